Background: an optimization exercise with open tools, aiming at small area and a short achievable clock period. Do not read the settings as production practice.
At most, simulation tests tie the RTL to the original design; equivalence was not proved.
Runs are listed by start time; runs that overlapped did not see each other's results, and the first one shown may already differ from the original design.
The series may have gaps, and a smaller design here may also do less where the tests do not look.
For runs 4, 6 to 8, 13 and 17, only the layout was checked, not whether the RTL still works.
No activity file was given, so power comes from the tool's default toggle rates.

==> design/flow/design.v <==
`timescale 1ns/1ps
package mul_types_pkg;
  typedef logic [24-1:0] operand_t;
  typedef logic [48-1:0] product_t;
  typedef logic [24*48-1:0] pp_rows_t;
endpackage
`timescale 1ns/1ps
package csa_geom_pkg;
  function automatic integer rows_after(input integer n);
    rows_after = 2 * (n / 3) + n % 3;
  endfunction
  function automatic integer rows_after_layers(input integer n, input integer layers);
    integer rows;
    integer i;
    rows = n;
    for (i = 0; i < layers; i = i + 1) begin
      rows = 2 * (rows / 3) + rows % 3;
    end
    rows_after_layers = rows;
  endfunction
  function automatic integer layers_to_two(input integer n);
    integer rows;
    integer depth;
    integer i;
    rows  = n;
    depth = 0;
    for (i = 0; i < 32; i = i + 1) begin
      if (rows > 2) begin
        rows  = 2 * (rows / 3) + rows % 3;
        depth = depth + 1;
      end
    end
    layers_to_two = depth;
  endfunction
endpackage
`timescale 1ns/1ps
module pp_array (
  input  logic                      clk,
  input  logic                      rst_n,
  input  logic                      in_valid,
  input  mul_types_pkg::operand_t   a,
  input  mul_types_pkg::operand_t   b,
  output logic                      pp_valid,
  output mul_types_pkg::pp_rows_t   rows
);
  mul_types_pkg::pp_rows_t rows_d;
  for (genvar i = 0; i < 24; i++) begin : g_row
    assign rows_d[i*48 +: 48] = {{(48-24){1'b0}}, (b[i] ? a : {24{1'b0}})} << i;
  end
  always_ff @(posedge clk) begin
    if (!rst_n) begin
      pp_valid <= 1'b0;
    end else begin
      pp_valid <= in_valid;
    end
  end
  always_ff @(posedge clk) begin
    rows <= rows_d;
  end
endmodule
`timescale 1ns/1ps
module csa_layer #(
  parameter int ROWS_IN  = 3,
  parameter int ROWS_OUT = 2 * (ROWS_IN / 3) + ROWS_IN % 3
) (
  input  logic [ROWS_IN*48-1:0]  rows_in,     
  output logic [ROWS_OUT*48-1:0] rows_out
);
  localparam int W      = 48;
  localparam int GROUPS = ROWS_IN / 3;
  localparam int LEFT   = ROWS_IN % 3;
  for (genvar g = 0; g < GROUPS; g++) begin : g_grp
    logic [W-1:0] x;
    logic [W-1:0] y;
    logic [W-1:0] z;
    assign x = rows_in[(3*g)*W +: W];
    assign y = rows_in[(3*g+1)*W +: W];
    assign z = rows_in[(3*g+2)*W +: W];
    assign rows_out[(2*g)*W +: W]   = x ^ y ^ z;
    assign rows_out[(2*g+1)*W +: W] = ((x & y) | (x & z) | (y & z)) << 1;
  end
  for (genvar r = 0; r < LEFT; r++) begin : g_pass
    assign rows_out[(2*GROUPS+r)*W +: W] = rows_in[(3*GROUPS+r)*W +: W];
  end
endmodule
`timescale 1ns/1ps
module csa_tree (
  input  logic     clk,
  input  logic     rst_n,
  input  logic     pp_valid,
  input  mul_types_pkg::pp_rows_t rows,
  output logic     red_valid,
  output mul_types_pkg::product_t sum_row,
  output mul_types_pkg::product_t carry_row
);
  localparam int PP_ROWS  = 24;
  localparam int LAYERS   = csa_geom_pkg::layers_to_two(PP_ROWS);                    
  localparam int MID_ROWS = csa_geom_pkg::rows_after_layers(PP_ROWS, 4);
    localparam int W = 48;
  logic [(LAYERS+1)*PP_ROWS*W-1:0] lvl;
  logic [MID_ROWS*W-1:0]           mid_rows;
  logic                            mid_valid;
  for (genvar l = 0; l < LAYERS; l++) begin : g_layer
    localparam int N_IN  = csa_geom_pkg::rows_after_layers(PP_ROWS, l);
    localparam int N_OUT = csa_geom_pkg::rows_after_layers(PP_ROWS, l + 1);
    if (l == 4) begin : g_src_mid
      csa_layer #(
        .ROWS_IN (N_IN),
        .ROWS_OUT(N_OUT)
      ) u_layer (
        .rows_in (mid_rows),
        .rows_out(lvl[(l+1)*PP_ROWS*W +: N_OUT*W])
      );
    end else begin : g_src_prev
      csa_layer #(
        .ROWS_IN (N_IN),
        .ROWS_OUT(N_OUT)
      ) u_layer (
        .rows_in (lvl[l*PP_ROWS*W +: N_IN*W]),
        .rows_out(lvl[(l+1)*PP_ROWS*W +: N_OUT*W])
      );
    end
    if (N_OUT < PP_ROWS) begin : g_pad
      assign lvl[(l+1)*PP_ROWS*W+N_OUT*W +: (PP_ROWS-N_OUT)*W] = '0;
    end
  end
  assign lvl[0 +: PP_ROWS*W] = rows;
  always_ff @(posedge clk) begin
    if (!rst_n) begin
      mid_valid <= 1'b0;
      red_valid <= 1'b0;
    end else begin
      mid_valid <= pp_valid;
      red_valid <= mid_valid;
    end
  end
  always_ff @(posedge clk) begin
    mid_rows  <= lvl[4*PP_ROWS*W +: MID_ROWS*W];
    sum_row   <= lvl[LAYERS*PP_ROWS*W +: W];
    carry_row <= lvl[LAYERS*PP_ROWS*W+W +: W];
  end
endmodule
`timescale 1ns/1ps
module final_adder (
  input  logic                      clk,
  input  logic                      rst_n,
  input  logic                      red_valid,
  input  mul_types_pkg::product_t   sum_row,
  input  mul_types_pkg::product_t   carry_row,
  output logic                      out_valid,
  output mul_types_pkg::product_t   product
);
  localparam int LO_W = 24;
  localparam int HI_W = 48 - 24;
  logic [LO_W:0]   lo_add;       
  logic [HI_W:0]   hi_add;
  logic [LO_W-1:0] lo_q;
  logic            lo_cy_q;
  logic [HI_W-1:0] sum_hi_q;
  logic [HI_W-1:0] carry_hi_q;
  logic            s2_valid;     
  assign lo_add = {1'b0, sum_row[LO_W-1:0]} + {1'b0, carry_row[LO_W-1:0]};
  always_ff @(posedge clk) begin
    lo_q       <= lo_add[LO_W-1:0];
    lo_cy_q    <= lo_add[LO_W];
    sum_hi_q   <= sum_row[48-1:LO_W];
    carry_hi_q <= carry_row[48-1:LO_W];
  end
  assign hi_add = {1'b0, sum_hi_q} + {1'b0, carry_hi_q} + {{HI_W{1'b0}}, lo_cy_q};
  always_ff @(posedge clk) begin
    product <= {hi_add[HI_W-1:0], lo_q};
  end
  always_ff @(posedge clk) begin
    if (!rst_n) begin
      s2_valid  <= 1'b0;
      out_valid <= 1'b0;
    end else begin
      s2_valid  <= red_valid;
      out_valid <= s2_valid;
    end
  end
endmodule
`timescale 1ns/1ps
module wt_mul_top (
  input  logic                    clk,
  input  logic                    rst_n,
  input  logic                    in_valid,
  input  logic [24-1:0]   a,
  input  logic [24-1:0]   b,
  output logic                    out_valid,
  output logic [48-1:0]   product
);
  logic                    pp_valid;
  mul_types_pkg::pp_rows_t rows;
  logic                    red_valid;
  mul_types_pkg::product_t sum_row;
  mul_types_pkg::product_t carry_row;
  pp_array u_pp (
    .clk     (clk),
    .rst_n   (rst_n),
    .in_valid(in_valid),
    .a       (a),
    .b       (b),
    .pp_valid(pp_valid),
    .rows    (rows)
  );
  csa_tree u_tree (
    .clk      (clk),
    .rst_n    (rst_n),
    .pp_valid (pp_valid),
    .rows     (rows),
    .red_valid(red_valid),
    .sum_row  (sum_row),
    .carry_row(carry_row)
  );
  final_adder u_add (
    .clk      (clk),
    .rst_n    (rst_n),
    .red_valid(red_valid),
    .sum_row  (sum_row),
    .carry_row(carry_row),
    .out_valid(out_valid),
    .product  (product)
  );
endmodule
==> design/flow/run.sh <==
#!/bin/bash
# synth_recipe.tcl (not shown) runs the flow's synth.tcl, then flattens the netlist and writes it again
# the make line also repeats each setting of config.mk as NAME=value (left out here)
make -C /OpenROAD-flow-scripts/flow DESIGN_CONFIG=/design/flow/config.mk WORK_HOME=/design/flow/orfs CLKGATE_MAP_FILE= SYNTH_SCRIPT=/design/flow/synth_recipe.tcl finish
==> design/flow/config.mk <==
export PLATFORM = sky130hd
export DESIGN_NAME = wt_mul_top
export DESIGN_NICKNAME = wt_mul_top
export VERILOG_FILES = /design/flow/design.v
export SDC_FILE = /design/flow/constraint.sdc
export NUM_CORES = 4
export LEC_CHECK = 0
export CAP_MARGIN = 20
export CORE_MARGIN = 2
export CORE_UTILIZATION = 40
export SLEW_MARGIN = 20
==> design/flow/constraint.sdc <==
create_clock -name core_clock -period 3.0 [get_ports {clk}]
set_input_delay 0.6000 -clock core_clock [delete_from_list [all_inputs] [get_ports {clk}]]
set_output_delay 0.6000 -clock core_clock [all_outputs]
set_load 0.01 [all_outputs]
==> results.txt, run 1 <==
status=timing/DRC/antenna clean; Root Buffer=clkbuf_16; number of max-cap violations=0; pwr/cell area=917.7 nW/µm²; FFs w/ async S/R, synth=0%; RR Startpoint=u_add.carry_hi_q[0]; Die ar.=100300 µm²; post-CTS sizing=0; Logic pwr share=28.9%; core area=between 90000 and 100000 µm²; Initial DRT Pass Iterations=5; IO Port Bufs=slightly below 100; RSZ-0062 raised after global routing=no; largest net degree at the start of global routing=25; WHS=between 300 and 400 ps; period utilization=approximately 93%; Seq cells post-synth=970; Post-synth EDFFs=0; Initial Util=between 40 and 50%; crit start category=flop; Critical Path Fanout Max=4; kind of cell adding the most delay to the critical path=compound AO/OA/AOI/OAI gates; Post-Syn Area per Cell=between 10 and 15 µm²; GP Congestion=slightly below 0.8; worst path buffer plus inverter count=0; Clock Latency Late Sink=around 670 ps; WL final=about 76 mm; RR Endpoint=u_add.product[44]; f_max=around 360 MHz; Max Buffers Root-to-Sink=3; 1st-iter DRT viols=800; Post-Layout Cell Count=around 4700; total design power=~41000 µW; Rel. slew slack=around 46%; Syn Nets=3895; cell count of the worst reg-to-reg path=9; fillers=between 8000 and 9000; via count=between 15000 and 20000; Final Hold Vio Count=0; Reg2Reg Setup Slack=around 200 ps; Hold Crit Start=u_add.lo_q[5]; Max VDD drop=between 500 and 600 µV; CP Class=reg -> reg; final count of negative-setup-slack endpoints=0; setup_tns=0 ps; Cell variety after synth=just under 60; Final #Nets=between 4000 and 5000; post-route cell area=between 40000 and 50000 µm²; sequential fraction of the synthesis area=between 40% and 50%; global route overflow=0; Area Overhead vs Synth=15.46%; CTS clock-pin slew for the worst setup and hold paths=about 60 ps; Routed Antenna Nets=0; via count of the first global-routing pass=roughly 21000; Syn Inst Count=around 3200; Required @ worst endpoint=between 3000 and 4000 ps; clock share of power=31.2%; sw frac=a little under a third; # IOs=100; post-DP HPWL=53.30 mm; DRC Markers=0; main flop type after synthesis=dfxtp_1; Hold Path End=u_add.product[5]; CTS tree=built; Num CTS Buffers=97; Hold Crit Depth=0; commonest cells after routing, fill and taps aside=dfxtp_1, inv_1, and2_1; type of the worst min-delay path=reg -> reg; sw power=~13000 µW; share of layout cells above drive strength 1=6.630%; min Tclk post-route=2797 ps; Crit. End Element=flop; Final Max Tran Viols=0; initial antenna violation count=2; CP max stage cell=fa_1; placed insts=~4500; Slew @ Worst Pin=814.1 ps; hold_buf cts=0; Yosys Warn Count=3; most common cell after layout, fill and taps aside=dfxtp_1; crit path DAT=around 3400 ps; number of setup buffers added after CTS=0; first-pass GRT wire length=approximately 120 mm; WL/cell=16.04 µm; CP peak stage delay=between 400 and 500 ps; Vias/cell=4.193; Post-Syn Area=just under 40000 µm²; die height=between 300 and 400 µm; die width=316.7 µm; H-tree depth=3; Cell Rows=114; CP Cell Sequence=fa_1, fa_1, a211oi_1, o21ai_0, a211oi_2, o21a_2, o2111ai_1, a21oi_1, xnor2_1; Sequential Power Share=40.0%; most used cell, CP=fa_1; Total GRT Usage=between 10% and 20%; Setup Skew=between 20 and 30 ps; area post-placement=~42000 µm²; Internal=28870 µW; P_leak=between 0.02 and 0.025 µW; Num Clock Sinks=970
[final cells by class]
cell class | instances | area (µm²) | area share (%)
Sequential cell | 970 | 19420 | 43.00
Multi-Input combinational cell | 1419 | 16580 | 36.72
Clock buffer | 133 | 2795 | 6.190
Inverter | 723 | 2714 | 6.010
Tap cell | 1276 | 1597 | 3.536
Timing Repair Buffer | 150 | 1374 | 3.042
Clock inverter | 44 | 669.4 | 1.482
Antenna cell | 3 | 7.507 | 0.01662
[power groups by stage]
stage               Clock [µW]  Combinational (µW)  Sequential (µW)
finish                   12900               12000            16600
global route             13800               14000            16800
CTS                      13200               12300            16600
detailed placement           0               12200            16900
global placement             0               11900            16800
floorplan                    0                7730            16800
[how the worst max path moves through the flow]
stage                   startpoint                   to  slack [ps]  cells past startpoint
2_1_floorplan       u_pp.rows[605]  u_tree.mid_rows[29]         390                      8
3_3_place_gp   u_add.carry_hi_q[0]    u_add.product[46]         140                      9
3_5_place_dp   u_add.carry_hi_q[0]    u_add.product[46]          90                      9
4_1_cts        u_add.carry_hi_q[0]    u_add.product[44]          50                      9
5_1_grt        u_add.carry_hi_q[0]    u_add.product[44]          20                      9
6_report       u_add.carry_hi_q[0]    u_add.product[44]         200                      9
[cells in the mapped netlist, types with 4 or more instances]
library cell  instances  area share [%]
xor2_1               10            0.22
dfxtp_1             970              50
ha_1                140             4.5
a21o_1               15            0.29
nor4_1                5           0.080
and2_1              582             9.3
clkbuf_1             97            0.93
fa_1                491              25
nand2_1              18            0.17
inv_1               723             6.9
o21bai_1              7            0.13
nor3_1                7           0.090
xnor2_1              20            0.45
o21ai_0              17            0.22
nor2_1               18            0.17
a211oi_1              4           0.077
a21oi_1              29            0.37
nand3_1               7           0.090
[worst reg2reg max path: stages, from the launching register on]
cell,delay [ps]
dfxtp_1,310
fa_1,460
fa_1,450
a211oi_1,290
o21ai_0,220
a211oi_2,280
o21a_2,250
o2111ai_1,150
a21oi_1,200
xnor2_1,130
[per-layer routing]
layer	share of wire, %	track usage (%)	vias to the layer above	wire length (µm)
met5	0	0	-	0
met4	2.3	5.103	0	1778
met3	3.9	2.661	126	2980
met2	45	25.11	292	34130
met1	49	22.44	9813	36780
li1	-	-	9550	-
[flip-flops by register name, summed over array words and instances (netlist names), 24 cells and up]
signal	flops
u_tree.sum_row	48
u_add.carry_hi_q	24
u_tree.carry_row	40
u_add.lo_q	24
u_tree.mid_rows	180
u_add.product	48
u_pp.rows	576
u_add.sum_hi_q	24
[through the flow]
stage | utilization [%] | worst slack (ps)
after floorplan | - | 391.3
after global placement | 43.03 | 141.5
after detailed placement | 43.03 | 87.09
after CTS | 46.61 | 52.37
after global routing | 46.62 | 24.55
final | 46.63 | 203.4
[cell families (layout without fill, tap and decap cells)]
group	Yosys count	after routing	synth area share (%)
flops	970	970	49.65
buf+inv	824	1050	7.966
simple gates	657	657	10.26
fa+ha+maj	631	631	29.61
compound gates	99	99	1.785
xor+xnor	30	30	0.6718
mux	2	2	0.05439
other cells	0	3	0
--- run 2: outline of the changes from run 1 ---
design/flow/design.v: 225 -> 1154 lines; modules unchanged: 0
  wt_mul_top: edited, 42 -> 1153 lines, shown in part
  removed: pp_array, csa_layer, csa_tree, final_adder
  code outside the modules changed too, not shown
==> module wt_mul_top, changes in run 2, first 74 of 1193 lines <==
@@ -1,42 +1,1153 @@
 module wt_mul_top (
-  input  logic                    clk,
-  input  logic                    rst_n,
-  input  logic                    in_valid,
-  input  logic [24-1:0]   a,
-  input  logic [24-1:0]   b,
-  output logic                    out_valid,
-  output logic [48-1:0]   product
+  input  logic        clk,
+  input  logic        rst_n,
+  input  logic        in_valid,
+  input  logic [23:0] a,
+  input  logic [23:0] b,
+  output logic        out_valid,
+  output logic [47:0] product
 );
-  logic                    pp_valid;
-  mul_types_pkg::pp_rows_t rows;
-  logic                    red_valid;
-  mul_types_pkg::product_t sum_row;
-  mul_types_pkg::product_t carry_row;
-  pp_array u_pp (
-    .clk     (clk),
-    .rst_n   (rst_n),
-    .in_valid(in_valid),
-    .a       (a),
-    .b       (b),
-    .pp_valid(pp_valid),
-    .rows    (rows)
-  );
-  csa_tree u_tree (
-    .clk      (clk),
-    .rst_n    (rst_n),
-    .pp_valid (pp_valid),
-    .rows     (rows),
-    .red_valid(red_valid),
-    .sum_row  (sum_row),
-    .carry_row(carry_row)
-  );
-  final_adder u_add (
-    .clk      (clk),
-    .rst_n    (rst_n),
-    .red_valid(red_valid),
-    .sum_row  (sum_row),
-    .carry_row(carry_row),
-    .out_valid(out_valid),
-    .product  (product)
-  );
+  logic [3:0] vld;
+  logic [23:0] a_q;
+  logic [11:0] one, two, neg;
+  logic [11:0] one_d, two_d, neg_d;
+  logic b23_q;
+  logic s1, c2;
+  logic s3, c4;
+  logic s5, c6;
+  logic s7, c8;
+  logic s9, c10;
+  logic s11, c12;
+  logic s13, c14;
+  logic s15, c16;
+  logic s17, c18;
+  logic s19, c20;
+  logic s21, c22;
+  logic s23, c24;
+  logic s25, c26;
+  logic s27, c28;
+  logic s29, c30;
+  logic s31, c32;
+  logic s33, c34;
+  logic s35, c36;
+  logic s37, c38;
+  logic s39, c40;
==> results.txt, run 2 <==
area post-placement=24970 µm²; main flop type after synthesis=dfxtp_1; biggest regs=p1: 186 flops, product: 48 flops, r0_q: 48 flops; most used cell, CP=nand2_1; RSZ-0062 raised after global routing=no; post-synth top area share=between 30% and 40%; hold_buf cts=0; Final #Nets=around 2600; Num CTS Buffers=42; die height=roughly 240 µm; worst path buffer plus inverter count=0; FFs w/ async S/R, synth=0%; IO Port Bufs=99; 1st-iter DRT viols=1615; P_leak=0.01130 µW; CTS tree=built; Cell variety after synth=between 50 and 60; commonest cells after routing, fill and taps aside=dfxtp_1, inv_1, xnor2_1; cell taking the most area after synthesis=dfxtp_1; GP Congestion=0.8894; Final Max Tran Viols=0; Clock Latency Late Sink=about 600 ps; largest net degree at the start of global routing=28; crit start category=flop; first-pass GRT wire length=between 90 and 100 mm; Cell Rows=87; sw power=around 12000 µW; WL final=approximately 65 mm; final count of negative-setup-slack endpoints=0; via count of the first global-routing pass=approximately 17000; Required @ worst endpoint=between 3000 and 4000 ps; die width=243.4 µm; antenna cells=0; via count=between 15000 and 20000; share of layout cells above drive strength 1=~8.0%; Max VDD drop=528.7 µV; period utilization=between 90% and 100%; CP Cell Sequence=ha_1, nand2_1, or3_1, a21boi_2, a221o_1, o21ai_2, o31ai_4, nand2_1, nand3_1, nor3b_1; CP peak stage delay=about 430 ps; Synth top cells by count=dfxtp_1, inv_1, xnor2_1; Syn Inst Count=between 2000 and 2500; Rel. slew slack=50.91%; Post-Syn Area=22930 µm²; CP Class=reg -> reg; max reg flops=186; WHS=328.6 ps; DRC Markers=0; sw frac=about two fifths; Post-Syn Area per Cell=around 11 µm²; Crit. End Element=flop; Vias/cell=5.321; # IOs=100; Total GRT Usage=around 22%; Slew @ Worst Pin=735.4 ps; clock share of power=a little under a fifth; number of setup buffers added after CTS=0; Num Clock Sinks=between 300 and 400; Syn Nets=~2600; Critical Path Fanout Max=5; global route overflow=0; Setup WS post-layout=167.0 ps; Yosys Warn Count=1; post-DP HPWL=44.85 mm; Area Overhead vs Synth=15.30%; post-route cell area=26440 µm²; total design power=slightly below 30000 µW; fillers=5125; Top reg by flops=p1; kind of cell adding the most delay to the critical path=compound AO/OA/AOI/OAI gates; most numerous cell in the Yosys netlist=dfxtp_1; f_max=between 300 and 400 MHz; status=timing/DRC/antenna clean; Place WS=roughly 250 ps; Post-synth EDFFs=0; most common cell after layout, fill and taps aside=dfxtp_1; Initial Util=between 40% and 50%; ranking of synthesized cells by area=dfxtp_1, fa_1, xnor2_1; min Tclk post-route=roughly 2800 ps; Logic pwr share=52.8%; setup_tns=0 ps; WL/cell=about 22 µm; core area=around 56000 µm²; Setup Skew=29.28 ps; Routed Antenna Nets=0; Initial DRT Pass Iterations=6; CP max stage cell=o31ai_4; CTS clock-pin slew for the worst setup and hold paths=around 60 ps; Die ar.=about 59000 µm²; Sequential Power Share=28.7%; Final Hold Vio Count=0; number of max-cap violations=0; Seq cells post-synth=between 300 and 400; Max Buffers Root-to-Sink=3; sequential fraction of the synthesis area=around 34%; initial antenna violation count=2; post-CTS sizing=0; crit path DAT=roughly 3300 ps; pwr/cell area=between 1000 and 1500 nW/µm²; Root Buffer=clkbuf_16; type of the worst min-delay path=reg -> reg; H-tree depth=2; Internal=around 17000 µW
==> run 2: cell families after synthesis <==
kind of cell	Yosys count	synth area share, %
buffers and inverters	477	7.815
AOI/OAI and AO/OA	420	13.36
DFF	391	34.14
xor gates and xnor gates	357	13.64
adders and majority gates	341	26.86
and+or+nand+nor	194	4.137
muxes	1	0.04911
==> run 2: power by group through the flow <==
stage / combinational (µW) / sequential, µW / clock [µW]
2_1_floorplan: 10000 / 8470 / 0
5_1_grt: 17600 / 8680 / 5790
3_5_place_dp: 15500 / 8590 / 0
6_report: 15600 / 8480 / 5450
4_1_cts: 15600 / 8500 / 5580
3_3_place_gp: 15200 / 8560 / 0
==> run 2: area by class of cell <==
| class | count | area (µm²) | share of cell area (%) |
|---|---|---|---|
| Sequential cell | 391 | 7828 | 29.61 |
| Tap cell | 756 | 945.9 | 3.578 |
| Inverter | 309 | 1160 | 4.388 |
| Multi-Input combinational cell | 1313 | 13310 | 50.34 |
| Clock inverter | 24 | 326.6 | 1.235 |
| Timing Repair Buffer | 179 | 1729 | 6.541 |
| Clock buffer | 52 | 1139 | 4.307 |
==> run 2: path summary, 6_finish.rpt <==
kind	start	endpoint	slack, ps	cells past startpoint
worst max-delay path	r0_q[5]	product[47]	170	10
worst min-delay path	p1[0]	r0_q[0]	330	0
worst max register to register	r0_q[5]	product[47]	170	10
worst min register to register	p1[0]	r0_q[0]	330	0
==> run 2: routing by layer <==
metal | wire, µm | GRT usage, % | share of wire [%]
met2 | 26690 | 31.09 | 41
met1 | 29620 | 32.07 | 45
met5 | 13 | 0 | 0.020
met3 | 6719 | 5.111 | 10
met4 | 2099 | 8.409 | 3.2
==> run 2: through the flow <==
stage                     utilization (%)  cells
final                               46.79   3024
after global routing                46.79   3024
after CTS                           46.79   3024
after detailed placement            44.20   2948
after global placement              44.20   2948
after floorplan                         -   2181
==> run 3, diff against run 2 <==
--- a/design/flow/config.mk
+++ b/design/flow/config.mk
@@ -5,6 +5,7 @@
 export SDC_FILE = /design/flow/constraint.sdc
 export NUM_CORES = 4
 export LEC_CHECK = 0
+export ABC_AREA = 1
 export CAP_MARGIN = 20
 export CORE_MARGIN = 2
 export CORE_UTILIZATION = 40
==> results.txt, run 3 <==
CTS tree=built; pwr/cell area=around 1100 nW/µm²; number of setup buffers added after CTS=0; Routed Antenna Nets=0; sw frac=roughly 44%; min Tclk post-route=approximately 2500 ps; crit start category=flop; Num Clock Sinks=~400; CTS clock-pin slew for the worst setup and hold paths=60 ps; most numerous cell in the Yosys netlist=inv_1; via count=~18000; Post-Layout Cell Count=approximately 3600; sw power=around 14000 µW; hold_buf cts=0; kind of cell adding the most delay to the critical path=adder cells; sequential fraction of the synthesis area=about a third; Final Hold Vio Count=0; IO Port Bufs=just under 100; Crit. End Element=flop; global route overflow=0; Final Util=between 40% and 50%; via count of the first global-routing pass=19120; Sequential Power Share=27.4%; Yosys Warn Count=1; Total GRT Usage=25.53%; main flop type after synthesis=dfxtp_1; CP peak stage delay=540 ps; setup_tns=0 ps; GP Congestion=roughly 0.97; CP Class=reg -> reg; post-synth top area share=32.21%; Logic pwr share=between 50% and 60%; Syn Inst Count=roughly 2700; CP max stage cell=fa_1; post-DP HPWL=roughly 58 mm; final count of negative-setup-slack endpoints=0; WL final=around 80 mm; Post-Syn Area per Cell=between 8 and 9 µm²; total design power=between 30000 and 40000 µW; die height=around 250 µm; type of the worst min-delay path=reg -> reg; Post-synth EDFFs=0; Root Buffer=clkbuf_16; Required @ worst endpoint=between 3000 and 4000 ps; Hold Crit Start=p1[4]; initial antenna violation count=2; period utilization=around 80%; Die ar.=roughly 63000 µm²; core area=between 60000 and 70000 µm²; Setup Skew=24.25 ps; Final #Nets=3203; Rel. slew slack=between 40% and 50%; first-pass GRT wire length=between 100 and 150 mm; Seq cells post-synth=a little under 400; DRC Markers=0; Num CTS Buffers=between 40 and 50; Initial DRT Pass Iterations=5; Max Buffers Root-to-Sink=3; biggest regs=p1: 186 flops, product: 48 flops, r0_q: 48 flops; Cell Rows=90; clock share of power=18.9%; Critical Path Fanout Max=11; 1st-iter DRT viols=around 1500; Internal=~17000 µW; die width=about 250 µm; Clock Latency Late Sink=590 ps; most common cell after layout, fill and taps aside=inv_1; Top reg by flops=p1; WL/cell=21.97 µm; placed insts=around 3500; f_max=between 400 and 500 MHz; FFs w/ async S/R, synth=0%; worst path buffer plus inverter count=3; RSZ-0062 raised after global routing=no; Hold Path End=r0_q[3]; Final Max Tran Viols=0; Syn Nets=3103; Synth top cells by count=inv_1, nand2_1, dfxtp_1; RR Startpoint=one[1]; Area Overhead vs Synth=15.31%; post-CTS sizing=0; Reg2Reg Setup Slack=around 550 ps; RR Endpoint=p1[41]; Max VDD drop=521.0 µV; ranking of synthesized cells by area=dfxtp_1, fa_1, xor2_1; Vias/cell=~5.1; cell taking the most area after synthesis=dfxtp_1; max reg flops=about 190; cell count of the worst reg-to-reg path=7; H-tree depth=2; share of layout cells above drive strength 1=9.350%; Initial Util=40.33%; status=timing/DRC/antenna clean; largest net degree at the start of global routing=28; # IOs=100; Slew @ Worst Pin=864.1 ps; P_leak=roughly 0.014 µW; Post-Syn Area=approximately 24000 µm²; crit path DAT=2920 ps; number of max-cap violations=0; Hold Crit Depth=0; CP Cell Sequence=inv_1, buf_4, o22ai_1, xor2_1, fa_1, inv_1, fa_1; commonest cells after routing, fill and taps aside=inv_1, nand2_1, dfxtp_1; Cell variety after synth=33
## run 3: changes by cell type after synthesis, moves of 91 or more
cell      delta
clkbuf_1    -91
xor2_1     +249
a22oi_1    -276
nand2_1    +334
xnor2_1    -277
o22ai_1    +276
inv_1      +266
## run 3: routing by layer
layer | part of all wire (%) | vias to the layer above | global-route usage [%] | wire (µm)
met5 | 0 | - | 0 | 0
met4 | 4.9 | 0 | 12.01 | 3897
met3 | 8.4 | 207 | 5.934 | 6714
met2 | 44 | 821 | 39.64 | 34850
met1 | 43 | 8938 | 33.70 | 34240
li1 | - | 8462 | - | -
## run 3: final cells by class
| class | count | area (µm²) |
|---|---|---|
| fillers | 5714 | 32230 |
| multi-input cells | 1603 | 13750 |
| flip-flops and latches | 391 | 7829 |
| inverters | 593 | 2226 |
| repair buffers | 177 | 1652 |
| clock buffers | 59 | 1250 |
| well taps | 782 | 978.4 |
| clock inverters | 22 | 332.8 |
| diodes | 1 | 2.502 |
## run 3: logic make-up after synthesis
kind of cell | synth area share, %
flip-flops | 32.21
AO/OA/AOI/OAI | 7.781
AND/OR/NAND/NOR | 11.04
adder cells (fa/ha/maj) | 25.35
buffers and inverters | 11.20
multiplexers | 0.5561
XOR/XNOR | 11.86
## run 3: worst max path at each step
stage / start / end / slack, ps / depth (start not counted)
after CTS: one[1] / p1[41] / 600 / 7
after floorplan: neg[4] / p1[49] / 720 / 7
after global routing: one[1] / p1[13] / 480 / 7
after detailed placement: one[1] / p1[41] / 580 / 7
after global placement: one[1] / p1[41] / 600 / 7
final: one[1] / p1[41] / 550 / 7
## run 3: worst reg2reg max path: stages (launching register included)
cell and delay [ps]:
dfxtp_1 310, inv_1 410, buf_4 290, o22ai_1 120
xor2_1 180, fa_1 540, inv_1 70, fa_1 430
## run 3: power groups by stage
stage,Clock (µW),Sequential [µW],Combinational [µW]
floorplan,0,8380,10800
global placement,0,8580,16500
detailed placement,0,8620,16800
CTS,6030,8510,16800
global route,6220,8670,19200
finish,5890,8510,16700
## run 3: metrics by stage
step | worst slack [ps] | hold slack (ps) | cell area [µm²]
finish | 546.3 | 326.2 | 28020
global route | 477.3 | 324.5 | 28020
CTS | 602.8 | 315.1 | 28020
detailed placement | 576.5 | 312.1 | 26430
global placement | 602.0 | 311.5 | 26430
floorplan | 720.9 | 309.6 | 24300
--- run 4: outline of the changes from run 3 ---
design/flow/design.v: 1154 -> 1145 lines; modules unchanged: 0
  wt_mul_top: edited, 1153 -> 1144 lines, shown in part
==> module wt_mul_top as of run 4, first 92 of 1144 lines <==
module wt_mul_top (
  input  logic        clk,
  input  logic        rst_n,
  input  logic        in_valid,
  input  logic [23:0] a,
  input  logic [23:0] b,
  output logic        out_valid,
  output logic [47:0] product
);
  logic [2:0] vld;
  logic [11:0] one, two, neg;
  logic s1, c2;
  logic s3, c4;
  logic s5, c6;
  logic s7, c8;
  logic s9, c10;
  logic s11, c12;
  logic s13, c14;
  logic s15, c16;
  logic s17, c18;
  logic s19, c20;
  logic s21, c22;
  logic s23, c24;
  logic s25, c26;
  logic s27, c28;
  logic s29, c30;
  logic s31, c32;
  logic s33, c34;
  logic s35, c36;
  logic s37, c38;
  logic s39, c40;
  logic s41, c42;
  logic s43, c44;
  logic s45, c46;
  logic s47, c48;
  logic s49, c50;
  logic s51, c52;
  logic s53, c54;
  logic s55, c56;
  logic s57, c58;
  logic s59, c60;
  logic s61, c62;
  logic s63, c64;
  logic s65, c66;
  logic s67, c68;
  logic s69, c70;
  logic s71, c72;
  logic s73, c74;
  logic s75, c76;
  logic s77, c78;
  logic s79, c80;
  logic s81, c82;
  logic s83, c84;
  logic s85, c86;
  logic s87, c88;
  logic s89, c90;
  logic s91, c92;
  logic s93, c94;
  logic s95, c96;
  logic s97, c98;
  logic s99, c100;
  logic s101, c102;
  logic s103, c104;
  logic s105, c106;
  logic s107, c108;
  logic s109, c110;
  logic s111, c112;
  logic s113, c114;
  logic s115, c116;
  logic s117, c118;
  logic s119, c120;
  logic s121, c122;
  logic s123, c124;
  logic s125, c126;
  logic s127, c128;
  logic s129, c130;
  logic s131, c132;
  logic s133, c134;
  logic s135, c136;
  logic s137, c138;
  logic s139, c140;
  logic s141, c142;
  logic s143, c144;
  logic s145, c146;
  logic s147, c148;
  logic s149, c150;
  logic s151, c152;
  logic s153, c154;
  logic s155, c156;
  logic s157, c158;
  logic s159, c160;
  logic s161, c162;
==> results.txt, run 4 <==
Routed Antenna Nets=0; hold_buf cts=0; CP Cell Sequence=clkdlybuf4s50_1, buf_4, or2_1, nor2_1, nor2_4, buf_4, o22ai_1, xor2_1, fa_1, fa_1; number of max-cap violations=0; die height=approximately 250 µm; CP Class=in -> reg; Num Clock Sinks=approximately 330; Required @ worst endpoint=around 3400 ps; Clock Latency Late Sink=between 500 and 600 ps; Reg area=roughly 6600 µm²; Rel. slew slack=between 60% and 70%; GP Congestion=between 0.9 and 1; Area Overhead vs Synth=18.91%; RR Startpoint=p1[119]; initial antenna violation count=1; IO Port Bufs=a little under 100; DRC Markers=0; kind of cell adding the most delay to the critical path=adder cells; CP peak stage delay=approximately 480 ps; final count of negative-setup-slack endpoints=0; first-pass GRT wire length=between 100 and 150 mm; metal3 WL=between 4 and 5 mm; FFs w/ async S/R, synth=0%; Total GRT Usage=about a quarter; M1 WL=between 30 and 40 mm; die width=between 200 and 250 µm; Seq cells post-synth=around 330; Critical Path Fanout Max=17; Sequential Power Share=about a quarter; Post-Syn Area=around 24000 µm²; Internal=15720 µW; Max Used Layer=met5; sequential fraction of the synthesis area=roughly 28%; type of the worst min-delay path=reg -> reg; Initial DRT Pass Iterations=5; clock share of power=15.8%; Cell Rows=89; Place WS=-793.5 ps; # IOs=100; sw power=around 13000 µW; RSZ-0062 raised after global routing=no; 1st-iter DRT viols=around 1300; Hold Crit Start=p1[3]; WHS=about 320 ps; Yosys Warn Count=1; via count of the first global-routing pass=roughly 18000; Setup WS post-layout=92.26 ps; number of setup buffers added after CTS=0; Max Buffers Root-to-Sink=3; Setup Skew=around 20 ps; cell taking the most area after synthesis=dfxtp_1; most common cell after layout, fill and taps aside=inv_1; Die ar.=61170 µm²; ranking of synthesized cells by area=dfxtp_1, fa_1, xor2_1; period utilization=a little over nine tenths; sw frac=between 40% and 50%; WL/cell=just under 20 µm; worst path buffer plus inverter count=3; most numerous cell in the Yosys netlist=inv_1; post-DP HPWL=approximately 55 mm; Slew @ Worst Pin=~570 ps; main flop type after synthesis=dfxtp_1; Vias/cell=4.986; Post-Syn Area per Cell=approximately 9.1 µm²; Cell variety after synth=34; post-synth top area share=27.81%; Top reg by flops=p1; Crit. End Element=flop; CTS tree=built; Initial Util=about two fifths; Syn Inst Count=around 2600; H-tree depth=2; met2 routed WL=between 30 and 40 mm; Synth top cells by count=inv_1, nand2_1, dfxtp_1; commonest cells after routing, fill and taps aside=inv_1, nand2_1, dfxtp_1; crit start category=primary input; core area=approximately 59000 µm²; status=timing/DRC/antenna clean; antenna cells=0; largest net degree at the start of global routing=36; Max VDD drop=between 600 and 700 µV; share of layout cells above drive strength 1=14.86%; Num CTS Buffers=37; WL final=71.46 mm; global route overflow=0; Final Max Tran Viols=0; max reg flops=around 190; P_leak=approximately 0.014 µW; biggest regs=p1: 185 flops, product: 48 flops, r0_q: 48 flops; pwr/cell area=slightly above 1000 nW/µm²; fillers=roughly 5600; CP Launch Point=b[17]; f_max=roughly 340 MHz; min Tclk post-route=2908 ps; Syn Nets=2998; Post-synth EDFFs=0; Final Hold Vio Count=0; via count=roughly 18000; Root Buffer=clkbuf_16; area of the multi-input gates=14450 µm²; Final #Nets=between 3000 and 4000; CP max stage cell=fa_1; CTS clock-pin slew for the worst setup and hold paths=approximately 60 ps; crit path DAT=roughly 3300 ps; Logic pwr share=between 50 and 60%
==> run 4: area by class of cell <==
class | instances | area share, %
clock buffers | 49 | 3.732
clock inverters | 16 | 0.5287
inverters | 505 | 6.731
multi-input cells | 1639 | 51.30
flip-flops and latches | 329 | 23.39
well taps | 773 | 3.434
repair buffers | 288 | 10.89
==> run 4: repair_timing <==
action                                 CTS  global route
endpoints found under the hold margin    0             0
resized for setup                        1             0
setup endpoints to repair               39             0
==> run 4: metrics by stage <==
| step | area, µm² | power (µW) | utilization, % | std cells | setup TNS [ps] |
|---|---|---|---|---|---|
| finish | 28160 | 28340 | 47.90 | 3599 | 0 |
| detailed placement | 26960 | 24010 | 45.85 | 3534 | -47060 |
| global route | 28160 | 31090 | 47.90 | 3599 | 0 |
| CTS | 28160 | 28550 | 47.90 | 3599 | 0 |
| floorplan | 23690 | 17790 | - | 2606 | 0 |
| global placement | 26960 | 23640 | 45.85 | 3534 | -42260 |
==> run 4: worst paths after layout <==
path,to,slack (ps),cells after the start
max,p1[130],90,10
min reg2reg,r0_q[2],320,0
min,r0_q[2],320,0
max reg2reg,r0_q[31],790,6
==> run 4: power by group through the flow <==
| stage | Sequential [µW] | Clock [µW] | Combinational (µW) |
|---|---|---|---|
| floorplan | 7430 | 0 | 10400 |
| global placement | 7510 | 0 | 16100 |
| detailed placement | 7550 | 0 | 16500 |
| CTS | 7470 | 4580 | 16500 |
| global route | 7620 | 4740 | 18700 |
| finish | 7450 | 4470 | 16400 |
==> run 4: worst register-to-register path, stage by stage, from the launching register on <==
cell,delay [ps]
dfxtp_1,310
ha_1,190
inv_1,70
fa_1,440
fa_1,540
inv_1,70
fa_1,460
==> run 4: routing by layer <==
layer  up-vias  global-route usage [%]
met5         -                       0
met4         2                   8.278
met3       150                   4.498
met2       665                   37.41
met1      8716                   32.54
li1       8410                       -
==> run 4: logic make-up after synthesis <==
logic type               count (synthesis)  share of synthesized area, %
AO/OA/AOI/OAI                          318                         11.86
AND/OR/NAND/NOR                        661                         11.32
XOR/XNOR                               319                         11.80
buffers and inverters                  638                         11.22
adder cells (fa/ha/maj)                341                         26.00
flip-flops                             329                         27.81
==> run 5, diff against run 4 <==
==> design/flow/design.v: back to that of run 2 <==
--- a/design/flow/config.mk
+++ b/design/flow/config.mk
@@ -9,4 +9,5 @@
 export CAP_MARGIN = 20
 export CORE_MARGIN = 2
 export CORE_UTILIZATION = 40
+export SETUP_SLACK_MARGIN = 0.5
 export SLEW_MARGIN = 20
==> results.txt, run 5 <==
main combinational cell family by area after synthesis=adder cells; CTS clock-pin slew for the worst setup and hold paths=60 ps; Final Util=46.54%; Required @ worst endpoint=roughly 3500 ps; Root Buffer=clkbuf_16; FFs w/ async S/R, synth=0%; Post-Syn Area per Cell=8.963 µm²; CP Class=reg -> reg; status=timing/DRC/antenna clean; die width=approximately 250 µm; RSZ-0062 raised after global routing=no; Area Overhead vs Synth=15.39%; ranking of synthesized cells by area=dfxtp_1, fa_1, xor2_1; post-synthesis compound-gate area fraction=under 10%; type of the worst min-delay path=reg -> reg; final count of negative-setup-slack endpoints=0; Final Hold Vio Count=0; Routed Antenna Nets=0; via count=between 15000 and 20000; adder-cell area share of the yosys netlist=25.35%; sequential fraction of the synthesis area=about a third; WL final=79.63 mm; Yosys Warn Count=1; Initial DRT Pass Iterations=5; area post-placement=between 20000 and 30000 µm²; placed insts=roughly 3500; Num CTS Buffers=45; crit path DAT=approximately 2900 ps; Max Buffers Root-to-Sink=3; share of layout cells above drive strength 1=roughly a tenth; via count of the first global-routing pass=approximately 19000; cell taking the most area after synthesis=dfxtp_1; Post-synth EDFFs=0; first-pass GRT wire length=approximately 120 mm; commonest cells after routing, fill and taps aside=inv_1, nand2_1, dfxtp_1; WL/cell=21.94 µm; Hold Crit Depth=0; fillers=5713; hold_buf cts=0; largest net degree at the start of global routing=28; 1st-iter DRT viols=1552; Syn Inst Count=roughly 2700; Final #Nets=between 3000 and 4000; CTS tree=built; Critical Path Fanout Max=11; post-route cell area=between 20000 and 30000 µm²; post-synth top area share=about a third; Setup Skew=23.60 ps; core area=around 60000 µm²; P_leak=between 0.01 and 0.015 µW; min Tclk post-route=~2400 ps; Synth top cells by count=inv_1, nand2_1, dfxtp_1; initial antenna violation count=2; global route overflow=0; GP Congestion=between 0.9 and 1; number of max-cap violations=0; Post-Syn Area=24300 µm²; f_max=between 400 and 500 MHz; Top reg by flops=p1; mux cell area share after synthesis=less than 1%; period utilization=between 80% and 90%; most common cell after layout, fill and taps aside=inv_1; IO Port Bufs=99; Post-Layout Cell Count=~3600; Seq cells post-synth=391; max reg flops=186; Rel. slew slack=41.58%; simple-gate share of the synthesized area=around 11%; # IOs=100; main flop type after synthesis=dfxtp_1; Num Clock Sinks=about 390; Crit. End Element=flop; pwr/cell area=roughly 1100 nW/µm²; Vias/cell=about 5.1; Cell Rows=90; XOR/XNOR Fraction of Synth Area=about an eighth; H-tree depth=2; Max VDD drop=around 520 µV; most numerous cell in the Yosys netlist=inv_1; crit start category=flop; setup_tns=0 ps; DRC Markers=0; biggest regs=p1: 186 flops, product: 48 flops, r0_q: 48 flops; Slew @ Worst Pin=~870 ps; Total GRT Usage=approximately a quarter; Die ar.=around 63000 µm²; Initial Util=between 40 and 50%; die height=250.5 µm; Final Max Tran Viols=0; Syn Nets=roughly 3100; post-DP HPWL=~58 mm; Clock Latency Late Sink=approximately 600 ps; cell count of the worst reg-to-reg path=7; Cell variety after synth=33; total design power=between 30000 and 40000 µW
-- run 5: layout make-up --
class | count | area [µm²] | area share [%]
multi-input cells | 1603 | 13750 | 49.04
flip-flops and latches | 391 | 7829 | 27.92
inverters | 593 | 2230 | 7.953
repair buffers | 179 | 1667 | 5.944
clock buffers | 59 | 1250 | 4.458
well taps | 782 | 978.4 | 3.490
clock inverters | 22 | 332.8 | 1.187
diodes | 1 | 2.502 | 0.008925
-- run 5: worst max-delay path, cell delays in order, from the launching register on --
cell	delay [ps]
dfxtp_1	310
inv_1	390
buf_4	300
o22ai_1	110
xor2_1	180
fa_1	540
inv_1	50
fa_1	410
-- run 5: cells by family (layout without fill, tap and decap cells) --
| group | Yosys count | in the layout |
|---|---|---|
| AND/OR/NAND/NOR | 617 | 617 |
| multiplexers | 12 | 12 |
| adder cells (fa/ha/maj) | 341 | 341 |
| buffers and inverters | 717 | 853 |
| flip-flops | 391 | 391 |
| AO/OA/AOI/OAI | 304 | 304 |
| XOR/XNOR | 329 | 329 |
| other | 0 | 1 |
-- run 5: layer usage --
metal  vias to the layer above  global-route usage, %  wire length (µm)
li1                       8467                      -                 -
met4                         0                  12.01              3929
met5                         -                      0                 0
met3                       211                  5.934              6856
met2                       885                  39.64             34660
met1                      8880                  33.70             34190
-- run 5: metrics by stage --
| stage | hold WS, ps | setup WS [ps] |
|---|---|---|
| 3_5_place_dp | 312.1 | 576.5 |
| 6_report | 326.2 | 579.7 |
| 3_3_place_gp | 311.5 | 602.0 |
| 2_1_floorplan | 309.6 | 720.9 |
| 5_1_grt | 324.5 | 531.7 |
| 4_1_cts | 315.1 | 602.8 |
-- run 5: final timing paths --
| kind | from | end | slack, ps |
|---|---|---|---|
| min reg2reg | p1[4] | r0_q[3] | 330 |
| max reg2reg | a_q[4] | p1[45] | 580 |
| max | a_q[4] | p1[45] | 580 |
| min | p1[4] | r0_q[3] | 330 |
-- run 5: where the power goes --
| part | switching, µW | internal [µW] |
|---|---|---|
| sequential | 948 | 7560 |
| combinational | 10400 | 6300 |
| clock | 2330 | 3560 |
-- run 5: timing repair --
item                                    in CTS  in global routing
endpoints found under the setup margin       0                  2
setup buffers                                0                  2
resized for setup                            0                  1
## Run 6: large edit since run 5, in outline
design/flow/design.v: 1154 -> 1190 lines; modules unchanged: 0
  wt_mul_top: edited, 1153 -> 1189 lines, shown in part
==> module wt_mul_top, changes in run 6, first 49 of 1208 lines <==
@@ -12,6 +12,7 @@
   logic [11:0] one, two, neg;
   logic [11:0] one_d, two_d, neg_d;
   logic b23_q;
+  logic [11:0] oneb_d, twob_d, negb_d, oneb, twob, negb;
   logic s1, c2;
   logic s3, c4;
   logic s5, c6;
@@ -185,11 +186,11 @@
   logic s341, c342;
   logic s343, c344;
   logic s345, c346;
-  logic [185:0] p1_d, p1;
   logic s347, c348;
   logic s349, c350;
   logic s351, c352;
   logic s353, c354;
+  logic [181:0] p1_d, p1;
   logic s355, c356;
   logic s357, c358;
   logic s359, c360;
@@ -354,6 +355,42 @@
   assign one_d[11] = b[22] ^ b[21];
   assign two_d[11] = (b[23] & ~b[22] & ~b[21]) | (~b[23] & b[22] & b[21]);
   assign neg_d[11] = b[23];
+  assign oneb_d[0] = (b[0] | 1'b0) & ~(b[0] & 1'b0);
+  assign twob_d[0] = (b[1] ^ b[0]) & ~(b[0] ^ 1'b0);
+  assign negb_d[0] = ~b[1];
+  assign oneb_d[1] = (b[2] | b[1]) & ~(b[2] & b[1]);
+  assign twob_d[1] = (b[3] ^ b[2]) & ~(b[2] ^ b[1]);
+  assign negb_d[1] = ~b[3];
+  assign oneb_d[2] = (b[4] | b[3]) & ~(b[4] & b[3]);
+  assign twob_d[2] = (b[5] ^ b[4]) & ~(b[4] ^ b[3]);
+  assign negb_d[2] = ~b[5];
+  assign oneb_d[3] = (b[6] | b[5]) & ~(b[6] & b[5]);
+  assign twob_d[3] = (b[7] ^ b[6]) & ~(b[6] ^ b[5]);
+  assign negb_d[3] = ~b[7];
+  assign oneb_d[4] = (b[8] | b[7]) & ~(b[8] & b[7]);
+  assign twob_d[4] = (b[9] ^ b[8]) & ~(b[8] ^ b[7]);
+  assign negb_d[4] = ~b[9];
+  assign oneb_d[5] = (b[10] | b[9]) & ~(b[10] & b[9]);
+  assign twob_d[5] = (b[11] ^ b[10]) & ~(b[10] ^ b[9]);
+  assign negb_d[5] = ~b[11];
+  assign oneb_d[6] = (b[12] | b[11]) & ~(b[12] & b[11]);
+  assign twob_d[6] = (b[13] ^ b[12]) & ~(b[12] ^ b[11]);
+  assign negb_d[6] = ~b[13];
+  assign oneb_d[7] = (b[14] | b[13]) & ~(b[14] & b[13]);
+  assign twob_d[7] = (b[15] ^ b[14]) & ~(b[14] ^ b[13]);
+  assign negb_d[7] = ~b[15];
--- a/design/flow/config.mk
+++ b/design/flow/config.mk
@@ -9,5 +9,4 @@
 export CAP_MARGIN = 20
 export CORE_MARGIN = 2
 export CORE_UTILIZATION = 40
-export SETUP_SLACK_MARGIN = 0.5
 export SLEW_MARGIN = 20
==> results.txt, run 6 <==
status=timing/DRC/antenna clean; most numerous cell in the Yosys netlist=inv_1; core area=61830 µm²; clock share of power=19.9%; Cell variety after synth=29; Syn Nets=3200; Routed Antenna Nets=0; Initial DRT Pass Iterations=5; via count=approximately 18000; hold_buf cts=0; global route overflow=0; crit path DAT=about 3000 ps; CP Class=reg -> reg; main flop type after synthesis=dfxtp_1; GP Congestion=~0.9; post-DP HPWL=around 62 mm; FFs w/ async S/R, synth=0%; total design power=about 32000 µW; most common cell after layout, fill and taps aside=inv_1; Required @ worst endpoint=about 3500 ps; final count of negative-setup-slack endpoints=0; number of setup buffers added after CTS=0; number of max-cap violations=0; Max Buffers Root-to-Sink=3; Setup Skew=about 37 ps; period utilization=83.45%; min Tclk post-route=between 2000 and 3000 ps; type of the worst min-delay path=reg -> reg; most used cell, CP=fa_1; Critical Path Fanout Max=24; Top reg by flops=p1; Reg2Reg Setup Slack=500 ps; sequential fraction of the synthesis area=32.80%; DRC Markers=0; Internal=18330 µW; CP Cell Sequence=inv_1, buf_4, o22ai_1, xor2_1, fa_1, fa_1; worst path buffer plus inverter count=2; Slew @ Worst Pin=676.5 ps; initial antenna violation count=0; die width=about 250 µm; die height=between 200 and 300 µm; pwr/cell area=1114 nW/µm²; Die ar.=64580 µm²; # IOs=100; cell taking the most area after synthesis=dfxtp_1; ranking of synthesized cells by area=dfxtp_1, fa_1, xor2_1; first-pass GRT wire length=roughly 120 mm; max reg flops=182; share of layout cells above drive strength 1=8.870%; post-CTS sizing=0; Clock Latency Late Sink=between 600 and 700 ps; post-synth top area share=32.80%; Num CTS Buffers=48; Area Overhead vs Synth=15.87%; Rel. slew slack=between 50% and 60%; via count of the first global-routing pass=approximately 18000; RSZ-0062 raised after global routing=no; Post-Syn Area=25020 µm²; 1st-iter DRT viols=~1300; WL/cell=about 21 µm; Synth top cells by count=inv_1, nand2_1, dfxtp_1; CP peak stage delay=about 520 ps; setup_tns=0 ps; H-tree depth=2; fillers=5958; commonest cells after routing, fill and taps aside=inv_1, nand2_1, dfxtp_1; Yosys Warn Count=1; Post-synth EDFFs=0; Vias/cell=4.816; P_leak=0.01425 µW; Final #Nets=between 3000 and 4000; Sequential Power Share=between 20% and 30%; CTS clock-pin slew for the worst setup and hold paths=60 ps; CTS tree=built; Final Hold Vio Count=0; WL final=roughly 78 mm; Syn Inst Count=2786; sw frac=43.25%; f_max=~400 MHz; IO Port Bufs=99; Num Clock Sinks=410; Logic pwr share=52.8%; Post-Syn Area per Cell=around 9 µm²; crit start category=flop; Root Buffer=clkbuf_16; sw power=13970 µW; Seq cells post-synth=a little over 400; Final Max Tran Viols=0; biggest regs=p1: 182 flops, product: 48 flops, r0_q: 48 flops; largest net degree at the start of global routing=25; CP max stage cell=fa_1; kind of cell adding the most delay to the critical path=adder cells; Max VDD drop=around 560 µV; Initial Util=40.48%; Crit. End Element=flop; Total GRT Usage=between 20% and 30%; Cell Rows=91
==> run 6: per-stage QoR <==
stage / hold slack [ps] / utilization, % / instance area (µm²) / std cells / worst slack, ps
final: 324.8 / 46.90 / 29000 / 3758 / 496.6
after global routing: 329.3 / 46.89 / 28990 / 3757 / 459.1
after CTS: 324.4 / 46.89 / 28990 / 3757 / 495.8
after detailed placement: 312.1 / 44.05 / 27230 / 3669 / 510.7
after global placement: 310.9 / 44.05 / 27230 / 3669 / 463.6
after floorplan: 309.6 / - / 25020 / 2786 / 811.6
==> run 6: worst register-to-register path: stages (launching register included) <==
cell	delay, ps
dfxtp_1	310
inv_1	50
buf_4	400
o22ai_1	180
xor2_1	360
fa_1	530
fa_1	520
==> run 6: final timing paths <==
check	start	to	cells after the start
setup / recovery	a_q[12]	p1[70]	6
hold / removal	p1[1]	r1_q[0]	0
setup reg to reg	a_q[12]	p1[70]	6
hold reg to reg	p1[1]	r1_q[0]	0
==> run 6: area by class of cell <==
type                            instances  area, µm²  share of cell area, %
Timing Repair Buffer                  168       1634                  5.636
Clock inverter                         29      456.7                  1.575
Clock buffer                           59       1303                  4.492
Sequential cell                       410       8208                  28.31
Antenna cell                            1      2.502               0.008630
Inverter                              614       2305                  7.949
Tap cell                              837       1047                  3.612
Multi-Input combinational cell       1640      14040                  48.42
==> run 6: cell families after synthesis <==
kind of cell | synth area share, %
XOR/XNOR | 11.90
multiplexers | 0.04500
adder cells (fa/ha/maj) | 25.71
AND/OR/NAND/NOR | 10.92
AO/OA/AOI/OAI | 7.535
flip-flops | 32.80
buffers and inverters | 11.09
==> run 6: power groups by stage <==
stage | sequential [µW] | clock, µW | combinational [µW]
2_1_floorplan | 8750 | 0 | 11100
3_3_place_gp | 8930 | 0 | 16900
3_5_place_dp | 8940 | 0 | 17200
4_1_cts | 8840 | 6560 | 17200
5_1_grt | 9010 | 6770 | 19600
6_report | 8830 | 6420 | 17000
==> run 6: routing by layer <==
| metal | wire, µm | global-route usage [%] | vias to the layer above | part of all wire (%) |
|---|---|---|---|---|
| met1 | 36430 | 34.86 | 8663 | 47 |
| li1 | - | - | 8652 | - |
| met5 | 0 | 0 | - | 0 |
| met4 | 2818 | 9.076 | 0 | 3.6 |
| met3 | 6120 | 5.736 | 133 | 7.8 |
| met2 | 32970 | 36.73 | 649 | 42 |
==> run 7, diff against run 6 <==
--- a/design/flow/config.mk
+++ b/design/flow/config.mk
@@ -9,4 +9,5 @@
 export CAP_MARGIN = 20
 export CORE_MARGIN = 2
 export CORE_UTILIZATION = 40
+export SETUP_SLACK_MARGIN = 0.75
 export SLEW_MARGIN = 20
==> results.txt, run 7 <==
area of the multi-input gates=~14000 µm²; Synth top cells by count=inv_1, nand2_1, dfxtp_1; CP peak stage delay=620 ps; Total GRT Usage=about a quarter; max reg flops=approximately 180; Final Hold Vio Count=0; post-route cell area=approximately 30000 µm²; Top reg by flops=p1; main flop type after synthesis=dfxtp_1; WL/cell=roughly 21 µm; Num Clock Sinks=410; number of max-cap violations=0; first-pass GRT wire length=roughly 120 mm; 1st-iter DRT viols=between 1000 and 1500; initial antenna violation count=0; min Tclk post-route=around 2300 ps; Critical Path Fanout Max=12; H-tree depth=2; WHS=roughly 320 ps; cell taking the most area after synthesis=dfxtp_1; largest net degree at the start of global routing=25; Reg area=between 8000 and 9000 µm²; commonest cells after routing, fill and taps aside=inv_1, nand2_1, dfxtp_1; RR Endpoint=p1[83]; type of the worst min-delay path=reg -> reg; GP Congestion=around 0.91; Rel. slew slack=69.12%; CP Cell Sequence=inv_4, buf_12, o22ai_2, xor2_1, fa_1, inv_2, fa_1; Syn Inst Count=2786; Levels on crit path=7; Post-Syn Area=between 20000 and 30000 µm²; WL final=~81 mm; Initial Util=40.48%; crit path DAT=between 2000 and 3000 ps; Vias/cell=~4.8; CTS clock-pin slew for the worst setup and hold paths=around 60 ps; Place WS=a little over 500 ps; Syn Nets=between 3000 and 4000; core area=between 60000 and 70000 µm²; Final Max Tran Viols=0; RR Startpoint=a_q[12]; post-DP HPWL=61.64 mm; Num CTS Buffers=48; Max Buffers Root-to-Sink=3; CP max stage cell=fa_1; f_max=~430 MHz; Seq cells post-synth=410; Required @ worst endpoint=3460 ps; via count=between 15000 and 20000; crit start category=flop; global route overflow=0; fillers=5873; die height=254.1 µm; post-synth top area share=~33%; Critical Path Sink=p1[83]; Clock Latency Late Sink=about 620 ps; pwr/cell area=approximately 1100 nW/µm²; die width=roughly 250 µm; share of layout cells above drive strength 1=13.42%; Yosys Warn Count=1; most common cell after layout, fill and taps aside=inv_1; P_leak=approximately 0.015 µW; Initial DRT Pass Iterations=5; ranking of synthesized cells by area=dfxtp_1, fa_1, xor2_1; sequential fraction of the synthesis area=32.80%; most numerous cell in the Yosys netlist=inv_1; Root Buffer=clkbuf_16; CP Class=reg -> reg; Crit. End Element=flop; final count of negative-setup-slack endpoints=0; Die ar.=64580 µm²; Post-Syn Area per Cell=8.982 µm²; kind of cell adding the most delay to the critical path=adder cells; DRC Markers=0; Post-synth EDFFs=0; Hold Crit Start=p1[1]; Slew @ Worst Pin=about 460 ps; Cell Rows=just over 90; period utilization=between 70% and 80%; status=timing/DRC/antenna clean; Setup WS post-layout=about 690 ps; Cell variety after synth=29; Setup Skew=around 38 ps; area post-placement=~27000 µm²; IO Port Bufs=99; CP Launch Point=a_q[12]; RSZ-0062 raised after global routing=yes; Reg2Reg Setup Slack=a little under 700 ps; Max VDD drop=around 560 µV; # IOs=100; most used cell, CP=fa_1; biggest regs=p1: 182 flops, product: 48 flops, r0_q: 48 flops; Area Overhead vs Synth=20.23%; Hold Crit Depth=0; setup_tns=0 ps; Final Util=48.67%; FFs w/ async S/R, synth=0%; CTS tree=built; Final #Nets=around 3300; worst path buffer plus inverter count=3; Routed Antenna Nets=0; cell count of the worst reg-to-reg path=7; via count of the first global-routing pass=between 15000 and 20000
[run 7: cell count changes in the layout (fill, tap and decap cells not counted), moves of 7 or more]
cell,before,now
clkinvlp_4,4,25
dfxtp_1,410,395
xor2_1,335,320
buf_12,10,23
xor2_2,0,15
dfxtp_2,0,13
buf_6,0,16
inv_2,25,32
inv_1,586,556
o22ai_1,276,243
o22ai_2,0,31
[run 7: power by group]
group,total [µW],internal [µW],switching (µW)
clock,6410,3910,2500
sequential,8850,7910,934
combinational,17300,6670,10600
total,32600,18500,14100
[run 7: metrics by stage]
stage	power (µW)	std cells
floorplan	19890	2786
global placement	25810	3669
detailed placement	26100	3669
CTS	32700	3773
global route	35650	3795
finish	32560	3796
[run 7: kinds of logic after synthesis]
family / share of synthesized area, %
flops: 32.80
buf+inv: 11.09
mux: 0.04500
xor+xnor: 11.90
compound gates: 7.535
simple gates: 10.92
fa+ha+maj: 25.71
[run 7: worst min path at each step]
stage	slack, ps	end
final	320	r1_q[0]
after detailed placement	310	r0_q[0]
after global routing	330	r1_q[0]
after floorplan	310	r0_q[0]
after CTS	320	r1_q[0]
after global placement	310	r0_q[0]
[run 7: what timing repair did]
action / 4_1_cts / 5_1_grt
hold endpoints to repair: 0 / 0
pin swaps: 17 / 39
hold buffers: 0 / 0
resized for setup: 64 / 101
setup buffers: 16 / 14
setup endpoints to repair: 50 / 63
cloned: 0 / 8
[run 7: layout make-up]
class / instances / area share, %
clock buffers: 59 / 4.329
well taps: 837 / 3.481
clock inverters: 29 / 1.518
multi-input cells: 1640 / 47.82
flip-flops and latches: 410 / 27.36
repair buffers: 203 / 7.477
inverters: 614 / 7.930
diodes: 1 / 0.008317
repair inverters: 3 / 0.07485
[run 7: metal layers]
layer	global-route usage, %	share of wire (%)	wire (µm)
met2	37.10	43	34740
met1	35.08	45	36360
met5	0	0	0
met4	9.513	3.6	2931
met3	5.377	8.0	6473
## Run 8: large edit since run 7, in outline
design/flow/design.v: 1190 -> 1192 lines; modules unchanged: 0
  wt_mul_top: edited, 1189 -> 1191 lines, shown in part
==> module wt_mul_top as of run 8, first 90 of 1191 lines <==
module wt_mul_top (
  input  logic        clk,
  input  logic        rst_n,
  input  logic        in_valid,
  input  logic [23:0] a,
  input  logic [23:0] b,
  output logic        out_valid,
  output logic [47:0] product
);
  logic [3:0] vld;
  logic [23:0] a_q;
  logic [23:0] a_qn;
  logic [11:0] one, two, neg;
  logic [11:0] one_d, two_d, neg_d;
  logic b23_q;
  logic [11:0] oneb_d, twob_d, negb_d, oneb, twob, negb;
  logic s1, c2;
  logic s3, c4;
  logic s5, c6;
  logic s7, c8;
  logic s9, c10;
  logic s11, c12;
  logic s13, c14;
  logic s15, c16;
  logic s17, c18;
  logic s19, c20;
  logic s21, c22;
  logic s23, c24;
  logic s25, c26;
  logic s27, c28;
  logic s29, c30;
  logic s31, c32;
  logic s33, c34;
  logic s35, c36;
  logic s37, c38;
  logic s39, c40;
  logic s41, c42;
  logic s43, c44;
  logic s45, c46;
  logic s47, c48;
  logic s49, c50;
  logic s51, c52;
  logic s53, c54;
  logic s55, c56;
  logic s57, c58;
  logic s59, c60;
  logic s61, c62;
  logic s63, c64;
  logic s65, c66;
  logic s67, c68;
  logic s69, c70;
  logic s71, c72;
  logic s73, c74;
  logic s75, c76;
  logic s77, c78;
  logic s79, c80;
  logic s81, c82;
  logic s83, c84;
  logic s85, c86;
  logic s87, c88;
  logic s89, c90;
  logic s91, c92;
  logic s93, c94;
  logic s95, c96;
  logic s97, c98;
  logic s99, c100;
  logic s101, c102;
  logic s103, c104;
  logic s105, c106;
  logic s107, c108;
  logic s109, c110;
  logic s111, c112;
  logic s113, c114;
  logic s115, c116;
  logic s117, c118;
  logic s119, c120;
  logic s121, c122;
  logic s123, c124;
  logic s125, c126;
  logic s127, c128;
  logic s129, c130;
  logic s131, c132;
  logic s133, c134;
  logic s135, c136;
  logic s137, c138;
  logic s139, c140;
  logic s141, c142;
  logic s143, c144;
  logic s145, c146;
  logic s147, c148;
--- a/design/flow/config.mk
+++ b/design/flow/config.mk
@@ -9,5 +9,4 @@
 export CAP_MARGIN = 20
 export CORE_MARGIN = 2
 export CORE_UTILIZATION = 40
-export SETUP_SLACK_MARGIN = 0.75
 export SLEW_MARGIN = 20
==> results.txt, run 8 <==
status=timing/DRC/antenna clean; Max Buffers Root-to-Sink=3; core area=around 63000 µm²; Place WS=approximately 460 ps; Seq cells post-synth=434; post-CTS sizing=0; Slew @ Worst Pin=about 770 ps; Num CTS Buffers=49; mux cell area share after synthesis=less than 1%; type of the worst min-delay path=reg -> reg; CTS tree=built; Initial Util=~40%; period utilization=between 80 and 90%; adder-cell area share of the yosys netlist=roughly 25%; Die ar.=65890 µm²; total design power=about 32000 µW; max reg flops=between 150 and 200; WHS=325.8 ps; Reg area=roughly 8700 µm²; Crit. End Element=flop; crit path DAT=about 3100 ps; GP Congestion=about 1.0; WL/cell=between 20 and 25 µm; Critical Path Fanout Max=13; final count of negative-setup-slack endpoints=0; most common cell after layout, fill and taps aside=inv_1; DRC Markers=0; Syn Inst Count=between 2000 and 3000; Syn Nets=3247; Hold Crit Depth=0; cell count of the worst reg-to-reg path=7; setup_tns=0 ps; Area Overhead vs Synth=14.42%; ranking of synthesized cells by area=dfxtp_1, fa_1, xor2_1; XOR/XNOR Fraction of Synth Area=between 10% and 20%; f_max=between 300 and 400 MHz; Vias/cell=~4.9; CP Class=reg -> reg; commonest cells after routing, fill and taps aside=inv_1, nand2_1, dfxtp_1; Cell Rows=92; Cell variety after synth=28; antenna cells=0; WL final=81.47 mm; Yosys Warn Count=1; Final #Nets=3331; Final Hold Vio Count=0; via count=18620; main flop type after synthesis=dfxtp_1; main combinational cell family by area after synthesis=adder cells; RSZ-0062 raised after global routing=no; # IOs=100; P_leak=0.01445 µW; Num Clock Sinks=434; Required @ worst endpoint=3440 ps; sequential fraction of the synthesis area=between 30% and 40%; die width=256.7 µm; Setup Skew=around 22 ps; initial antenna violation count=4; crit start category=flop; first-pass GRT wire length=between 100 and 150 mm; Top reg by flops=p1; biggest regs=p1: 182 flops, product: 48 flops, r0_q: 48 flops; Setup WS post-layout=between 300 and 400 ps; Post-Syn Area per Cell=around 9.0 µm²; CTS clock-pin slew for the worst setup and hold paths=roughly 70 ps; post-DP HPWL=between 60 and 70 mm; simple-gate share of the synthesized area=about a tenth; Synth top cells by count=inv_1, nand2_1, dfxtp_1; via count of the first global-routing pass=roughly 19000; most numerous cell in the Yosys netlist=inv_1; Post-Syn Area=25540 µm²; Post-synth EDFFs=0; Clock Latency Late Sink=roughly 620 ps; min Tclk post-route=between 2000 and 3000 ps; Final Max Tran Viols=0; RR Endpoint=p1[142]; Initial DRT Pass Iterations=5; post-synthesis compound-gate area fraction=7.318%; FFs w/ async S/R, synth=0%; Reg2Reg Setup Slack=~360 ps; H-tree depth=2; share of layout cells above drive strength 1=between 7 and 8%; largest net degree at the start of global routing=24; 1st-iter DRT viols=approximately 1600; pwr/cell area=between 1000 and 1500 nW/µm²; Hold Path End=r0_q[0]; number of setup buffers added after CTS=0; global route overflow=0; Max VDD drop=564.6 µV; post-synth top area share=between 30% and 40%; RR Startpoint=oneb[9]; die height=between 200 and 300 µm; hold_buf cts=0; fillers=slightly above 6000; number of max-cap violations=0; Hold Crit Start=p1[0]; cell taking the most area after synthesis=dfxtp_1; Total GRT Usage=about a quarter; area of the multi-input gates=13980 µm²; Rel. slew slack=between 40 and 50%; IO Port Bufs=99; Routed Antenna Nets=0; Root Buffer=clkbuf_16
## run 8: cells by family after synthesis
logic type,count (synthesis)
XOR/XNOR,340
AO/OA/AOI/OAI,302
multiplexers,1
adder cells (fa/ha/maj),363
buffers and inverters,761
flip-flops,434
AND/OR/NAND/NOR,632
## run 8: report_power, final
group / switching (µW) / internal (µW) / total, µW
clock network: 2550 / 3660 / 6210
registers: 1030 / 8250 / 9280
logic: 10400 / 6460 / 16800
total: 13900 / 18400 / 32300
## run 8: through the flow
| stage | cells | instance area [µm²] | utilization, % |
|---|---|---|---|
| floorplan | 2833 | 25540 | - |
| global placement | 3712 | 27560 | 43.68 |
| detailed placement | 3712 | 27560 | 43.68 |
| CTS | 3802 | 29230 | 46.33 |
| global route | 3802 | 29230 | 46.33 |
| finish | 3802 | 29230 | 46.33 |
## run 8: layout make-up
class,instances,area share [%]
flip-flops and latches,434,29.73
well taps,846,3.622
multi-input cells,1638,47.85
clock inverters,22,1.040
repair buffers,152,4.838
clock buffers,68,4.679
inverters,642,8.245
## run 8: metal layers
| metal | track usage (%) | vias up | share of wire [%] |
|---|---|---|---|
| met3 | 4.419 | 146 | 7.5 |
| met2 | 37.78 | 734 | 43 |
| met1 | 35.15 | 8983 | 46 |
| li1 | - | 8756 | - |
| met5 | 0 | - | 0 |
| met4 | 8.850 | 0 | 3.7 |
## run 8: critical path, cell delays in order, from the launching register on
cell     delay (ps)
dfxtp_1         370
inv_1           420
buf_12          220
o22ai_1         100
xor2_1          200
fa_1            550
inv_1            50
fa_1            540
## run 8: worst max path at each step
stage | slack [ps] | depth (start not counted) | start | endpoint
after floorplan | 660 | 8 | neg[11] | p1[106]
after global placement | 470 | 7 | oneb[9] | p1[142]
after detailed placement | 460 | 7 | oneb[9] | p1[142]
after CTS | 470 | 7 | oneb[9] | p1[142]
after global routing | 340 | 5 | oneb[0] | p1[45]
final | 360 | 7 | oneb[9] | p1[142]
==> run 9: too many edits to list; what changed since run 8 <==
design/flow/design.v: 1192 -> 1156 lines; modules unchanged: 0
  wt_mul_top: edited, 1191 -> 1155 lines, shown in part
==> module wt_mul_top as of run 9, first 90 of 1155 lines <==
module wt_mul_top (
  input  logic        clk,
  input  logic        rst_n,
  input  logic        in_valid,
  input  logic [23:0] a,
  input  logic [23:0] b,
  output logic        out_valid,
  output logic [47:0] product
);
  logic [3:0] vld;
  logic [23:0] a_n, a_n1;
  logic [11:0] one, two, neg;
  logic [11:0] one_d, two_d, neg_d;
  logic b23_q;
  logic [11:0] one_n, two_n, one_n1, two_n1, neg1;
  logic b23_n;
  logic s1, c2;
  logic s3, c4;
  logic s5, c6;
  logic s7, c8;
  logic s9, c10;
  logic s11, c12;
  logic s13, c14;
  logic s15, c16;
  logic s17, c18;
  logic s19, c20;
  logic s21, c22;
  logic s23, c24;
  logic s25, c26;
  logic s27, c28;
  logic s29, c30;
  logic s31, c32;
  logic s33, c34;
  logic s35, c36;
  logic s37, c38;
  logic s39, c40;
  logic s41, c42;
  logic s43, c44;
  logic s45, c46;
  logic s47, c48;
  logic s49, c50;
  logic s51, c52;
  logic s53, c54;
  logic s55, c56;
  logic s57, c58;
  logic s59, c60;
  logic s61, c62;
  logic s63, c64;
  logic s65, c66;
  logic s67, c68;
  logic s69, c70;
  logic s71, c72;
  logic s73, c74;
  logic s75, c76;
  logic s77, c78;
  logic s79, c80;
  logic s81, c82;
  logic s83, c84;
  logic s85, c86;
  logic s87, c88;
  logic s89, c90;
  logic s91, c92;
  logic s93, c94;
  logic s95, c96;
  logic s97, c98;
  logic s99, c100;
  logic s101, c102;
  logic s103, c104;
  logic s105, c106;
  logic s107, c108;
  logic s109, c110;
  logic s111, c112;
  logic s113, c114;
  logic s115, c116;
  logic s117, c118;
  logic s119, c120;
  logic s121, c122;
  logic s123, c124;
  logic s125, c126;
  logic s127, c128;
  logic s129, c130;
  logic s131, c132;
  logic s133, c134;
  logic s135, c136;
  logic s137, c138;
  logic s139, c140;
  logic s141, c142;
  logic s143, c144;
  logic s145, c146;
  logic s147, c148;
==> results.txt, run 9 <==
status=timing/DRC/antenna clean; Initial Util=40.57%; Initial DRT Pass Iterations=6; simple-gate share of the synthesized area=between 10% and 20%; Die ar.=approximately 66000 µm²; Area Overhead vs Synth=13.73%; final count of negative-setup-slack endpoints=0; Max Buffers Root-to-Sink=3; cell taking the most area after synthesis=dfxtp_1; hold_buf cts=0; setup_tns=0 ps; post-CTS sizing=0; die height=approximately 260 µm; Total GRT Usage=between 20% and 30%; Post-Layout Cell Count=around 3800; Num CTS Buffers=just over 50; period utilization=between 80% and 90%; Cell variety after synth=30; die width=257.2 µm; core area=around 63000 µm²; post-synth top area share=between 30% and 40%; Yosys Warn Count=1; Post-Syn Area=between 20000 and 30000 µm²; pwr/cell area=between 1000 and 1500 nW/µm²; Setup Skew=between 10 and 15 ps; Clock Latency Late Sink=roughly 590 ps; Vias/cell=about 5; antenna cells=0; main flop type after synthesis=dfxtp_1; FFs w/ async S/R, synth=0%; most numerous cell in the Yosys netlist=inv_1; Post-Syn Area per Cell=roughly 9 µm²; min Tclk post-route=2521 ps; global route overflow=0; CP Cell Sequence=nor2_1, xor2_1, ha_1, fa_1, inv_1, fa_1; largest net degree at the start of global routing=49; XOR/XNOR Fraction of Synth Area=around 11%; most common cell after layout, fill and taps aside=inv_1; via count of the first global-routing pass=roughly 19000; Root Buffer=clkbuf_16; post-synthesis compound-gate area fraction=7.848%; biggest regs=p1: 182 flops, product: 48 flops, r0_q: 48 flops; ranking of synthesized cells by area=dfxtp_1, fa_1, xor2_1; DRC Markers=0; WHS=~320 ps; CP Class=reg -> reg; Num Clock Sinks=about 450; IO Port Bufs=99; type of the worst min-delay path=reg -> reg; Syn Inst Count=between 2000 and 3000; P_leak=roughly 0.014 µW; 1st-iter DRT viols=1451; Syn Nets=between 3000 and 4000; Rel. slew slack=36.17%; number of max-cap violations=0; share of layout cells above drive strength 1=between 7 and 8%; GP Congestion=~0.93; Final Hold Vio Count=0; initial antenna violation count=0; crit path DAT=between 2000 and 3000 ps; Slew @ Worst Pin=957.5 ps; CTS clock-pin slew for the worst setup and hold paths=approximately 60 ps; CP peak stage delay=roughly 700 ps; Synth top cells by count=inv_1, dfxtp_1, nand2_1; Required @ worst endpoint=roughly 3500 ps; post-DP HPWL=about 60 mm; Critical Path Fanout Max=13; crit start category=flop; f_max=396.7 MHz; Final #Nets=about 3300; H-tree depth=2; CP max stage cell=dfxtp_1; adder-cell area share of the yosys netlist=approximately a quarter; WL final=72.97 mm; mux cell area share after synthesis=0%; Final Max Tran Viols=0; first-pass GRT wire length=about 110 mm; most used cell, CP=fa_1; Crit. End Element=flop; worst path buffer plus inverter count=1; # IOs=100; max reg flops=between 150 and 200; kind of cell adding the most delay to the critical path=adder cells; placed insts=around 3700; Post-synth EDFFs=0; via count=approximately 18000; Routed Antenna Nets=0; Max VDD drop=458.2 µV; main combinational cell family by area after synthesis=adder cells; Seq cells post-synth=448; Top reg by flops=p1; RSZ-0062 raised after global routing=no; WL/cell=about 19 µm; CTS tree=built; commonest cells after routing, fill and taps aside=inv_1, dfxtp_1, nand2_1; number of setup buffers added after CTS=0; Cell Rows=a little over 90; sequential fraction of the synthesis area=34.98%
[run 9: cell types whose count changed in the layout (fill, tap and decap cells not counted), moves of 10 or more]
cell	previous run	this run
inv_1	612	549
or2_2	0	28
buf_4	51	24
ha_1	111	89
nor2_1	73	91
dfxtp_1	434	448
o211ai_1	0	11
o21ai_0	2	13
xor2_1	336	325
nand3_1	37	47
[run 9: final timing paths]
check             cells after the start     start  slack, ps  endpoint
setup / recovery                      6  a_n1[23]        480   p1[154]
hold / removal                        0   p1[181]        320  r0_q[47]
setup reg to reg                      6  a_n1[23]        480   p1[154]
hold reg to reg                       0   p1[181]        320  r0_q[47]
[run 9: cells by family after synthesis]
family	Yosys count
xor gates and xnor gates	330
adders and majority gates	342
and+or+nand+nor	678
buffers and inverters	707
AOI/OAI and AO/OA	325
DFF	448
[run 9: stage by stage]
step,power [µW],setup WS (ps),cell area [µm²],util [%]
2_1_floorplan,18650,811.6,25640,-
5_1_grt,33030,447.1,29160,46.14
4_1_cts,30560,581.3,29160,46.14
3_3_place_gp,23750,565.3,27380,43.32
6_report,30210,479.4,29160,46.14
3_5_place_dp,23960,578.4,27380,43.32
[run 9: routing by layer]
| layer | track usage [%] | up-vias | share of wire, % |
|---|---|---|---|
| met5 | 0 | - | 0 |
| met3 | 3.842 | 132 | 7.6 |
| met4 | 7.138 | 0 | 3.0 |
| li1 | - | 8776 | - |
| met2 | 34.07 | 777 | 43 |
| met1 | 31.95 | 8776 | 46 |
[run 9: power breakdown]
part	total [µW]	leakage, µW	internal [µW]	switching [µW]
clock network	6510	0.000872	3930	2580
logic	14300	0.00962	5580	8730
registers	9380	0.00377	8180	1190
total	30200	0.0143	17700	12500
[run 9: layout make-up]
type / count / area, µm²
Timing Repair Buffer: 123 / 1166
Clock inverter: 27 / 329.1
Inverter: 580 / 2177
Tap cell: 846 / 1059
Sequential cell: 448 / 8969
Multi-Input combinational cell: 1675 / 14010
Clock buffer: 68 / 1450
Fill cell: 6042 / 34040
[run 9: worst register-to-register path, stage by stage (launching register included)]
cell	delay, ps
dfxtp_1	700
nor2_1	130
xor2_1	350
ha_1	320
fa_1	360
inv_1	80
fa_1	440
==> run 10, diff against run 9 <==
--- a/design/flow/config.mk
+++ b/design/flow/config.mk
@@ -8,5 +8,6 @@
 export ABC_AREA = 1
 export CAP_MARGIN = 20
 export CORE_MARGIN = 2
-export CORE_UTILIZATION = 40
+export CORE_UTILIZATION = 65
+export PLACE_DENSITY = 0.75
 export SLEW_MARGIN = 20
==> results.txt, run 10 <==
Final Hold Vio Count=0; Clock Latency Late Sink=590 ps; ranking of synthesized cells by area=dfxtp_1, fa_1, xor2_1; Reg2Reg Setup Slack=between 400 and 500 ps; DRC Markers=0; CTS clock-pin slew for the worst setup and hold paths=60 ps; area of the multi-input gates=roughly 14000 µm²; status=timing/DRC/antenna clean; Synth top cells by count=inv_1, dfxtp_1, nand2_1; RSZ-0062 raised after global routing=no; Die ar.=between 40000 and 50000 µm²; most common cell after layout, fill and taps aside=inv_1; Critical Path Fanout Max=11; commonest cells after routing, fill and taps aside=inv_1, dfxtp_1, nand2_1; first-pass GRT wire length=113.7 mm; WL/cell=about 21 µm; die width=approximately 200 µm; CP Class=reg -> reg; Area Overhead vs Synth=10.97%; Final Util=approximately 73%; final count of negative-setup-slack endpoints=0; FFs w/ async S/R, synth=0%; Syn Nets=between 3000 and 4000; Vias/cell=5.621; period utilization=85.33%; H-tree depth=2; via count of the first global-routing pass=roughly 20000; Syn Inst Count=about 2800; WL final=73.05 mm; # IOs=100; Max Buffers Root-to-Sink=3; largest net degree at the start of global routing=54; number of setup buffers added after CTS=0; Final #Nets=3262; Rel. slew slack=between 30% and 40%; Setup Skew=between 20 and 25 ps; Cell variety after synth=30; sequential fraction of the synthesis area=between 30% and 40%; share of layout cells above drive strength 1=about 7.3%; crit path DAT=2990 ps; cell taking the most area after synthesis=dfxtp_1; post-DP HPWL=around 55 mm; Final Max Tran Viols=0; Num Clock Sinks=between 400 and 500; initial antenna violation count=6; IO Port Bufs=99; WHS=around 330 ps; Top reg by flops=p1; Cell Rows=between 70 and 80; via count=19250; CTS tree=built; Initial Util=roughly two thirds; post-CTS sizing=0; main flop type after synthesis=dfxtp_1; area post-placement=approximately 27000 µm²; most numerous cell in the Yosys netlist=inv_1; post-route cell area=~28000 µm²; Post-Syn Area per Cell=approximately 9.1 µm²; GP Congestion=~0.98; global route overflow=0; setup_tns=0 ps; type of the worst min-delay path=reg -> reg; Crit. End Element=flop; Num CTS Buffers=46; number of max-cap violations=0; Total GRT Usage=between 30 and 40%; f_max=390.6 MHz; hold_buf cts=0; min Tclk post-route=about 2600 ps; max reg flops=182; biggest regs=p1: 182 flops, product: 48 flops, r0_q: 48 flops; fillers=about 2900; Root Buffer=clkbuf_16; die height=approximately 200 µm; Routed Antenna Nets=0; 1st-iter DRT viols=1907; Yosys Warn Count=1; Slew @ Worst Pin=approximately 960 ps; Max VDD drop=587.0 µV; Reg area=about 9000 µm²; Post-synth EDFFs=0; pwr/cell area=1054 nW/µm²; Seq cells post-synth=448; core area=just under 40000 µm²; post-synth top area share=between 30% and 40%; crit start category=flop; P_leak=0.01411 µW; Post-Syn Area=25640 µm²; total design power=between 20000 and 30000 µW; Required @ worst endpoint=~3400 ps; Initial DRT Pass Iterations=6
-- run 10: logic make-up (layout without fill, tap and decap cells) --
group           after synthesis  in the layout  synth area share [%]
other cells                   0              1                     0
fa+ha+maj                   342            342                 24.10
buf+inv                     707            783                 10.38
simple gates                678            678                 11.41
xor+xnor                    330            330                 11.27
flops                       448            448                 34.98
compound gates              325            325                 7.848
-- run 10: area by class of cell --
| cell class | instances | share of cell area, % |
|---|---|---|
| diodes | 1 | 0.008796 |
| flip-flops and latches | 448 | 31.53 |
| clock buffers | 61 | 4.455 |
| inverters | 580 | 7.653 |
| well taps | 518 | 2.278 |
| multi-input cells | 1675 | 49.23 |
| repair buffers | 118 | 3.967 |
| clock inverters | 24 | 0.8796 |
-- run 10: per-stage QoR --
step | worst slack [ps] | std cells
floorplan | 811.6 | 2830
global placement | 523.7 | 3339
detailed placement | 490.2 | 3339
CTS | 498.7 | 3424
global route | 411.7 | 3424
finish | 440.1 | 3425
-- run 10: worst max-delay path, stage by stage (launching register included) --
cell     delay (ps)
dfxtp_1         610
inv_1           440
xor2_1          290
fa_1            560
inv_1            60
fa_1            450
-- run 10: worst paths after layout --
check / start / cells past startpoint / endpoint
max: neg[2] / 5 / p1[81]
min: p1[181] / 0 / r0_q[47]
max reg2reg: neg[2] / 5 / p1[81]
min reg2reg: p1[181] / 0 / r0_q[47]
-- run 10: metal layers --
layer | part of all wire, % | routed length (µm) | up-vias | GRT usage, %
li1 | - | - | 8743 | -
met1 | 41 | 29590 | 9184 | 49.61
met2 | 45 | 32860 | 1108 | 57.85
met4 | 3.4 | 2495 | 10 | 11.76
met3 | 11 | 8000 | 207 | 8.411
met5 | 0.14 | 104 | - | 1.071
-- run 10: power breakdown --
group / switching, µW / internal, µW / total [µW] / leakage, µW
combinational: 9000 / 5790 / 14800 / 0.00960
clock: 2470 / 3270 / 5740 / 0.000742
sequential: 1280 / 8180 / 9460 / 0.00377
==> run 11, diff against run 10 <==
--- a/design/flow/config.mk
+++ b/design/flow/config.mk
@@ -10,4 +10,5 @@
 export CORE_MARGIN = 2
 export CORE_UTILIZATION = 65
 export PLACE_DENSITY = 0.75
+export SETUP_SLACK_MARGIN = 0.8
 export SLEW_MARGIN = 20
==> results.txt, run 11 <==
status=timing/DRC/antenna clean; WHS=roughly 330 ps; post-synth top area share=a little over a third; kind of cell adding the most delay to the critical path=adder cells; Final Hold Vio Count=0; DRC Markers=0; FFs w/ async S/R, synth=0%; RR Endpoint=p1[28]; main flop type after synthesis=dfxtp_1; crit path DAT=~2700 ps; most numerous cell in the Yosys netlist=inv_1; die width=around 200 µm; number of max-cap violations=0; Crit. End Element=flop; Max VDD drop=roughly 600 µV; IO Port Bufs=99; final count of negative-setup-slack endpoints=0; metal3 WL=8.385 mm; Cell Rows=just over 70; period utilization=73.82%; CP Class=reg -> reg; setup_tns=0 ps; RR Startpoint=a_n1[2]; CP max stage cell=dfxtp_1; Initial DRT Pass Iterations=5; Post-Layout Cell Count=~3400; cell taking the most area after synthesis=dfxtp_1; Post-Syn Area per Cell=slightly above 9 µm²; Initial Util=roughly two thirds; Total GRT Usage=a little over a third; commonest cells after routing, fill and taps aside=inv_1, nand2_1, dfxtp_1; Syn Nets=between 3000 and 4000; P_leak=0.01416 µW; Slew @ Worst Pin=between 900 and 1000 ps; via count of the first global-routing pass=around 20000; met2 routed WL=33.05 mm; die height=202.6 µm; WL final=approximately 74 mm; Post-synth EDFFs=0; Setup WS post-layout=785.4 ps; total design power=30050 µW; Hold Crit Start=p1[181]; hold_buf cts=0; Final #Nets=approximately 3300; Routed Antenna Nets=0; Vias/cell=between 5 and 6; Cell variety after synth=30; initial antenna violation count=3; RSZ-0062 raised after global routing=no; core area=38830 µm²; CP Cell Sequence=o22ai_1, xor2_1, fa_1, fa_1; # IOs=100; global route overflow=0; Num CTS Buffers=46; crit start category=flop; Required @ worst endpoint=roughly 3500 ps; CTS clock-pin slew for the worst setup and hold paths=approximately 60 ps; WL/cell=about 21 µm; sequential fraction of the synthesis area=a little over a third; Synth top cells by count=inv_1, dfxtp_1, nand2_1; f_max=between 400 and 500 MHz; cell count of the worst reg-to-reg path=4; Levels on crit path=4; Setup Skew=around 18 ps; Max Buffers Root-to-Sink=3; Max Used Layer=met4; type of the worst min-delay path=reg -> reg; Final Max Tran Viols=0; CTS tree=built; Yosys Warn Count=1; biggest regs=p1: 182 flops, product: 48 flops, r0_q: 48 flops; Root Buffer=clkbuf_16; max reg flops=about 180; pwr/cell area=approximately 1000 nW/µm²; worst path buffer plus inverter count=0; post-DP HPWL=55.37 mm; Critical Path Fanout Max=12; Die ar.=around 41000 µm²; Rel. slew slack=36.72%; Seq cells post-synth=448; Place WS=around 500 ps; Num Clock Sinks=between 400 and 500; CP peak stage delay=650 ps; Hold Crit Depth=0; GP Congestion=approximately 0.98; most used cell, CP=fa_1; H-tree depth=2; Syn Inst Count=approximately 2800; Post-Syn Area=between 20000 and 30000 µm²; Hold Path End=r0_q[47]; Top reg by flops=p1; first-pass GRT wire length=approximately 110 mm; placed insts=approximately 3300; M1 WL=slightly below 30 mm; largest net degree at the start of global routing=between 50 and 60; Clock Latency Late Sink=between 500 and 600 ps; Area Overhead vs Synth=12.18%; min Tclk post-route=roughly 2200 ps; ranking of synthesized cells by area=dfxtp_1, fa_1, xor2_1; via count=~19000; most common cell after layout, fill and taps aside=inv_1; share of layout cells above drive strength 1=between 10% and 20%; Reg2Reg Setup Slack=790 ps; 1st-iter DRT viols=1888
-- run 11: cell counts after synthesis --
Identical to the previous run, type by type.
-- run 11: power breakdown --
part           switching (µW)  leakage [µW]  total (µW)  internal (µW)
clock                    2480      0.000742        5750           3270
sequential               1280       0.00376        9480           8200
combinational            9010       0.00966       14800           5810
total                   12800        0.0142       30000          17300
-- run 11: area by class of cell --
cell class              count  area [µm²]
multi-input cells        1675       14040
fillers                  2851       10070
flip-flops and latches    448        9097
inverters                 580        2202
clock buffers              61        1267
repair buffers            134        1252
well taps                 518       648.1
clock inverters            24       250.2
diodes                      1       2.502
-- run 11: worst max path at each step --
| stage | startpoint | to | slack, ps |
|---|---|---|---|
| 2_1_floorplan | neg[8] | p1[88] | 810 |
| 3_3_place_gp | neg[2] | p1[81] | 520 |
| 3_5_place_dp | neg[2] | p1[65] | 490 |
| 4_1_cts | a_n[4] | p1[45] | 800 |
| 5_1_grt | one_n1[11] | p1[167] | 780 |
| 6_report | a_n1[2] | p1[28] | 790 |
-- run 11: per-stage QoR --
step           area, µm²  util [%]
2_1_floorplan      25640         -
3_3_place_gp       26930     69.35
3_5_place_dp       26930     69.35
4_1_cts            28590     73.64
5_1_grt            28760     74.06
6_report           28760     74.07
-- run 11: routing by layer --
layer | vias up | GRT usage [%]
met4 | 0 | 12.80
li1 | 8775 | -
met5 | - | 0.1190
met3 | 209 | 8.266
met2 | 1191 | 57.75
met1 | 9220 | 49.74
-- run 11: cells by family (layout without fill, tap and decap cells) --
kind of cell	Yosys count	after routing	share of synthesized area (%)
AOI/OAI and AO/OA	325	325	7.848
xor gates and xnor gates	330	330	11.27
adders and majority gates	342	342	24.10
buffers and inverters	707	799	10.38
DFF	448	448	34.98
other	0	1	0
and+or+nand+nor	678	678	11.41
-- run 11: repair_timing --
item	in CTS	in global routing
gates resized for setup	57	60
endpoints found under the setup margin	78	61
endpoints found under the hold margin	0	0
setup buffers	8	8
pin swaps	0	1
==> run 12, diff against run 11 <==
==> design/flow/flow/run.sh (new file) <==
#!/bin/bash
# Own flow: the standard synthesis; then netopt.py removes inverters from the netlist by
# flipping full adders (self-dual) and swapping xor2/xnor2 (no flip-flop is touched);
# then the standard layout, with buf_2 as the port buffer.
set -euo pipefail
R=orfs/results/${FLOW_PLATFORM}/wt_mul_top/base
bash standard.sh synth > synth.log 2>&1
cp "$R/1_2_yosys.v" netlist_standard.v
python3 flow/netopt.py netlist_standard.v netlist_opt.v > netopt.log 2>&1
cp netlist_opt.v "$R/1_2_yosys.v"
touch "$R/1_2_yosys.v"
export BUFFER_PORTS_ARGS="-buffer_cell sky130_fd_sc_hd__buf_2"
bash standard.sh finish > layout.log 2>&1
==> design/flow/flow/netopt.py (new file) <==
#!/usr/bin/env python3
"""Remove inverters from a mapped sky130hd netlist by choosing signal polarities.

A full adder is self-dual: complementing its three inputs complements both outputs, so
each fa cell may be flipped. An xor2/xnor2 cell absorbs any inversion on its inputs or
output by swapping between the two types. Every other pin keeps the polarity it had.
The script picks flips that need the fewest inverters, removes every inverter and adds
one back (inv_1) for each signal some pin needs complemented. Logic is unchanged, and
no flip-flop is touched.

usage: netopt.py IN.v OUT.v
"""
import re, sys, random

src = open(sys.argv[1]).read()
m = re.search(r'^(.*?\);\n)(.*)(endmodule\s*)$', src, re.S)
head, body, tail = m.group(1), m.group(2), m.group(3)

OUTS = {'X', 'Y', 'Q', 'Q_N', 'SUM', 'COUT', 'HI', 'LO'}
inst_re = re.compile(r'^\s*(sky130_fd_sc_hd__\w+)\s+(\\\S+ |\S+)\s*\((.*?)\);\s*$', re.S | re.M)
pin_re = re.compile(r'\.(\w+)\(\s*(\\\S+ |[^()\s]+)\s*\)')

decls = []
cells = []
pos = 0
for mm in inst_re.finditer(body):
    pre = body[pos:mm.start()]
    for l in pre.splitlines():
        if l.strip():
            decls.append(l)
    pos = mm.end()
    typ, name, pins = mm.group(1), mm.group(2), mm.group(3)
    pd = {p: n.strip() for p, n in pin_re.findall(pins)}
    cells.append([typ, name, pd])
rest = body[pos:]
for l in rest.splitlines():
    if l.strip():
        assert not l.strip().startswith('assign'), l
        decls.append(l)
assert not any(l.strip().startswith('assign') for l in decls)

# output ports (fixed loads)
outports = []
for l in head.splitlines() + decls:
    mo = re.match(r'\s*output\s+(\[(\d+):(\d+)\]\s+)?(\S+);', l)
    if mo:
        if mo.group(1):
            hi, lo = int(mo.group(2)), int(mo.group(3))
            outports += [f'{mo.group(4)}[{i}]' for i in range(lo, hi + 1)]
        else:
            outports.append(mo.group(4))

def short(t): return t.replace('sky130_fd_sc_hd__', '')
is_inv = lambda t: re.match(r'(inv|clkinv)_\d+$', short(t)) is not None
is_fa = lambda t: re.match(r'fa_\d+$', short(t)) is not None
is_xor = lambda t: re.match(r'x(n?)or2_\d+$', short(t)) is not None

drv = {}
for ci, (t, n, pd) in enumerate(cells):
    for p, net in pd.items():
        if p in OUTS:
            drv[net] = (ci, p)

def resolve(net):
    par = 0
    seen = 0
    while net in drv and is_inv(cells[drv[net][0]][0]):
        net = cells[drv[net][0]][2]['A']
        par ^= 1
        seen += 1
        assert seen < 100
    return net, par

# loads: list of (kind, cell index or None, pin, base, parity)
loads = {}
def addload(base, item):
    loads.setdefault(base, []).append(item)
for ci, (t, n, pd) in enumerate(cells):
    if is_inv(t):
        continue
    for p, net in pd.items():
        if p in OUTS:
            continue
        b, par = resolve(net)
        addload(b, (ci, p, par))
for op in outports:
    b, par = resolve(op)
    if (b, par) != (op, 0):
        addload(b, (None, op, par))

fa_cells = [ci for ci, c in enumerate(cells) if is_fa(c[0])]
xor_cells = [ci for ci, c in enumerate(cells) if is_xor(c[0])]
flip = {ci: 0 for ci in fa_cells}
opol = {ci: 0 for ci in xor_cells}

def dpol(base):
    if base in drv:
        ci, p = drv[base]
        if ci in flip: return flip[ci]
        if ci in opol: return opol[ci]
    return 0

def need(base):
    """0: none, 1: an inverter needed"""
    d = dpol(base)
    for ci, p, par in loads.get(base, []):
        if ci is not None and ci in opol:
            continue
        r = par ^ (flip[ci] if ci is not None and ci in flip else 0)
        if r != d:
            return 1
    return 0

bases = set(loads)
def cost(): return sum(need(b) for b in bases)

# signals touched by a variable
def touched(ci):
    s = set()
    t, n, pd = cells[ci]
    for p, net in pd.items():
        if p in OUTS:
            s.add(net)
        else:
            s.add(resolve(net)[0])
    return s

touch = {ci: touched(ci) for ci in fa_cells + xor_cells}
base_cost = cost()
best = None
random.seed(1)
for restart in range(6):
    if restart:
        for ci in fa_cells: flip[ci] = random.randint(0, 1)
        for ci in xor_cells: opol[ci] = random.randint(0, 1)
    improved = True
    while improved:
        improved = False
        order = fa_cells + xor_cells
        random.shuffle(order)
        for ci in order:
            var = flip if ci in flip else opol
            before = sum(need(b) for b in touch[ci])
            var[ci] ^= 1
            after = sum(need(b) for b in touch[ci])
            if after < before:
                improved = True
            elif after > before or random.random() < 0.5:
                var[ci] ^= 1
    c = cost()
    if best is None or c < best[0]:
        best = (c, dict(flip), dict(opol))
c, flip, opol = best
n_inv_before = sum(1 for t, n, pd in cells if is_inv(t))
print(f'inverters before {n_inv_before} (distinct signals {base_cost}), after {c}', file=sys.stderr)

# ---- rewrite
invnet = {}
new_cells = []
k = [0]
def lit(base, r):
    """net carrying base with physical polarity r"""
    if r == dpol(base):
        return base
    if base not in invnet:
        k[0] += 1
        nn = f'_ninv{k[0]}_'
        invnet[base] = nn
        new_cells.append(['sky130_fd_sc_hd__inv_1', f'_ninvc{k[0]}_', {'A': base, 'Y': nn}])
    return invnet[base]

out_cells = []
for ci, (t, n, pd) in enumerate(cells):
    if is_inv(t):
        continue
    npd = {}
    if ci in opol:
        kpar = 1 if 'xnor' in t else 0
        for p, net in pd.items():
            if p in OUTS:
                npd[p] = net
            else:
                b, par = resolve(net)
                npd[p] = b
                kpar ^= dpol(b) ^ par
        kpar ^= opol[ci]
        t = re.sub(r'x(n?)or2', 'xnor2' if kpar else 'xor2', t)
        outnet = npd.pop('X', None) or npd.pop('Y')
        npd['Y' if kpar else 'X'] = outnet
    else:
        f = flip.get(ci, 0)
        for p, net in pd.items():
            if p in OUTS:
                npd[p] = net
            else:
                b, par = resolve(net)
                npd[p] = lit(b, par ^ f)
    out_cells.append([t, n, npd])
# output ports that were driven through inverters
port_fix = []
for op in outports:
    b, par = resolve(op)
    if (b, par) != (op, 0):
        port_fix.append((op, b, par))
# ports: the port net itself must be driven; reconnect the driver
for op, b, par in port_fix:
    raise SystemExit(f'output port {op} driven through an inverter: not handled')

# drop wire declarations of removed inverter outputs? keep them (unused wires are harmless)
lines = [head]
lines += [l for l in decls]
for nn in invnet.values():
    lines.append(f'  wire {nn};')
for t, n, pd in out_cells + new_cells:
    pins = ',\n'.join(f'    .{p}({net}' + (' ' if net.startswith('\\') else '') + ')' for p, net in pd.items())
    lines.append(f'  {t} {n} (\n{pins}\n  );')
lines.append(tail)
open(sys.argv[2], 'w').write('\n'.join(lines))

if len(sys.argv) > 3:
    import collections
    cnt = collections.Counter()
    for b in bases:
        if need(b):
            d = drv.get(b)
            dt = short(cells[d[0]][0]) + '.' + d[1] if d else 'port'
            ls = set()
            for ci, p, par in loads[b]:
                if ci is None: ls.add('port'); continue
                if ci in opol: continue
                r = par ^ (flip[ci] if ci in flip else 0)
                if r != dpol(b): ls.add(short(cells[ci][0]) + '.' + p)
            cnt[(dt, tuple(sorted(ls)))] += 1
    for k_, v in cnt.most_common(25): print(v, k_, file=sys.stderr)
==> design/flow/standard.sh (new file) <==
#!/bin/bash
# synth_recipe.tcl (not shown) runs the flow's synth.tcl, then flattens the netlist and writes it again
# the make line also repeats each setting of config.mk as NAME=value (left out here)
make -C /OpenROAD-flow-scripts/flow DESIGN_CONFIG=/design/flow/config.mk WORK_HOME=/design/flow/orfs CLKGATE_MAP_FILE= SYNTH_SCRIPT=/design/flow/synth_recipe.tcl "${@:-finish}"
--- a/design/flow/config.mk
+++ b/design/flow/config.mk
@@ -9,6 +9,7 @@
 export CAP_MARGIN = 20
 export CORE_MARGIN = 2
 export CORE_UTILIZATION = 65
+export CTS_BUF_LIST = sky130_fd_sc_hd__clkbuf_8
 export PLACE_DENSITY = 0.75
 export SETUP_SLACK_MARGIN = 0.8
 export SLEW_MARGIN = 20
removed: design/flow/run.sh
==> results.txt, run 12 <==
Num CTS Buffers=75; Post-Layout Cell Count=3257; crit path DAT=approximately 2700 ps; RSZ-0062 raised after global routing=yes; Total GRT Usage=roughly 36%; WL/cell=between 20 and 25 µm; cell count of the worst reg-to-reg path=5; RR Endpoint=p1[105]; via count=18320; max reg flops=~180; Reg2Reg Setup Slack=between 700 and 800 ps; Setup Skew=approximately 38 ps; DRC Markers=0; Post-Syn Area per Cell=9.532 µm²; min Tclk post-route=2211 ps; Syn Inst Count=approximately 2600; Yosys Warn Count=1; post-DP HPWL=~53 mm; CTS tree=built; Max Buffers Root-to-Sink=3; pwr/cell area=between 1000 and 1500 nW/µm²; Top reg by flops=p1; RR Startpoint=neg[5]; biggest regs=p1: 182 flops, product: 48 flops, r0_q: 48 flops; # IOs=100; P_leak=0.01310 µW; die width=199.2 µm; Clock Latency Late Sink=660 ps; first-pass GRT wire length=between 100 and 150 mm; setup_tns=0 ps; Crit. End Element=flop; Slew @ Worst Pin=between 700 and 800 ps; Syn Nets=2991; Area Overhead vs Synth=10.95%; global route overflow=0; area post-placement=25600 µm²; fillers=2752; CP Launch Point=neg[5]; crit start category=flop; period utilization=about three quarters; status=timing/DRC/antenna clean; via count of the first global-routing pass=between 15000 and 20000; Max VDD drop=approximately 470 µV; hold_buf cts=0; initial antenna violation count=5; placed insts=roughly 3100; GP Congestion=roughly 0.96; Routed Antenna Nets=0; post-route cell area=about 27000 µm²; Root Buffer=clkbuf_8; core area=around 38000 µm²; Vias/cell=between 5 and 6; die height=199.2 µm; WL final=just under 70 mm; f_max=around 450 MHz; largest net degree at the start of global routing=23; commonest cells after routing, fill and taps aside=nand2_1, inv_1, dfxtp_1; most common cell after layout, fill and taps aside=nand2_1; share of layout cells above drive strength 1=between 10% and 20%; Cell Rows=between 70 and 80; Num Clock Sinks=~450; H-tree depth=3; Post-Syn Area=24770 µm²; Final Max Tran Viols=0; Required @ worst endpoint=3510 ps; Critical Path Sink=p1[105]; 1st-iter DRT viols=around 1500; Final #Nets=3081; Final Hold Vio Count=0; Initial Util=between 60% and 70%; IO Port Bufs=99; number of max-cap violations=0; Initial DRT Pass Iterations=7; type of the worst min-delay path=in -> reg; Die ar.=slightly below 40000 µm²; final count of negative-setup-slack endpoints=0; CP Class=reg -> reg; Critical Path Fanout Max=7; Rel. slew slack=between 50 and 60%; CTS clock-pin slew for the worst setup and hold paths=60 ps
[run 12: cell type report]
| class | instances | area [µm²] | share of cell area (%) |
|---|---|---|---|
| multi-input cells | 1675 | 14010 | 51.00 |
| flip-flops and latches | 448 | 9109 | 33.15 |
| clock buffers | 98 | 1349 | 4.909 |
| inverters | 348 | 1321 | 4.809 |
| repair buffers | 140 | 803.3 | 2.923 |
| well taps | 511 | 639.4 | 2.327 |
| clock inverters | 36 | 239.0 | 0.8698 |
| diodes | 1 | 2.502 | 0.009107 |
[run 12: per-stage QoR]
step	setup slack [ps]	util, %	hold WS [ps]	total power (µW)
2_1_floorplan	815.7	-	309.6	18380
3_3_place_gp	483.8	68.14	311.5	22330
3_5_place_dp	503.6	68.14	313.5	23180
4_1_cts	754.8	72.82	72.42	28990
5_1_grt	774.2	73.11	103.9	31240
6_report	789.4	73.12	101.9	28910
[run 12: critical path, cell delays in order (launching register included)]
cell        delay, ps
dfxtp_2           430
clkinvlp_4        210
buf_4             180
xnor2_1           230
fa_1              530
fa_1              480
[run 12: power by group]
| part | total (µW) | switching, µW | internal, µW |
|---|---|---|---|
| registers | 9530 | 1320 | 8210 |
| logic | 13800 | 8320 | 5450 |
| clock network | 5620 | 2500 | 3120 |
[run 12: what timing repair did]
item,4_1_cts,5_1_grt
gates resized for setup,61,54
setup buffers,12,4
endpoints found under the hold margin,0,0
setup endpoints to repair,89,60
[run 12: how the worst min path moves through the flow]
stage / startpoint / endpoint / depth (start not counted)
floorplan: p1[0] / r0_q[0] / 0
global placement: p1[1] / r1_q[0] / 0
detailed placement: p1[1] / r1_q[0] / 0
CTS: a[13] / a_n[13] / 2
global route: a[13] / a_n[13] / 2
finish: a[13] / a_n[13] / 2
[run 12: routing by layer]
| layer | vias up | routed length (µm) | global-route usage, % | share of wire [%] |
|---|---|---|---|---|
| li1 | 8400 | - | - | - |
| met1 | 8783 | 28690 | 49.39 | 41 |
| met2 | 986 | 30900 | 55.23 | 45 |
| met3 | 142 | 7509 | 10.24 | 11 |
| met4 | 4 | 2131 | 13.35 | 3.1 |
| met5 | - | 27 | 0 | 0.039 |
==> run 13: too many edits to list; what changed since run 12 <==
design/flow/design.v: 1156 -> 1150 lines; modules unchanged: 0
  wt_mul_top: edited, 1155 -> 1149 lines, shown in part
==> module wt_mul_top as of run 13, first 92 of 1149 lines <==
module wt_mul_top (
  input  logic        clk,
  input  logic        rst_n,
  input  logic        in_valid,
  input  logic [23:0] a,
  input  logic [23:0] b,
  output logic        out_valid,
  output logic [47:0] product
);
  logic [3:0] vld;
  logic [23:0] a_q;
  logic [11:0] one, two, neg;
  logic [11:0] one_d, two_d, neg_d;
  logic b23_q;
  logic s1, c2;
  logic s3, c4;
  logic s5, c6;
  logic s7, c8;
  logic s9, c10;
  logic s11, c12;
  logic s13, c14;
  logic s15, c16;
  logic s17, c18;
  logic s19, c20;
  logic s21, c22;
  logic s23, c24;
  logic s25, c26;
  logic s27, c28;
  logic s29, c30;
  logic s31, c32;
  logic s33, c34;
  logic s35, c36;
  logic s37, c38;
  logic s39, c40;
  logic s41, c42;
  logic s43, c44;
  logic s45, c46;
  logic s47, c48;
  logic s49, c50;
  logic s51, c52;
  logic s53, c54;
  logic s55, c56;
  logic s57, c58;
  logic s59, c60;
  logic s61, c62;
  logic s63, c64;
  logic s65, c66;
  logic s67, c68;
  logic s69, c70;
  logic s71, c72;
  logic s73, c74;
  logic s75, c76;
  logic s77, c78;
  logic s79, c80;
  logic s81, c82;
  logic s83, c84;
  logic s85, c86;
  logic s87, c88;
  logic s89, c90;
  logic s91, c92;
  logic s93, c94;
  logic s95, c96;
  logic s97, c98;
  logic s99, c100;
  logic s101, c102;
  logic s103, c104;
  logic s105, c106;
  logic s107, c108;
  logic s109, c110;
  logic s111, c112;
  logic s113, c114;
  logic s115, c116;
  logic s117, c118;
  logic s119, c120;
  logic s121, c122;
  logic s123, c124;
  logic s125, c126;
  logic s127, c128;
  logic s129, c130;
  logic s131, c132;
  logic s133, c134;
  logic s135, c136;
  logic s137, c138;
  logic s139, c140;
  logic s141, c142;
  logic s143, c144;
  logic s145, c146;
  logic s147, c148;
  logic s149, c150;
  logic s151, c152;
  logic s153, c154;
  logic s155, c156;
removed: design/flow/flow/run.sh
removed: design/flow/flow/netopt.py
removed: design/flow/standard.sh
==> design/flow/run.sh (new file) <==
#!/bin/bash
# synth_recipe.tcl (not shown) runs the flow's synth.tcl, then flattens the netlist and writes it again
# the make line also repeats each setting of config.mk as NAME=value (left out here)
make -C /OpenROAD-flow-scripts/flow DESIGN_CONFIG=/design/flow/config.mk WORK_HOME=/design/flow/orfs CLKGATE_MAP_FILE= SYNTH_SCRIPT=/design/flow/synth_recipe.tcl finish
--- a/design/flow/config.mk
+++ b/design/flow/config.mk
@@ -9,7 +9,6 @@
 export CAP_MARGIN = 20
 export CORE_MARGIN = 2
 export CORE_UTILIZATION = 65
-export CTS_BUF_LIST = sky130_fd_sc_hd__clkbuf_8
 export PLACE_DENSITY = 0.75
 export SETUP_SLACK_MARGIN = 0.8
 export SLEW_MARGIN = 20
==> results.txt, run 13 <==
die width=~200 µm; Root Buffer=clkbuf_16; Post-synth EDFFs=0; post-DP HPWL=54.37 mm; GP Congestion=between 0.9 and 1; Routed Antenna Nets=0; Final #Nets=between 3000 and 4000; Syn Nets=3094; crit start category=flop; Post-Syn Area per Cell=about 8.9 µm²; Setup WS post-layout=725.7 ps; Seq cells post-synth=roughly 390; Slew @ Worst Pin=between 600 and 700 ps; Final Hold Vio Count=0; Post-Syn Area=24170 µm²; Total GRT Usage=41.39%; antenna cells=0; CTS tree=built; Rel. slew slack=about three fifths; fillers=2349; most common cell after layout, fill and taps aside=inv_1; P_leak=about 0.014 µW; via count=~20000; kind of cell adding the most delay to the critical path=adder cells; main flop type after synthesis=dfxtp_1; Max VDD drop=around 580 µV; first-pass GRT wire length=118.6 mm; CP Class=reg -> reg; CP Cell Sequence=inv_1, buf_6, o22ai_1, xor2_1, fa_1, inv_1, fa_1; Setup Skew=roughly 35 ps; pwr/cell area=approximately 1100 nW/µm²; die height=a little under 200 µm; max reg flops=182; Required @ worst endpoint=around 3500 ps; Max Buffers Root-to-Sink=3; RSZ-0062 raised after global routing=yes; CP peak stage delay=~540 ps; CP max stage cell=fa_1; CTS clock-pin slew for the worst setup and hold paths=roughly 70 ps; sequential fraction of the synthesis area=32.05%; IO Port Bufs=99; Final Max Tran Viols=0; most numerous cell in the Yosys netlist=inv_1; Area Overhead vs Synth=18.72%; initial antenna violation count=0; via count of the first global-routing pass=between 20000 and 25000; Yosys Warn Count=1; Synth top cells by count=inv_1, nand2_1, dfxtp_1; setup_tns=0 ps; H-tree depth=2; Vias/cell=5.904; Cell Rows=70; share of layout cells above drive strength 1=13.64%; f_max=around 440 MHz; worst path buffer plus inverter count=3; ranking of synthesized cells by area=dfxtp_1, fa_1, xor2_1; biggest regs=p1: 182 flops, product: 48 flops, r0_q: 48 flops; hold_buf cts=0; WL final=just over 80 mm; WL/cell=24.27 µm; # IOs=100; core area=about 37000 µm²; crit path DAT=~2700 ps; Clock Latency Late Sink=about 600 ps; Critical Path Fanout Max=24; Cell variety after synth=31; final count of negative-setup-slack endpoints=0; number of max-cap violations=0; period utilization=about three quarters; largest net degree at the start of global routing=25; Num Clock Sinks=roughly 390; Top reg by flops=p1; Crit. End Element=flop; min Tclk post-route=around 2300 ps; cell taking the most area after synthesis=dfxtp_1; Syn Inst Count=2702; Initial Util=66.02%; Die ar.=just under 40000 µm²; global route overflow=0; DRC Markers=0; FFs w/ async S/R, synth=0%; Place WS=approximately 510 ps; Num CTS Buffers=42; post-synth top area share=between 30% and 40%; status=timing/DRC/antenna clean; 1st-iter DRT viols=between 2000 and 2500; commonest cells after routing, fill and taps aside=inv_1, nand2_1, dfxtp_1; Initial DRT Pass Iterations=6; type of the worst min-delay path=reg -> reg
-- run 13: what timing repair did --
action	in CTS	in global routing
gates resized for setup	63	169
setup buffers	19	9
cloned	1	3
pin swaps	4	39
endpoints found under the setup margin	83	64
-- run 13: cell type report --
| cell class | count | area [µm²] | area share [%] |
|---|---|---|---|
| inverter | 588 | 2267 | 7.901 |
| clock inverter | 23 | 396.6 | 1.382 |
| timing repair inverter | 1 | 7.507 | 0.02616 |
| tap | 468 | 585.6 | 2.041 |
| clock buffer | 55 | 1170 | 4.077 |
| timing repair buffer | 203 | 2241 | 7.810 |
| multi-input combinational | 1603 | 14250 | 49.68 |
| sequential | 387 | 7771 | 27.08 |
-- run 13: routing by layer --
metal / GRT usage, % / vias up / routed length (µm)
li1: - / 8481 / -
met1: 50.77 / 9398 / 29290
met2: 66.56 / 1426 / 36750
met3: 13.30 / 344 / 10260
met4: 19.63 / 0 / 4467
met5: 0 / - / 0
-- run 13: logic make-up after synthesis --
logic type               synth area share (%)
buffers and inverters                   11.19
multiplexers                           0.5591
adder cells (fa/ha/maj)                 25.48
AND/OR/NAND/NOR                         10.94
XOR/XNOR                                11.92
flip-flops                              32.05
AO/OA/AOI/OAI                           7.853
-- run 13: power breakdown --
part	switching, µW	internal, µW
sequential	1030	7510
clock	2280	3560
combinational	10700	6600
total	14000	17700
-- run 13: path summary, 6_finish.rpt --
kind	from	to	slack, ps	cells past startpoint
min	p1[7]	r0_q[4]	320	0
max	a_q[19]	p1[65]	730	7
min reg2reg	p1[7]	r0_q[4]	320	0
max reg2reg	a_q[19]	p1[65]	730	7
-- run 13: through the flow --
stage                     power (µW)  utilization [%]  instances  instance area [µm²]  hold WS [ps]
after CTS                      31120            75.94       3316                27800         324.4
final                          31630            78.38       3328                28690         321.5
after detailed placement       24700            70.53       3218                25820         314.3
after global placement         23840            70.53       3218                25820         313.2
after global routing           33800            78.38       3328                28690         339.8
after floorplan                18960                -       2702                24190         309.6
==> run 14, diff against run 13 <==
==> design/flow/design.v: back to that of run 9 <==
==> design/flow/flow/run.sh (new file) <==
#!/bin/bash
# Own flow: the standard synthesis; then netopt.py removes inverters from the netlist by
# flipping full adders (self-dual) and swapping xor2/xnor2 (no flip-flop is touched);
# then the standard layout, with buf_2 as the port buffer.
set -euo pipefail
R=orfs/results/${FLOW_PLATFORM}/wt_mul_top/base
bash standard.sh synth > synth.log 2>&1
cp "$R/1_2_yosys.v" netlist_standard.v
python3 flow/netopt.py netlist_standard.v netlist_opt.v > netopt.log 2>&1
cp netlist_opt.v "$R/1_2_yosys.v"
touch "$R/1_2_yosys.v"
export BUFFER_PORTS_ARGS="-buffer_cell sky130_fd_sc_hd__buf_2"
bash standard.sh finish > layout.log 2>&1
==> design/flow/flow/netopt.py: back to that of run 12 <==
==> design/flow/standard.sh (new file) <==
#!/bin/bash
# synth_recipe.tcl (not shown) runs the flow's synth.tcl, then flattens the netlist and writes it again
# the make line also repeats each setting of config.mk as NAME=value (left out here)
make -C /OpenROAD-flow-scripts/flow DESIGN_CONFIG=/design/flow/config.mk WORK_HOME=/design/flow/orfs CLKGATE_MAP_FILE= SYNTH_SCRIPT=/design/flow/synth_recipe.tcl "${@:-finish}"
--- a/design/flow/config.mk
+++ b/design/flow/config.mk
@@ -10,5 +10,5 @@
 export CORE_MARGIN = 2
 export CORE_UTILIZATION = 65
 export PLACE_DENSITY = 0.75
-export SETUP_SLACK_MARGIN = 0.8
+export SETUP_SLACK_MARGIN = 0.9
 export SLEW_MARGIN = 20
removed: design/flow/run.sh
==> results.txt, run 14 <==
Final Max Tran Viols=0; via count=between 15000 and 20000; M2 GR Usage=55.76%; H-tree depth=2; die width=199.2 µm; area post-placement=~26000 µm²; Final Hold Vio Count=0; crit start category=flop; Critical Path Fanout Max=12; Total GRT Usage=between 30% and 40%; Clock Latency Late Sink=580 ps; P_leak=~0.013 µW; antenna cells=0; biggest regs=p1: 182 flops, product: 48 flops, r0_q: 48 flops; Required @ worst endpoint=approximately 3500 ps; GRT busiest layer=met2; initial antenna violation count=1; pwr/cell area=around 1000 nW/µm²; Num Clock Sinks=448; die height=around 200 µm; share of layout cells above drive strength 1=between 10% and 20%; CTS tree=built; Post-Syn Area per Cell=between 9 and 10 µm²; WL/cell=between 20 and 25 µm; placed insts=about 3100; cell count of the worst reg-to-reg path=5; Crit. End Element=flop; via count of the first global-routing pass=~18000; commonest cells after routing, fill and taps aside=nand2_1, inv_1, dfxtp_1; Rel. slew slack=39.43%; global route overflow=0; Top reg by flops=p1; post-route cell area=approximately 28000 µm²; Routed Antenna Nets=0; IO Port Bufs=slightly below 100; Initial DRT Pass Iterations=9; f_max=472.1 MHz; Vias/cell=just under 6; Post-Layout Cell Count=between 3000 and 4000; Slew @ Worst Pin=908.5 ps; Final #Nets=3056; Root Buffer=clkbuf_16; CP max stage cell=fa_1; Num CTS Buffers=45; GP Congestion=1.003; Cell Rows=71; Initial Util=about two thirds; post-DP HPWL=52.35 mm; met1 usage=approximately 50%; DRC Markers=0; final count of negative-setup-slack endpoints=0; GR met3 Demand/Resource=~8.4%; Hold Crit Depth=2; RSZ-0062 raised after global routing=yes; CP Class=reg -> reg; type of the worst min-delay path=in -> reg; setup_tns=0 ps; Post-Syn Area=~25000 µm²; Yosys Warn Count=1; hold_buf cts=0; Max VDD drop=542.6 µV; Setup Skew=slightly below 20 ps; period utilization=70.61%; most used cell, CP=fa_1; min Tclk post-route=2118 ps; core area=37580 µm²; number of max-cap violations=0; most common cell after layout, fill and taps aside=nand2_1; Area Overhead vs Synth=11.90%; 1st-iter DRT viols=~2100; Die ar.=between 30000 and 40000 µm²; Syn Nets=between 2000 and 3000; max reg flops=between 150 and 200; fillers=roughly 2700; WL final=between 60 and 70 mm; CP Cell Sequence=buf_2, buf_4, nor2_1, fa_1, fa_1; Max Buffers Root-to-Sink=3; status=timing/DRC/antenna clean; CP peak stage delay=between 500 and 600 ps; largest net degree at the start of global routing=52; CTS clock-pin slew for the worst setup and hold paths=approximately 60 ps; Syn Inst Count=2598; crit path DAT=about 2600 ps; # IOs=100; first-pass GRT wire length=approximately 110 mm
run 14: per-stage QoR:
stage               util (%)  hold slack, ps  worst slack, ps  total power [µW]
finish                 73.75           162.5            881.6             29040
global route           73.75           158.9            860.7             31270
CTS                    72.95           144.1            824.4             29010
detailed placement     68.06           312.1            479.6             23050
global placement       68.06           311.9            490.7             22340
floorplan                  -           309.6            903.6             18390
run 14: what timing repair did:
item                       in CTS  in global routing
cloned                          0                  0
setup endpoints to repair     122                 37
resized for setup             127                 71
setup buffers                  13                 12
pin swaps                       0                  7
run 14: cell type report:
type | count | area, µm² | share of cell area, %
inverters | 348 | 1321 | 4.768
well taps | 511 | 639.4 | 2.307
repair buffers | 145 | 858.3 | 3.097
flip-flops and latches | 448 | 9245 | 33.36
multi-input cells | 1675 | 14140 | 51.02
clock buffers | 62 | 1323 | 4.772
clock inverters | 18 | 186.4 | 0.6727
run 14: worst max-delay path: cells and delay by family (launching register included):
kind | cells | cell delay [ps]
and+or+nand+nor | 1 | 90
buffers and inverters | 2 | 480
adders and majority gates | 2 | 1020
DFF | 1 | 400
run 14: report_power, final:
group	leakage [µW]	switching, µW	internal, µW	total, µW
clock network	0.000744	2380	3350	5720
logic	0.00853	8320	5450	13800
registers	0.00378	1360	8180	9540
total	0.0130	12100	17000	29000
run 14: routing by layer:
layer	part of all wire (%)	vias to the layer above
met5	0	-
met1	41	8868
met3	11	183
li1	-	8328
met4	3.5	0
met2	45	1122
run 14: path summary, 6_finish.rpt:
path | start | endpoint | slack (ps)
setup / recovery | b23_n | p1[118] | 880
hold / removal | a[17] | a_n[17] | 160
setup reg to reg | b23_n | p1[118] | 880
hold reg to reg | p1[181] | r0_q[47] | 330
==> run 15, diff against run 14 <==
--- a/design/flow/config.mk
+++ b/design/flow/config.mk
@@ -8,7 +8,7 @@
 export ABC_AREA = 1
 export CAP_MARGIN = 20
 export CORE_MARGIN = 2
-export CORE_UTILIZATION = 65
-export PLACE_DENSITY = 0.75
+export CORE_UTILIZATION = 72
+export PLACE_DENSITY = 0.85
 export SETUP_SLACK_MARGIN = 0.9
 export SLEW_MARGIN = 20
==> results.txt, run 15 <==
CTS clock-pin slew for the worst setup and hold paths=60 ps; Routed Antenna Nets=0; Post-Syn Area per Cell=9.532 µm²; crit path DAT=between 2000 and 3000 ps; via count of the first global-routing pass=19700; WL/cell=~24 µm; period utilization=a little under three quarters; Max Buffers Root-to-Sink=3; Final Hold Vio Count=0; commonest cells after routing, fill and taps aside=nand2_1, inv_1, dfxtp_1; GP Congestion=approximately 1; via count=a little under 20000; cell count of the worst reg-to-reg path=5; status=timing/DRC/antenna clean; die height=~190 µm; Logic pwr share=about 48%; Num CTS Buffers=45; Initial Util=73.49%; P_leak=roughly 0.013 µW; Critical Path Fanout Max=10; IO Port Bufs=between 90 and 100; Rel. slew slack=54.22%; biggest regs=p1: 182 flops, product: 48 flops, r0_q: 48 flops; CTS tree=built; min Tclk post-route=around 2200 ps; number of max-cap violations=0; Initial DRT Pass Iterations=8; WL final=roughly 74 mm; sw frac=a little over two fifths; die width=roughly 190 µm; sw power=12560 µW; clock share of power=between 20% and 30%; Setup Skew=between 30 and 40 ps; total design power=between 20000 and 30000 µW; largest net degree at the start of global routing=37; most common cell after layout, fill and taps aside=nand2_1; Top reg by flops=p1; Final #Nets=~3100; 1st-iter DRT viols=about 2100; Required @ worst endpoint=between 3000 and 4000 ps; CP Class=reg -> reg; placed insts=approximately 3000; Root Buffer=clkbuf_16; post-DP HPWL=between 50 and 60 mm; Crit. End Element=flop; core area=about 34000 µm²; Area Overhead vs Synth=12.68%; Slew @ Worst Pin=around 690 ps; crit start category=flop; Final Max Tran Viols=0; Total GRT Usage=41.31%; RR Startpoint=a_n[18]; pwr/cell area=1071 nW/µm²; final count of negative-setup-slack endpoints=0; max reg flops=around 180; hold_buf cts=0; share of layout cells above drive strength 1=17.21%; # IOs=100; Hold Crit Start=a[19]; initial antenna violation count=3; H-tree depth=2; f_max=464.1 MHz; Post-Layout Cell Count=about 3200; RSZ-0062 raised after global routing=yes; Post-Syn Area=around 25000 µm²; Clock Latency Late Sink=approximately 600 ps; CP Launch Point=a_n[18]; Cell Rows=67; Sequential Power Share=32.3%; DRC Markers=0; Hold Crit Depth=2; Syn Nets=between 2000 and 3000; Vias/cell=a little over 6; type of the worst min-delay path=in -> reg; Max VDD drop=671.4 µV; setup_tns=0 ps; Internal=roughly 17000 µW; Num Clock Sinks=about 450; first-pass GRT wire length=approximately 110 mm; global route overflow=0; Yosys Warn Count=1; Syn Inst Count=approximately 2600; Die ar.=approximately 36000 µm²
==> run 15: metrics by stage <==
| stage | area, µm² | setup WS, ps | hold slack [ps] | utilization (%) |
|---|---|---|---|---|
| finish | 27900 | 845.3 | 153.4 | 82.80 |
| global placement | 25520 | 502.5 | 310.5 | 75.73 |
| detailed placement | 25520 | 514.8 | 312.8 | 75.73 |
| floorplan | 24800 | 903.6 | 309.6 | - |
| CTS | 27510 | 879.6 | 152.1 | 81.64 |
| global route | 27900 | 834.2 | 172.1 | 82.80 |
==> run 15: worst max-delay path, stage by stage, from the launching register on <==
cell and delay, ps:
dfxtp_4 400, o22ai_1 310, xnor2_2 200, fa_1 540, fa_1 520, inv_1 60
==> run 15: worst paths after layout <==
| check | end | slack [ps] |
|---|---|---|
| min reg2reg | r1_q[0] | 320 |
| max | p1[55] | 850 |
| max reg2reg | p1[55] | 850 |
| min | a_n[19] | 150 |
==> run 15: power by group through the flow <==
stage	registers, µW	logic, µW	clock network [µW]
finish	9640	14200	5990
global route	9740	15800	6230
CTS	9580	14000	6000
detailed placement	9620	13500	0
global placement	9470	12600	0
floorplan	9110	9280	0
==> run 15: cell type report <==
cell class / instances / area, µm²
Fill cell: 1928 / 5796
Sequential cell: 448 / 9268
Inverter: 348 / 1321
Clock inverter: 22 / 262.8
Clock buffer: 62 / 1323
Antenna cell: 1 / 2.502
Multi-Input combinational cell: 1675 / 14200
Timing Repair Buffer: 152 / 963.4
Tap cell: 448 / 560.5
==> run 15: repair_timing <==
| action | 4_1_cts | 5_1_grt |
|---|---|---|
| gates resized for setup | 137 | 83 |
| setup buffers | 21 | 8 |
| pin swaps | 2 | 18 |
| setup endpoints to repair | 122 | 33 |
==> run 15: per-layer routing <==
| metal | GRT usage (%) | up-vias | share of wire (%) |
|---|---|---|---|
| met3 | 12.27 | 347 | 14 |
| li1 | - | 8348 | - |
| met2 | 66.79 | 1462 | 46 |
| met1 | 51.90 | 9230 | 36 |
| met4 | 17.77 | 4 | 5.2 |
| met5 | 0 | - | 0.062 |
==> run 16, diff against run 15 <==
==> design/flow/config.mk (replaced) <==
export PLATFORM = sky130hd
export DESIGN_NAME = wt_mul_top
export DESIGN_NICKNAME = wt_mul_top
export VERILOG_FILES = /design/flow/design.v
export SDC_FILE = /design/flow/constraint.sdc
export NUM_CORES = 4
export LEC_CHECK = 0
export ABC_AREA = 1
export CAP_MARGIN = 0
export CORE_MARGIN = 2
export CORE_UTILIZATION = 65
export PLACE_DENSITY = 0.75
export SETUP_SLACK_MARGIN = 0.9
export SLEW_MARGIN = 0
==> results.txt, run 16 <==
status=timing/DRC/antenna clean; die width=approximately 200 µm; Area Overhead vs Synth=11.90%; initial antenna violation count=1; H-tree depth=2; 1st-iter DRT viols=about 2100; worst path buffer plus inverter count=2; Num Clock Sinks=448; crit start category=flop; Slew @ Worst Pin=908.5 ps; WL final=about 70 mm; Total GRT Usage=a little over a third; CTS tree=built; commonest cells after routing, fill and taps aside=nand2_1, inv_1, dfxtp_1; Num CTS Buffers=45; core area=37580 µm²; CP peak stage delay=~520 ps; Final Max Tran Viols=0; antenna cells=0; IO Port Bufs=99; type of the worst min-delay path=in -> reg; RR Startpoint=b23_n; post-DP HPWL=roughly 52 mm; Syn Nets=2991; Rel. slew slack=39.43%; cell count of the worst reg-to-reg path=5; Die ar.=around 40000 µm²; most common cell after layout, fill and taps aside=nand2_1; share of layout cells above drive strength 1=about 16%; Post-Syn Area per Cell=roughly 9.5 µm²; WHS=approximately 160 ps; Top reg by flops=p1; die height=199.2 µm; DRC Markers=0; Vias/cell=between 5 and 6; CP Class=reg -> reg; Reg2Reg Setup Slack=around 880 ps; Crit. End Element=flop; Hold Path End=a_n[17]; Critical Path Fanout Max=12; # IOs=100; first-pass GRT wire length=approximately 110 mm; max reg flops=roughly 180; Required @ worst endpoint=between 3000 and 4000 ps; WL/cell=21.81 µm; Clock Latency Late Sink=around 580 ps; kind of cell adding the most delay to the critical path=adder cells; Setup Skew=19.23 ps; crit path DAT=2570 ps; Post-Syn Area=around 25000 µm²; Syn Inst Count=about 2600; via count of the first global-routing pass=18500; P_leak=0.01305 µW; number of max-cap violations=0; setup_tns=0 ps; Final Hold Vio Count=0; Cell Rows=between 70 and 80; RR Endpoint=p1[118]; Routed Antenna Nets=0; final count of negative-setup-slack endpoints=0; Yosys Warn Count=1; RSZ-0062 raised after global routing=yes; CTS clock-pin slew for the worst setup and hold paths=around 60 ps; global route overflow=0; min Tclk post-route=about 2100 ps; Final #Nets=about 3000; Root Buffer=clkbuf_16; CP max stage cell=fa_1; hold_buf cts=0; Max VDD drop=roughly 540 µV; period utilization=slightly above 70%; Hold Crit Start=a[17]; Initial Util=about 66%; biggest regs=p1: 182 flops, product: 48 flops, r0_q: 48 flops; most used cell, CP=fa_1; largest net degree at the start of global routing=52; Max Buffers Root-to-Sink=3; via count=~19000; pwr/cell area=about 1000 nW/µm²; Hold Crit Depth=2; GP Congestion=1.003; f_max=~470 MHz; Initial DRT Pass Iterations=9; CP Cell Sequence=buf_2, buf_4, nor2_1, fa_1, fa_1
run 16: stage by stage:
stage / std cells / total power (µW) / setup WS [ps] / cell area [µm²] / utilization (%)
final: 3207 / 29040 / 881.6 / 27710 / 73.75
after global routing: 3207 / 31270 / 860.7 / 27710 / 73.75
after global placement: 3102 / 22340 / 490.7 / 25580 / 68.06
after detailed placement: 3102 / 23050 / 479.6 / 25580 / 68.06
after CTS: 3195 / 29010 / 824.4 / 27410 / 72.95
after floorplan: 2598 / 18390 / 903.6 / 24800 / -
run 16: worst max-delay path by stage:
stage / from / to / slack (ps) / cells after the start
final: b23_n / p1[118] / 880 / 5
after global routing: b23_n / p1[122] / 860 / 5
after global placement: neg[1] / p1[49] / 490 / 4
after floorplan: a_n[1] / p1[106] / 900 / 7
after detailed placement: neg[1] / p1[49] / 480 / 4
after CTS: a_n[1] / p1[106] / 820 / 6
run 16: final cells by class:
class / instances / area [µm²]
clock buffers: 62 / 1323
clock inverters: 18 / 186.4
fillers: 2726 / 9864
inverters: 348 / 1321
multi-input cells: 1675 / 14140
flip-flops and latches: 448 / 9245
well taps: 511 / 639.4
repair buffers: 145 / 858.3
run 16: layer usage:
layer  vias to the layer above  share of wire (%)  GRT usage (%)
met5                         -                  0              0
met4                         0                3.5          12.82
met3                       183                 11          8.371
met2                      1122                 45          55.76
met1                      8868                 41          49.73
li1                       8328                  -              -
run 16: repair_timing:
item | in CTS | in global routing
gates resized for setup | 127 | 71
endpoints found under the setup margin | 122 | 37
pin swaps | 0 | 7
gates cloned | 0 | 0
setup buffers | 13 | 12
hold endpoints to repair | 0 | 0
run 16: power by group:
part           switching (µW)  internal, µW  leakage [µW]  total, µW
logic                    8320          5450       0.00853      13800
clock network            2380          3350      0.000744       5720
registers                1360          8180       0.00378       9540
==> run 17: too many edits to list; what changed since run 16 <==
design/flow/design.v: 1156 -> 1155 lines; modules unchanged: 0
  wt_mul_top: edited, 1155 -> 1154 lines, shown in part
==> module wt_mul_top as of run 17, first 90 of 1154 lines <==
module wt_mul_top (
  input  logic        clk,
  input  logic        rst_n,
  input  logic        in_valid,
  input  logic [23:0] a,
  input  logic [23:0] b,
  output logic        out_valid,
  output logic [47:0] product
);
  logic [3:0] vld;
  logic [23:0] a_n;
  logic [11:0] one, two, neg;
  logic [11:0] one_d, two_d, neg_d;
  logic b23_q;
  logic [11:0] one_n, two_n, one_n1, two_n1, neg1;
  logic b23_n;
  logic s1, c2;
  logic s3, c4;
  logic s5, c6;
  logic s7, c8;
  logic s9, c10;
  logic s11, c12;
  logic s13, c14;
  logic s15, c16;
  logic s17, c18;
  logic s19, c20;
  logic s21, c22;
  logic s23, c24;
  logic s25, c26;
  logic s27, c28;
  logic s29, c30;
  logic s31, c32;
  logic s33, c34;
  logic s35, c36;
  logic s37, c38;
  logic s39, c40;
  logic s41, c42;
  logic s43, c44;
  logic s45, c46;
  logic s47, c48;
  logic s49, c50;
  logic s51, c52;
  logic s53, c54;
  logic s55, c56;
  logic s57, c58;
  logic s59, c60;
  logic s61, c62;
  logic s63, c64;
  logic s65, c66;
  logic s67, c68;
  logic s69, c70;
  logic s71, c72;
  logic s73, c74;
  logic s75, c76;
  logic s77, c78;
  logic s79, c80;
  logic s81, c82;
  logic s83, c84;
  logic s85, c86;
  logic s87, c88;
  logic s89, c90;
  logic s91, c92;
  logic s93, c94;
  logic s95, c96;
  logic s97, c98;
  logic s99, c100;
  logic s101, c102;
  logic s103, c104;
  logic s105, c106;
  logic s107, c108;
  logic s109, c110;
  logic s111, c112;
  logic s113, c114;
  logic s115, c116;
  logic s117, c118;
  logic s119, c120;
  logic s121, c122;
  logic s123, c124;
  logic s125, c126;
  logic s127, c128;
  logic s129, c130;
  logic s131, c132;
  logic s133, c134;
  logic s135, c136;
  logic s137, c138;
  logic s139, c140;
  logic s141, c142;
  logic s143, c144;
  logic s145, c146;
  logic s147, c148;
--- a/design/flow/config.mk
+++ b/design/flow/config.mk
@@ -6,9 +6,9 @@
 export NUM_CORES = 4
 export LEC_CHECK = 0
 export ABC_AREA = 1
-export CAP_MARGIN = 0
+export CAP_MARGIN = 20
 export CORE_MARGIN = 2
 export CORE_UTILIZATION = 65
 export PLACE_DENSITY = 0.75
 export SETUP_SLACK_MARGIN = 0.9
-export SLEW_MARGIN = 0
+export SLEW_MARGIN = 20
==> results.txt, run 17 <==
Die ar.=slightly below 40000 µm²; H-tree depth=2; Routed Antenna Nets=0; Top reg by flops=p1; DRC Markers=0; antenna cells=0; Final Hold Vio Count=0; pwr/cell area=between 1000 and 1500 nW/µm²; Total GRT Usage=a little under two fifths; placed insts=a little over 3000; initial antenna violation count=1; RSZ-0062 raised after global routing=yes; type of the worst min-delay path=in -> reg; most common cell after layout, fill and taps aside=nand2_1; Max Buffers Root-to-Sink=3; Internal=about 17000 µW; biggest regs=p1: 182 flops, product: 48 flops, r0_q: 48 flops; post-DP HPWL=50.14 mm; number of max-cap violations=0; Place WS=approximately 730 ps; Clock Latency Late Sink=around 600 ps; commonest cells after routing, fill and taps aside=nand2_1, dfxtp_1, inv_1; # IOs=100; Syn Inst Count=between 2000 and 3000; Num Clock Sinks=about 420; final count of negative-setup-slack endpoints=0; CP Class=reg -> reg; die height=197.5 µm; GP Congestion=around 0.94; largest net degree at the start of global routing=37; via count=18570; setup_tns=0 ps; Required @ worst endpoint=between 3000 and 4000 ps; crit path DAT=2590 ps; global route overflow=0; die width=just under 200 µm; Setup Skew=23.90 ps; Vias/cell=between 5 and 6; min Tclk post-route=about 2100 ps; Crit. End Element=flop; Post-Layout Cell Count=3161; Num CTS Buffers=44; CTS clock-pin slew for the worst setup and hold paths=60 ps; Setup WS post-layout=863.0 ps; Yosys Warn Count=1; WL final=72.64 mm; Critical Path Fanout Max=12; Post-Syn Area=around 24000 µm²; Final #Nets=a little over 3000; Rel. slew slack=56.45%; sw frac=around 43%; Initial DRT Pass Iterations=6; f_max=about 470 MHz; sw power=12810 µW; share of layout cells above drive strength 1=17.71%; Slew @ Worst Pin=653.3 ps; core area=36700 µm²; Max VDD drop=495.9 µV; Syn Nets=slightly below 3000; WL/cell=~23 µm; IO Port Bufs=approximately 100; Root Buffer=clkbuf_16; period utilization=71.23%; 1st-iter DRT viols=between 2000 and 2500; max reg flops=182; Final Max Tran Viols=0; Area Overhead vs Synth=14.65%; via count of the first global-routing pass=between 15000 and 20000; status=timing/DRC/antenna clean; crit start category=flop; P_leak=0.01325 µW; clock share of power=a little under a fifth; CTS tree=built; first-pass GRT wire length=107.6 mm; Logic pwr share=about half; Initial Util=66.31%; Sequential Power Share=31.0%; Post-Syn Area per Cell=between 9 and 10 µm²; Cell Rows=70
## run 17: timing repair
action | CTS | global route
cloned | 2 | 13
gates resized for setup | 103 | 95
pin swaps | 5 | 33
hold buffers | 0 | 0
endpoints found under the setup margin | 85 | 47
setup buffers | 4 | 15
## run 17: cell type report
cell class	instances	area (µm²)
Inverter	351	1325
Tap cell	468	585.6
Timing Repair Buffer	188	1679
Multi-Input combinational cell	1649	14230
Fill cell	2539	8797
Clock buffer	56	1186
Clock inverter	24	267.8
Timing Repair inverter	1	7.507
Sequential cell	424	8621
## run 17: stage by stage
step           utilization [%]  hold slack, ps  area, µm²  total power (µW)
3_5_place_dp             68.98           314.3      25310             23640
6_report                 76.03           135.0      27900             29950
5_1_grt                  76.03           129.3      27900             32230
3_3_place_gp             68.98           311.0      25310             23040
4_1_cts                  73.80           119.9      27080             29730
2_1_floorplan                -           309.6      24490             18740
## run 17: power by group through the flow
stage,clock network (µW),logic (µW),registers (µW)
2_1_floorplan,0,9860,8890
3_3_place_gp,0,13900,9170
3_5_place_dp,0,14400,9260
4_1_cts,5580,14900,9210
5_1_grt,5800,17000,9420
6_report,5540,15100,9290
## run 17: final timing paths
kind / from / end / slack (ps) / depth (start not counted)
min reg2reg: p1[3] / r0_q[2] / 330 / 0
min: a[1] / a_n[1] / 130 / 2
max reg2reg: a_n[11] / p1[142] / 860 / 5
max: a_n[11] / p1[142] / 860 / 5
## run 17: routing by layer
layer	wire length, µm	track usage [%]
met3	8867	9.390
met2	33440	60.45
met4	2876	12.06
met5	13	0
met1	27450	47.97
## run 17: critical path, cell delays in order, from the launching register on
cell	delay, ps
dfxtp_1	390
buf_6	220
o22ai_1	140
xor2_1	180
fa_1	600
fa_1	450

afterwards: timing with drivers on the ports:
Ports are ideal in the flow. The routed layouts listed here were re-timed in OpenROAD.
Step 1: set_driving_cell puts a clkbuf_16 on clk and a buf_2 on each other input, an assumption about the parent block.
Step 2 times the ports against the registers' clock, not the clock port: input delays grow and output delays shrink by t, the midpoint of the rising clock arrivals with the driver on.
Slacks: no drivers / after step 1 / after step 2; pairs: no drivers / after step 1.
run | t (ns) | slack for setup (ns) | worst slew at a driven data input, ns
run 1 | 0.715 | 0.203 / 0.203 / 0.203 | 0.06
run 2 | 0.637 | 0.167 / 0.167 / 0.167 | 0.04
run 3 | 0.639 | 0.546 / 0.546 / 0.546 | 0.04
run 4 | 0.586 | 0.092 / 0.126 / -0.460 | 0.04
run 5 | 0.639 | 0.580 / 0.580 / 0.580 | 0.04
run 6 | 0.661 | 0.497 / 0.497 / 0.497 | 0.05
run 7 | 0.661 | 0.694 / 0.694 / 0.694 | 0.05
run 8 | 0.660 | 0.364 / 0.364 / 0.364 | 0.05
run 9 | 0.642 | 0.479 / 0.479 / 0.479 | 0.05
run 10 | 0.635 | 0.440 / 0.440 / 0.440 | 0.06
run 11 | 0.635 | 0.785 / 0.785 / 0.785 | 0.06
run 12 | 0.699 | 0.789 / 0.789 / 0.789 | 0.04
run 13 | 0.635 | 0.726 / 0.726 / 0.726 | 0.09
run 14 | 0.638 | 0.882 / 0.882 / 0.882 | 0.04
run 15 | 0.633 | 0.845 / 0.845 / 0.845 | 0.07
run 16 | 0.638 | 0.882 / 0.882 / 0.882 | 0.04
run 17 | 0.642 | 0.863 / 0.863 / 0.863 | 0.05
Met with ideal ports but missed after step 2: setup timing in run 4. For run 4, which loses most, drivers alone change the setup slack by +0.034 ns; drivers and shift together by -0.552 ns.
